Source: an optimization exercise on an open RTL-to-GDS flow (aim: small area and a short achievable clock period). Production flows keep margins and buffers that such runs may drop. RTL that was checked went through simulation tests only; none was proved equivalent to the original. The runs stand in the order in which they began. Some may have run side by side, so a run need not build on the results above it, and the first need not be the original design. Some runs may be left out. An edit can pass the tests and still lose a function that they never use. Function not checked in runs 3 and 5: the RTL went through the layout flow alone.

==> flow/design.v <==
package axi_txn_sig_pkg;
    localparam int SIG_W      = 32;
    localparam int MAX_ADDR_W = 64;
    localparam int MAX_DATA_W = 1024;
    typedef struct packed {
        logic [MAX_ADDR_W-1:0] addr;
        logic [7:0]            len;
        logic [SIG_W-1:0]      data_sig;
        logic [8:0]            beats;
    } sig_rec_t;
    localparam int REC_W = MAX_ADDR_W + 8 + SIG_W + 9;
    function automatic logic [SIG_W-1:0] fold32(input logic [MAX_DATA_W-1:0] data);
        logic [SIG_W-1:0] f;
        f = '0;
        for (int i = 0; i < MAX_DATA_W / SIG_W; i++) begin
            f = f ^ data[i*SIG_W +: SIG_W];
        end
        fold32 = f;
    endfunction
endpackage
module axi_txn_sig_capture
#(
    parameter int ADDR_W = 32,
    parameter int DATA_W = 64,
    parameter int DEPTH  = 8
) (
    input  logic              aclk,
    input  logic              aresetn,
    input  logic              clr,
    input  logic              awvalid,
    input  logic              awready,
    input  logic [ADDR_W-1:0] awaddr,
    input  logic [7:0]        awlen,
    input  logic              wvalid,
    input  logic              wready,
    input  logic              wlast,
    input  logic [DATA_W-1:0] wdata,
    input  logic              rec_pop,
    output logic              rec_valid,
    output axi_txn_sig_pkg::sig_rec_t rec,
    output logic              overflow,
    output logic              len_err,
    output logic              empty
);
    localparam int PW = $clog2(DEPTH);
    localparam int MAX_ADDR_W_L = axi_txn_sig_pkg::MAX_ADDR_W;
    localparam int MAX_DATA_W_L = axi_txn_sig_pkg::MAX_DATA_W;
    localparam int REC_W        = axi_txn_sig_pkg::REC_W;
    localparam logic [PW:0] FULL_CNT = (PW+1)'(DEPTH);
    logic rst;
    assign rst = !aresetn || clr;
    logic             aw_hs, w_hs, last_hs;
    logic [axi_txn_sig_pkg::SIG_W-1:0] acc, acc_next;
    logic [8:0]       beats;
    assign aw_hs    = awvalid && awready;
    assign w_hs     = wvalid && wready;
    assign last_hs  = w_hs && wlast;
    assign acc_next = {acc[axi_txn_sig_pkg::SIG_W-2:0], acc[axi_txn_sig_pkg::SIG_W-1]} ^ axi_txn_sig_pkg::fold32(MAX_DATA_W_L'(wdata));
    logic [ADDR_W-1:0] cmd_addr_mem [DEPTH];
    logic [7:0]        cmd_len_mem  [DEPTH];
    logic [PW-1:0]     cmd_wp, cmd_rp;
    logic [PW:0]       cmd_cnt;
    logic [axi_txn_sig_pkg::SIG_W-1:0]  dsig_sig_mem   [DEPTH];
    logic [8:0]        dsig_beats_mem [DEPTH];
    logic [PW-1:0]     dsig_wp, dsig_rp;
    logic [PW:0]       dsig_cnt;
    logic [REC_W-1:0]  rec_mem [DEPTH];
    logic [PW-1:0]     rec_wp, rec_rp;
    logic [PW:0]       rec_cnt;
    logic     do_join, cmd_push, dsig_push, cmd_drop, dsig_drop;
    logic     rec_store, rec_take, beats_bad;
    axi_txn_sig_pkg::sig_rec_t join_rec;
    assign do_join = (cmd_cnt != '0) && (dsig_cnt != '0) && (rec_cnt != FULL_CNT);
    assign cmd_push  = aw_hs && ((cmd_cnt != FULL_CNT) || do_join);
    assign cmd_drop  = aw_hs && !cmd_push;
    assign dsig_push = last_hs && ((dsig_cnt != FULL_CNT) || do_join);
    assign dsig_drop = last_hs && !dsig_push;
    logic [MAX_ADDR_W_L-1:0] join_addr;
    assign join_addr         = MAX_ADDR_W_L'(cmd_addr_mem[cmd_rp]);
    assign join_rec.addr     = join_addr;
    assign join_rec.len      = cmd_len_mem[cmd_rp];
    assign join_rec.data_sig = dsig_sig_mem[dsig_rp];
    assign join_rec.beats    = dsig_beats_mem[dsig_rp];
    assign beats_bad = dsig_beats_mem[dsig_rp] != ({1'b0, cmd_len_mem[cmd_rp]} + 9'd1);
    assign rec_valid = (rec_cnt != '0) || do_join;
    assign rec       = (rec_cnt != '0) ? rec_mem[rec_rp] : join_rec;
    assign rec_take  = rec_pop && (rec_cnt != '0);
    assign rec_store = do_join && !((rec_cnt == '0) && rec_pop);
    assign empty = (cmd_cnt == '0) && (dsig_cnt == '0) && (rec_cnt == '0) && (beats == '0);
    always_ff @(posedge aclk) begin
        if (cmd_push) begin
            cmd_addr_mem[cmd_wp] <= awaddr;
            cmd_len_mem[cmd_wp]  <= awlen;
        end
        if (dsig_push) begin
            dsig_sig_mem[dsig_wp]   <= acc_next;
            dsig_beats_mem[dsig_wp] <= beats + 9'd1;
        end
        if (rec_store) begin
            rec_mem[rec_wp] <= join_rec;
        end
    end
    always_ff @(posedge aclk) begin
        if (rst) begin
            acc      <= '0;
            beats    <= '0;
            cmd_wp   <= '0;
            cmd_rp   <= '0;
            cmd_cnt  <= '0;
            dsig_wp  <= '0;
            dsig_rp  <= '0;
            dsig_cnt <= '0;
            rec_wp   <= '0;
            rec_rp   <= '0;
            rec_cnt  <= '0;
            overflow <= 1'b0;
            len_err  <= 1'b0;
        end else begin
            if (w_hs) begin
                acc   <= wlast ? '0 : acc_next;
                beats <= wlast ? '0 : beats + 9'd1;
            end
            if (cmd_push)  cmd_wp  <= cmd_wp + PW'(1);
            if (do_join)   cmd_rp  <= cmd_rp + PW'(1);
            if (dsig_push) dsig_wp <= dsig_wp + PW'(1);
            if (do_join)   dsig_rp <= dsig_rp + PW'(1);
            if (rec_store) rec_wp  <= rec_wp + PW'(1);
            if (rec_take)  rec_rp  <= rec_rp + PW'(1);
            cmd_cnt  <= cmd_cnt + (PW+1)'(cmd_push) - (PW+1)'(do_join);
            dsig_cnt <= dsig_cnt + (PW+1)'(dsig_push) - (PW+1)'(do_join);
            rec_cnt  <= rec_cnt + (PW+1)'(rec_store) - (PW+1)'(rec_take);
            if (cmd_drop || dsig_drop) overflow <= 1'b1;
            if (do_join && beats_bad)  len_err  <= 1'b1;
        end
    end
endmodule
module axi_txn_sig_scoreboard
#(
    parameter int ADDR_W  = 32,
    parameter int DATA_W  = 64,
    parameter int DEPTH   = 8,
    parameter int CNT_W   = 16,
    parameter int TIMEOUT = 1024
) (
    input  logic              aclk,
    input  logic              aresetn,
    input  logic              clr,
    input  logic              u_awvalid,
    input  logic              u_awready,
    input  logic [ADDR_W-1:0] u_awaddr,
    input  logic [7:0]        u_awlen,
    input  logic              u_wvalid,
    input  logic              u_wready,
    input  logic              u_wlast,
    input  logic [DATA_W-1:0] u_wdata,
    input  logic              d_awvalid,
    input  logic              d_awready,
    input  logic [ADDR_W-1:0] d_awaddr,
    input  logic [7:0]        d_awlen,
    input  logic              d_wvalid,
    input  logic              d_wready,
    input  logic              d_wlast,
    input  logic [DATA_W-1:0] d_wdata,
    output logic [CNT_W-1:0]  pass_cnt,
    output logic [CNT_W-1:0]  fail_cnt,
    output logic              mismatch,
    output logic [ADDR_W-1:0] first_fail_addr,
    output logic              overflow,
    output logic              len_err,
    output logic              idle
);
    if (DATA_W % axi_txn_sig_pkg::SIG_W != 0 || DATA_W > axi_txn_sig_pkg::MAX_DATA_W || ADDR_W > axi_txn_sig_pkg::MAX_ADDR_W ||
        DEPTH < 2 || (DEPTH & (DEPTH - 1)) != 0 || TIMEOUT < 1) begin : g_param_check
        $error("axi_txn_sig_scoreboard: illegal parameter set");
    end
    logic     rst;
    logic     u_rec_valid, d_rec_valid, u_ovf, d_ovf, u_len_err, d_len_err, u_empty, d_empty;
    axi_txn_sig_pkg::sig_rec_t u_rec, d_rec;
    logic     cmp;
    assign rst = !aresetn || clr;
    assign cmp = u_rec_valid && d_rec_valid;
    axi_txn_sig_capture #(.ADDR_W(ADDR_W), .DATA_W(DATA_W), .DEPTH(DEPTH)) u_cap (
        .aclk(aclk), .aresetn(aresetn), .clr(clr),
        .awvalid(u_awvalid), .awready(u_awready), .awaddr(u_awaddr), .awlen(u_awlen),
        .wvalid(u_wvalid), .wready(u_wready), .wlast(u_wlast), .wdata(u_wdata),
        .rec_pop(cmp), .rec_valid(u_rec_valid), .rec(u_rec),
        .overflow(u_ovf), .len_err(u_len_err), .empty(u_empty)
    );
    axi_txn_sig_capture #(.ADDR_W(ADDR_W), .DATA_W(DATA_W), .DEPTH(DEPTH)) d_cap (
        .aclk(aclk), .aresetn(aresetn), .clr(clr),
        .awvalid(d_awvalid), .awready(d_awready), .awaddr(d_awaddr), .awlen(d_awlen),
        .wvalid(d_wvalid), .wready(d_wready), .wlast(d_wlast), .wdata(d_wdata),
        .rec_pop(cmp), .rec_valid(d_rec_valid), .rec(d_rec),
        .overflow(d_ovf), .len_err(d_len_err), .empty(d_empty)
    );
    assign overflow = u_ovf || d_ovf;
    assign len_err  = u_len_err || d_len_err;
    assign idle     = u_empty && d_empty;
    always_ff @(posedge aclk) begin
        if (rst) begin
            pass_cnt        <= '0;
            fail_cnt        <= '0;
            mismatch        <= 1'b0;
            first_fail_addr <= '0;
        end else if (cmp) begin
            if (u_rec == d_rec) begin
                if (pass_cnt != '1) pass_cnt <= pass_cnt + CNT_W'(1);
            end else begin
                if (fail_cnt != '1) fail_cnt <= fail_cnt + CNT_W'(1);
                mismatch <= 1'b1;
                if (!mismatch) first_fail_addr <= u_rec.addr[ADDR_W-1:0];
            end
        end
    end
endmodule
==> flow/run.sh <==
#!/bin/bash
# synth_recipe.tcl (not shown) runs the flow's synth.tcl, then flattens the netlist and writes it again
# the make line also repeats each setting of config.mk as NAME=value (left out here)
make -C /OpenROAD-flow-scripts/flow DESIGN_CONFIG=/design/flow/config.mk WORK_HOME=/design/flow/orfs CLKGATE_MAP_FILE= SYNTH_SCRIPT=/design/flow/synth_recipe.tcl finish
==> flow/config.mk <==
export PLATFORM = sky130hd
export DESIGN_NAME = axi_txn_sig_scoreboard
export DESIGN_NICKNAME = axi_txn_sig_scoreboard
export VERILOG_FILES = /design/flow/design.v
export SDC_FILE = /design/flow/constraint.sdc
export NUM_CORES = 4
export LEC_CHECK = 0
export CAP_MARGIN = 20
export CORE_MARGIN = 2
export CORE_UTILIZATION = 40
export SLEW_MARGIN = 20
==> flow/constraint.sdc <==
create_clock -name core_clock -period 6.0 [get_ports {aclk}]
set_input_delay 1.2000 -clock core_clock [delete_from_list [all_inputs] [get_ports {aclk}]]
set_output_delay 1.2000 -clock core_clock [all_outputs]
set_load 0.01 [all_outputs]
==> run_summary.xml, run 1 <==
<?xml version="1.0" encoding="UTF-8"?>
<metrics>
  <group name="outcome">
    <metric name="outcome" unit="">complete, no violations</metric>
  </group>
  <group name="placed_design">
    <metric name="placed_area" unit="µm²">120000</metric>
    <metric name="placed_cells" unit="">9571</metric>
    <metric name="post-dp-hpwl" unit="µm">169000</metric>
    <metric name="globalplace.congestion" unit="">0.786</metric>
    <metric name="placement.io_buffers" unit="">288</metric>
  </group>
  <group name="cells_and_area">
    <metric name="mostFrequentLayoutCell" unit="">edfxtp_1</metric>
    <metric name="drive_gt1_share" unit="%">23.7</metric>
    <metric name="finalInstanceArea" unit="µm²">130000</metric>
    <metric name="mostFrequentLayoutCells" unit="">2592 x edfxtp_1, 626 x mux4_2, 313 x clkbuf_16</metric>
    <metric name="final_net_count" unit="">6457</metric>
    <metric name="layout-area-overhead-vs-synth" unit="%">16.5</metric>
    <metric name="post_layout_nonfiller_instances" unit="">10100</metric>
  </group>
  <group name="worst_setup_path">
    <metric name="kind_of_critical_path" unit="">reg2reg</metric>
    <metric name="worstPathMaxFanout" unit="">35</metric>
    <metric name="path_buf_inv" unit="">1</metric>
    <metric name="worst_path_dominant_cell_family" unit="">multiplexers</metric>
    <metric name="crit_path_cell_trace" unit="">mux4_2 -&gt; mux2_2 -&gt; mux2i_1 -&gt; xor2_1 -&gt; nand4_1 -&gt; nor4_1 -&gt; nand4_1 -&gt; or3_4 -&gt; nor2_1 -&gt; buf_4 -&gt; and4_1 -&gt; mux2i_1</metric>
    <metric name="critical_path.endpoint_type" unit="">register</metric>
    <metric name="max_stage_delay_on_crit_path" unit="ns">0.87</metric>
    <metric name="critPathLaunchType" unit="">register</metric>
    <metric name="slowest_stage" unit="">dfxtp_4</metric>
    <metric name="crit_path_required_time" unit="ns">6.79</metric>
    <metric name="worst_ep_arrival_time" unit="ns">5.94</metric>
  </group>
  <group name="grt">
    <metric name="antenna_violations_before_repair" unit="">24</metric>
    <metric name="grt_pass1_vias" unit="">56300</metric>
    <metric name="grt_pass1_wl" unit="µm">396000</metric>
    <metric name="grt_max_degree" unit="">92</metric>
    <metric name="gr-total-overflow" unit="">0</metric>
    <metric name="global_route.usage.total" unit="%">19.0</metric>
  </group>
  <group name="timing">
    <metric name="max_slew_margin" unit="%">22.6</metric>
    <metric name="hold_viol_final" unit="">0</metric>
    <metric name="timing_worst_slew_pin_value" unit="ns">1.15</metric>
    <metric name="setup_repair_after_global_routing_missed_its_margin" unit="">false</metric>
    <metric name="final-max-slew-violation-count" unit="">0</metric>
    <metric name="clock-skew-final" unit="ns">0.0594</metric>
    <metric name="finalCritPeriodShare" unit="%">85.8</metric>
    <metric name="final.min_clock_period" unit="ns">5.15</metric>
    <metric name="max_clock_freq" unit="GHz">0.194</metric>
    <metric name="final.setup.tns" unit="ns">0</metric>
    <metric name="finalSetupViolCount" unit="">0</metric>
  </group>
  <group name="logic_synthesis">
    <metric name="synth_simple_gate_area_share" unit="%">3.04</metric>
    <metric name="synthesis.area" unit="µm²">111000</metric>
    <metric name="synth.mux.area_fraction" unit="%">16.1</metric>
    <metric name="post_synthesis_compound_gate_area_fraction" unit="%">2.21</metric>
    <metric name="yosysWarnings" unit="">2</metric>
    <metric name="synth_nets" unit="">5895</metric>
    <metric name="asyncSetResetFlopFracSynth" unit="%">0</metric>
    <metric name="xor_xnor_share_of_the_synthesized_area" unit="%">2.17</metric>
    <metric name="ys_seq_area_share" unit="%">74.1</metric>
    <metric name="synthCells" unit="">5612</metric>
    <metric name="synth_comb_area_leader" unit="">multiplexers</metric>
    <metric name="edff_count_synth" unit="">2592</metric>
    <metric name="yosys.area_share.adder" unit="%">0.738</metric>
    <metric name="postSynthAreaPerCell" unit="µm²">19.8</metric>
    <metric name="ys_ff_latch" unit="">2821</metric>
    <metric name="synth.distinct_cells" unit="">67</metric>
    <metric name="yosys_most_used_dff" unit="">edfxtp_1</metric>
  </group>
  <group name="cts">
    <metric name="cts-hold-fix-buffers" unit="">0</metric>
    <metric name="cts.clk_slew.worst_paths" unit="ns">0.07</metric>
    <metric name="clock_latency" unit="ns">0.89</metric>
    <metric name="clock_sink_count" unit="">2821</metric>
    <metric name="clockBufferDepth" unit="">4</metric>
    <metric name="post_cts_resized" unit="">0</metric>
    <metric name="numCtsBuffers" unit="">305</metric>
    <metric name="root_buffer" unit="">clkbuf_16</metric>
    <metric name="cts_tree" unit="">done</metric>
    <metric name="h-tree-depth" unit="">5</metric>
    <metric name="postCtsSetupRepairBufs" unit="">0</metric>
  </group>
  <group name="drt">
    <metric name="detail_route.iter0.violations" unit="">5189</metric>
    <metric name="detail_route.drc_violations" unit="">0</metric>
    <metric name="routed-via-count" unit="">55200</metric>
    <metric name="wl_per_cell" unit="µm">27.0</metric>
    <metric name="ant_nets" unit="">0</metric>
    <metric name="post_drt_via_cell_ratio" unit="">5.45</metric>
    <metric name="first_pass_iters" unit="">6</metric>
    <metric name="total_wire_length" unit="µm">274000</metric>
  </group>
  <group name="flow_run">
    <metric name="max-cap-violations" unit="">0</metric>
  </group>
  <group name="hold_path">
    <metric name="min_path_type" unit="">reg2reg</metric>
    <metric name="min-delay-start" unit="">u_cap.len_err$_SDFFE_PP0P_</metric>
  </group>
  <group name="floorplan">
    <metric name="die_y" unit="µm">531</metric>
    <metric name="chipWidth" unit="µm">531</metric>
    <metric name="io_pins" unit="">289</metric>
    <metric name="die_outline_area" unit="µm²">282000</metric>
    <metric name="core" unit="µm²">276000</metric>
    <metric name="floorplan.initialDensity" unit="%">40.2</metric>
    <metric name="floorplan.rows" unit="">193</metric>
  </group>
</metrics>
## area by class of cell
class	count	area, µm²
clock buffers	414	8360
multi-input cells	2440	27400
well taps	3705	4640
fillers	23000	147000
inverters	77	289
clock inverters	133	1300
repair buffers	529	5190
flip-flops and latches	2821	82500
diodes	9	22.5
## flip-flops by register name, indices dropped and copies added, names as in the netlist, 72 cells and up, named ones only
signal                flops
u_cap.cmd_addr_mem      256
u_cap.dsig_beats_mem     72
d_cap.cmd_addr_mem      256
d_cap.dsig_sig_mem      256
d_cap.rec_mem           648
d_cap.dsig_beats_mem     72
u_cap.rec_mem           648
u_cap.dsig_sig_mem      256
## cells by family (layout without fill, tap and decap cells)
family / after synthesis / after routing
xor gates and xnor gates: 276 / 276
and+or+nand+nor: 744 / 744
other: 0 / 9
adders and majority gates: 62 / 62
DFF: 2821 / 2821
buffers and inverters: 351 / 1153
AOI/OAI and AO/OA: 374 / 374
muxes: 984 / 984
## per-layer routing
metal | part of all wire, % | global-route usage [%] | up-vias
li1 | - | - | 23700
met1 | 43 | 26.1 | 29500
met2 | 49 | 31.4 | 1599
met3 | 5.5 | 2.88 | 404
met4 | 3.0 | 5.58 | 22
met5 | 0.052 | 0 | -
## through the flow
stage	hold WS, ns	util (%)	setup WS [ns]
after global placement	0.449	43.4	0.598
after global routing	0.481	46.9	0.557
final	0.463	46.9	0.855
after floorplan	0.431	-	-0.224
after CTS	0.459	46.9	0.678
after detailed placement	0.451	43.4	0.696
## worst reg2reg max path: cells and delay by family, from the launching register on
kind | cells | cell delay (ns)
xor gates and xnor gates | 1 | 0.38
DFF | 1 | 0.87
muxes | 4 | 1.83
and+or+nand+nor | 6 | 1.71
buffers and inverters | 1 | 0.29
## synth_stat cells (3+ instances only)
| master | number | area share (%) |
|---|---|---|
| nor2b_1 | 12 | 0.067 |
| mux2_2 | 150 | 1.5 |
| nand2_1 | 225 | 0.76 |
| nand3_1 | 40 | 0.18 |
| xnor2_1 | 211 | 1.7 |
| a21o_1 | 11 | 0.074 |
| inv_1 | 76 | 0.26 |
| nor3_1 | 37 | 0.17 |
| a22o_1 | 57 | 0.45 |
| a211oi_1 | 4 | 0.027 |
| buf_4 | 45 | 0.30 |
| buf_6 | 42 | 0.43 |
| o31ai_1 | 3 | 0.020 |
| buf_1 | 19 | 0.064 |
| and3_1 | 23 | 0.13 |
| or4_1 | 7 | 0.047 |
| nand2b_1 | 65 | 0.37 |
| dfxtp_1 | 229 | 4.1 |
| or3_1 | 3 | 0.017 |
| a22oi_1 | 82 | 0.55 |
| clkbuf_1 | 95 | 0.32 |
| nor2_1 | 265 | 0.89 |
| o211ai_1 | 5 | 0.034 |
| nand4b_1 | 4 | 0.031 |
| fa_1 | 6 | 0.11 |
| o21ai_0 | 48 | 0.22 |
| edfxtp_1 | 2592 | 70 |
| and4_1 | 3 | 0.024 |
| a221oi_1 | 6 | 0.047 |
| xor2_1 | 65 | 0.51 |
| o21ai_1 | 6 | 0.027 |
| nand4_1 | 17 | 0.096 |
| a31oi_1 | 6 | 0.034 |
| mux2i_1 | 207 | 1.9 |
| nor4_1 | 16 | 0.090 |
| buf_2 | 72 | 0.32 |
| and2_1 | 15 | 0.084 |
| mux4_2 | 626 | 13 |
| a21oi_1 | 128 | 0.58 |
| ha_1 | 56 | 0.63 |
## worst paths after layout
kind	cells after the start	slack (ns)	end
setup reg to reg	12	0.85	pass_cnt[7]$_SDFFE_PP0P_
hold / removal	2	0.46	u_cap.len_err$_SDFFE_PP0P_
setup / recovery	12	0.85	pass_cnt[7]$_SDFFE_PP0P_
hold reg to reg	2	0.46	u_cap.len_err$_SDFFE_PP0P_
Power of run 1 is not shown: the default activity estimate is doubtful for this run.
==> run 2: changes to the inputs <==
==> flow/design.v (replaced) <==
package axi_txn_sig_pkg;
    localparam int SIG_W = 32;
    localparam int REC_W = 32 + 8 + SIG_W + 9;
endpackage
module axi_txn_sig_capture (
    input  logic        aclk,
    input  logic        rst,
    input  logic        awvalid,
    input  logic        awready,
    input  logic [31:0] awaddr,
    input  logic [7:0]  awlen,
    input  logic        wvalid,
    input  logic        wready,
    input  logic        wlast,
    input  logic [63:0] wdata,
    input  logic        rec_full,
    output logic        join_v,
    output logic [80:0] join_rec,
    output logic        overflow,
    output logic        len_err,
    output logic        empty
);
    logic        aw_hs, w_hs, last_hs;
    logic [31:0] acc, acc_next;
    logic [8:0]  beats;
    assign aw_hs    = awvalid && awready;
    assign w_hs     = wvalid && wready;
    assign last_hs  = w_hs && wlast;
    assign acc_next = {acc[30:0], acc[31]} ^ wdata[31:0] ^ wdata[63:32];
    logic [39:0] cmd_mem [8];
    logic [2:0]  cmd_wp, cmd_rp;
    logic [3:0]  cmd_cnt;
    logic [40:0] dsig_mem [8];
    logic [2:0]  dsig_wp, dsig_rp;
    logic [3:0]  dsig_cnt;
    logic cmd_push, dsig_push, cmd_drop, dsig_drop, beats_bad;
    logic [39:0] cmd_head;
    logic [40:0] dsig_head;
    assign join_v = (cmd_cnt != 4'd0) && (dsig_cnt != 4'd0) && !rec_full;
    assign cmd_push  = aw_hs && ((cmd_cnt != 4'd8) || join_v);
    assign cmd_drop  = aw_hs && !cmd_push;
    assign dsig_push = last_hs && ((dsig_cnt != 4'd8) || join_v);
    assign dsig_drop = last_hs && !dsig_push;
    assign cmd_head  = cmd_mem[cmd_rp];
    assign dsig_head = dsig_mem[dsig_rp];
    assign join_rec  = {cmd_head, dsig_head};
    assign beats_bad = dsig_head[8:0] != ({1'b0, cmd_head[7:0]} + 9'd1);
    assign empty = (cmd_cnt == 4'd0) && (dsig_cnt == 4'd0) && (beats == 9'd0);
    always_ff @(posedge aclk) begin
        if (cmd_push)  cmd_mem[cmd_wp]   <= {awaddr, awlen};
        if (dsig_push) dsig_mem[dsig_wp] <= {acc_next, beats + 9'd1};
    end
    always_ff @(posedge aclk) begin
        if (rst) begin
            acc      <= '0;
            beats    <= '0;
            cmd_wp   <= '0;
            cmd_rp   <= '0;
            cmd_cnt  <= '0;
            dsig_wp  <= '0;
            dsig_rp  <= '0;
            dsig_cnt <= '0;
            overflow <= 1'b0;
            len_err  <= 1'b0;
        end else begin
            if (w_hs) begin
                acc   <= wlast ? '0 : acc_next;
                beats <= wlast ? '0 : beats + 9'd1;
            end
            if (cmd_push)  cmd_wp  <= cmd_wp + 3'd1;
            if (join_v)    cmd_rp  <= cmd_rp + 3'd1;
            if (dsig_push) dsig_wp <= dsig_wp + 3'd1;
            if (join_v)    dsig_rp <= dsig_rp + 3'd1;
            cmd_cnt  <= cmd_cnt + {3'd0, cmd_push} - {3'd0, join_v};
            dsig_cnt <= dsig_cnt + {3'd0, dsig_push} - {3'd0, join_v};
            if (cmd_drop || dsig_drop) overflow <= 1'b1;
            if (join_v && beats_bad)   len_err  <= 1'b1;
        end
    end
endmodule
module axi_txn_sig_scoreboard (
    input  logic        aclk,
    input  logic        aresetn,
    input  logic        clr,
    input  logic        u_awvalid,
    input  logic        u_awready,
    input  logic [31:0] u_awaddr,
    input  logic [7:0]  u_awlen,
    input  logic        u_wvalid,
    input  logic        u_wready,
    input  logic        u_wlast,
    input  logic [63:0] u_wdata,
    input  logic        d_awvalid,
    input  logic        d_awready,
    input  logic [31:0] d_awaddr,
    input  logic [7:0]  d_awlen,
    input  logic        d_wvalid,
    input  logic        d_wready,
    input  logic        d_wlast,
    input  logic [63:0] d_wdata,
    output logic [15:0] pass_cnt,
    output logic [15:0] fail_cnt,
    output logic        mismatch,
    output logic [31:0] first_fail_addr,
    output logic        overflow,
    output logic        len_err,
    output logic        idle
);
    logic rst;
    assign rst = !aresetn || clr;
    logic        u_join, d_join, u_ovf, d_ovf, u_len_err, d_len_err, u_empty, d_empty;
    logic [80:0] u_jrec, d_jrec;
    logic [80:0] rec_mem [8];
    logic [2:0]  rec_wp, rec_rp;
    logic [3:0]  rec_cnt;
    logic        rec_own;       
    logic        rec_ne, u_has, d_has, rec_full;
    logic        cmp, rec_store, rec_take, u_store, d_store;
    logic [80:0] rec_head, u_head, d_head;
    assign rec_ne   = rec_cnt != 4'd0;
    assign rec_full = rec_cnt == 4'd8;
    assign u_has    = rec_ne && !rec_own;
    assign d_has    = rec_ne && rec_own;
    axi_txn_sig_capture u_cap (
        .aclk(aclk), .rst(rst),
        .awvalid(u_awvalid), .awready(u_awready), .awaddr(u_awaddr), .awlen(u_awlen),
        .wvalid(u_wvalid), .wready(u_wready), .wlast(u_wlast), .wdata(u_wdata),
        .rec_full(rec_full && !rec_own), .join_v(u_join), .join_rec(u_jrec),
        .overflow(u_ovf), .len_err(u_len_err), .empty(u_empty)
    );
    axi_txn_sig_capture d_cap (
        .aclk(aclk), .rst(rst),
        .awvalid(d_awvalid), .awready(d_awready), .awaddr(d_awaddr), .awlen(d_awlen),
        .wvalid(d_wvalid), .wready(d_wready), .wlast(d_wlast), .wdata(d_wdata),
        .rec_full(rec_full && rec_own), .join_v(d_join), .join_rec(d_jrec),
        .overflow(d_ovf), .len_err(d_len_err), .empty(d_empty)
    );
    assign rec_head  = rec_mem[rec_rp];
    assign u_head    = u_has ? rec_head : u_jrec;
    assign d_head    = d_has ? rec_head : d_jrec;
    assign cmp       = (u_has || u_join) && (d_has || d_join);
    assign rec_take  = cmp && rec_ne;
    assign u_store   = u_join && (u_has || !cmp);
    assign d_store   = d_join && (d_has || !cmp);
    assign rec_store = u_store || d_store;
    assign overflow = u_ovf || d_ovf;
    assign len_err  = u_len_err || d_len_err;
    assign idle     = u_empty && d_empty && !rec_ne;
    always_ff @(posedge aclk) begin
        if (rec_store) rec_mem[rec_wp] <= u_store ? u_jrec : d_jrec;
    end
    always_ff @(posedge aclk) begin
        if (rst) begin
            rec_wp  <= '0;
            rec_rp  <= '0;
            rec_cnt <= '0;
            rec_own <= 1'b0;
        end else begin
            if (rec_store) rec_wp <= rec_wp + 3'd1;
            if (rec_take)  rec_rp <= rec_rp + 3'd1;
            if (rec_store && !rec_ne) rec_own <= d_store;
            rec_cnt <= rec_cnt + {3'd0, rec_store} - {3'd0, rec_take};
        end
    end
    always_ff @(posedge aclk) begin
        if (rst) begin
            pass_cnt        <= '0;
            fail_cnt        <= '0;
            mismatch        <= 1'b0;
            first_fail_addr <= '0;
        end else if (cmp) begin
            if (u_head == d_head) begin
                if (pass_cnt != 16'hFFFF) pass_cnt <= pass_cnt + 16'd1;
            end else begin
                if (fail_cnt != 16'hFFFF) fail_cnt <= fail_cnt + 16'd1;
                mismatch <= 1'b1;
                if (!mismatch) first_fail_addr <= u_head[80:49];
            end
        end
    end
endmodule
==> run_summary.xml, run 2 <==
<?xml version="1.0" encoding="UTF-8"?>
<metrics>
  <group name="grt">
    <metric name="grt_pass1_vias" unit="">46700</metric>
    <metric name="gr-total-overflow" unit="">0</metric>
    <metric name="grt_max_degree" unit="">83</metric>
    <metric name="grt_pass1_wl" unit="µm">331000</metric>
    <metric name="global_route.usage.total" unit="%">20.4</metric>
    <metric name="antenna_violations_before_repair" unit="">8</metric>
  </group>
  <group name="worst_setup_path">
    <metric name="critPathLaunchType" unit="">register</metric>
    <metric name="worst_path_dominant_cell_family" unit="">simple AND/OR/NAND/NOR gates</metric>
    <metric name="max_stage_delay_on_crit_path" unit="ns">0.87</metric>
    <metric name="path_buf_inv" unit="">3</metric>
    <metric name="critical_path.endpoint_type" unit="">register</metric>
    <metric name="critical-path-top-cell-by-count" unit="">buf_4</metric>
    <metric name="worst_ep_arrival_time" unit="ns">6.33</metric>
    <metric name="kind_of_critical_path" unit="">reg2reg</metric>
    <metric name="worstPathMaxFanout" unit="">42</metric>
    <metric name="crit_path_required_time" unit="ns">6.77</metric>
    <metric name="slowest_stage" unit="">dfxtp_4</metric>
    <metric name="crit_path_cell_trace" unit="">buf_4 -&gt; mux4_2 -&gt; mux2i_1 -&gt; xor2_1 -&gt; o31ai_1 -&gt; nand4_1 -&gt; a2111o_1 -&gt; nor4_4 -&gt; buf_12 -&gt; nand3_2 -&gt; buf_4 -&gt; or4_1 -&gt; a21oi_1</metric>
  </group>
  <group name="floorplan">
    <metric name="floorplan.rows" unit="">172</metric>
    <metric name="die_y" unit="µm">473</metric>
    <metric name="floorplan.initialDensity" unit="%">40.1</metric>
    <metric name="chipWidth" unit="µm">473</metric>
    <metric name="io_pins" unit="">289</metric>
    <metric name="core" unit="µm²">219000</metric>
    <metric name="die_outline_area" unit="µm²">224000</metric>
  </group>
  <group name="drt">
    <metric name="routed-via-count" unit="">46700</metric>
    <metric name="ant_nets" unit="">0</metric>
    <metric name="detail_route.drc_violations" unit="">0</metric>
    <metric name="detail_route_met2_wl" unit="µm">109000</metric>
    <metric name="detail_route.iter0.violations" unit="">5323</metric>
    <metric name="first_pass_iters" unit="">8</metric>
    <metric name="total_wire_length" unit="µm">230000</metric>
    <metric name="top_layer" unit="">met5</metric>
    <metric name="detailroute.wirelength.met3" unit="µm">15600</metric>
    <metric name="post_drt_via_cell_ratio" unit="">5.61</metric>
    <metric name="met1_length" unit="µm">98900</metric>
    <metric name="wl_per_cell" unit="µm">27.6</metric>
  </group>
  <group name="cells_and_area">
    <metric name="largest_registers" unit="">rec_mem x648, d_cap.dsig_mem x328, u_cap.dsig_mem x328</metric>
    <metric name="finalInstanceArea" unit="µm²">103000</metric>
    <metric name="nFillCells" unit="">18400</metric>
    <metric name="layout-area-overhead-vs-synth" unit="%">16.8</metric>
    <metric name="final_net_count" unit="">5537</metric>
    <metric name="mostFrequentLayoutCell" unit="">edfxtp_1</metric>
    <metric name="largest_register_ff_count" unit="">648</metric>
    <metric name="top_register" unit="">rec_mem</metric>
    <metric name="fraction_of_the_core_area_covered_by_cells_at_the_end_of_the_flow" unit="%">46.9</metric>
    <metric name="mostFrequentLayoutCells" unit="">1944 x edfxtp_1, 465 x mux4_2, 335 x mux2i_1</metric>
    <metric name="drive_gt1_share" unit="%">20.9</metric>
    <metric name="post_layout_nonfiller_instances" unit="">8321</metric>
  </group>
  <group name="logic_synthesis">
    <metric name="postSynthAreaPerCell" unit="µm²">18.6</metric>
    <metric name="yosys.cell_count.top_type" unit="">edfxtp_1</metric>
    <metric name="synthCells" unit="">4731</metric>
    <metric name="synth_commonest_cells" unit="">1944 x edfxtp_1, 465 x mux4_2, 335 x mux2i_1</metric>
    <metric name="ys_ff_latch" unit="">2161</metric>
    <metric name="synth_nets" unit="">5005</metric>
    <metric name="yosys_most_used_dff" unit="">edfxtp_1</metric>
    <metric name="ys_seq_area_share" unit="%">71.4</metric>
    <metric name="netlist.area_leader.share" unit="%">66.4</metric>
    <metric name="cell_types_with_the_largest_area_share_after_synthesis" unit="">edfxtp_1 66%, mux4_2 12%, dfxtp_1 4.9%, mux2i_1 3.8%, xnor2_1 2.8%</metric>
    <metric name="yosysWarnings" unit="">2</metric>
    <metric name="synth_top_area_cell" unit="">edfxtp_1</metric>
    <metric name="asyncSetResetFlopFracSynth" unit="%">0</metric>
    <metric name="synth.distinct_cells" unit="">71</metric>
    <metric name="edff_count_synth" unit="">1944</metric>
    <metric name="synthesis.area" unit="µm²">87900</metric>
  </group>
  <group name="timing">
    <metric name="final.min_clock_period" unit="ns">5.56</metric>
    <metric name="layout_setup_ws" unit="ns">0.438</metric>
    <metric name="final-max-slew-violation-count" unit="">0</metric>
    <metric name="finalSetupViolCount" unit="">0</metric>
    <metric name="timing_worst_slew_pin_value" unit="ns">1.09</metric>
    <metric name="max_slew_margin" unit="%">27.1</metric>
    <metric name="setup_repair_after_global_routing_missed_its_margin" unit="">false</metric>
    <metric name="finalCritPeriodShare" unit="%">92.7</metric>
    <metric name="max_clock_freq" unit="GHz">0.180</metric>
    <metric name="hold_viol_final" unit="">0</metric>
    <metric name="clock-skew-final" unit="ns">0.0480</metric>
  </group>
  <group name="cts">
    <metric name="cts-hold-fix-buffers" unit="">0</metric>
    <metric name="clock_latency" unit="ns">0.86</metric>
    <metric name="postCtsSetupRepairBufs" unit="">0</metric>
    <metric name="h-tree-depth" unit="">4</metric>
    <metric name="cts.clk_slew.worst_paths" unit="ns">0.06</metric>
    <metric name="post_cts_resized" unit="">0</metric>
    <metric name="cts_tree" unit="">done</metric>
    <metric name="clock_sink_count" unit="">2161</metric>
    <metric name="numCtsBuffers" unit="">210</metric>
    <metric name="clockBufferDepth" unit="">3</metric>
    <metric name="root_buffer" unit="">clkbuf_16</metric>
  </group>
  <group name="hold_path">
    <metric name="min_path_type" unit="">reg2reg</metric>
  </group>
  <group name="placed_design">
    <metric name="globalplace.congestion" unit="">0.941</metric>
    <metric name="dp_slack" unit="ns">0.431</metric>
    <metric name="post-dp-hpwl" unit="µm">149000</metric>
    <metric name="placed_cells" unit="">7922</metric>
    <metric name="placement.io_buffers" unit="">288</metric>
    <metric name="placed_area" unit="µm²">95800</metric>
  </group>
  <group name="flow_run">
    <metric name="max-cap-violations" unit="">0</metric>
  </group>
  <group name="outcome">
    <metric name="outcome" unit="">complete, no violations</metric>
  </group>
</metrics>
==> run 2: cell count changes after synthesis, moves of 20 or more <==
| cell | before | now |
|---|---|---|
| mux4_2 | 626 | 465 |
| mux2_2 | 150 | 23 |
| nor2_1 | 265 | 212 |
| xor2_1 | 65 | 112 |
| xnor2_1 | 211 | 281 |
| nand2b_1 | 65 | 25 |
| inv_1 | 76 | 55 |
| a21oi_1 | 128 | 73 |
| buf_6 | 42 | 22 |
| a22o_1 | 57 | 2 |
| mux2i_1 | 207 | 335 |
| nand4_1 | 17 | 59 |
| nand2_1 | 225 | 193 |
| edfxtp_1 | 2592 | 1944 |
==> run 2: area by class of cell <==
type | count | area (µm²) | area share, %
well taps | 2871 | 3590 | 3.50
flip-flops and latches | 2161 | 62800 | 61.1
diodes | 3 | 7.51 | 0.00731
repair buffers | 553 | 5160 | 5.03
inverters | 58 | 218 | 0.212
clock buffers | 273 | 5720 | 5.57
multi-input cells | 2279 | 24000 | 23.4
clock inverters | 123 | 1150 | 1.12
==> run 2: through the flow <==
stage	hold slack, ns	TNS (ns)
global placement	0.439	0
detailed placement	0.454	0
global route	0.497	0
floorplan	0.429	-603.92
finish	0.465	0
CTS	0.469	0
==> run 2: final timing paths <==
kind | startpoint | endpoint | slack (ns) | cells past startpoint
worst min register to register | d_cap.overflow$_SDFFE_PP0P_ | d_cap.overflow$_SDFFE_PP0P_ | 0.46 | 2
worst max-delay path | register | pass_cnt[10]$_SDFFE_PP0P_ | 0.44 | 13
worst max register to register | register | pass_cnt[10]$_SDFFE_PP0P_ | 0.44 | 13
worst min-delay path | d_cap.overflow$_SDFFE_PP0P_ | d_cap.overflow$_SDFFE_PP0P_ | 0.46 | 2
==> run 2: metal layers <==
layer | track usage (%) | vias to the layer above
li1 | - | 19900
met1 | 28.8 | 24600
met2 | 32.6 | 1715
met3 | 3.54 | 361
met4 | 5.76 | 6
met5 | 0 | -
==> run 2: worst reg2reg max path, stage by stage, from the launching register on <==
cell and delay, ns:
dfxtp_4 0.87, buf_4 0.37, mux4_2 0.52, mux2i_1 0.68, xor2_1 0.15, o31ai_1 0.53
nand4_1 0.25, a2111o_1 0.47, nor4_4 0.56, buf_12 0.20, nand3_2 0.15, buf_4 0.20
or4_1 0.40, a21oi_1 0.15
==> run 2: cell families (layout without fill, tap and decap cells) <==
| group | Yosys count | in the layout | share of synthesized area [%] |
|---|---|---|---|
| flops | 2161 | 2161 | 71.4 |
| mux | 830 | 830 | 16.1 |
| simple gates | 686 | 686 | 3.73 |
| xor+xnor | 393 | 393 | 3.92 |
| compound gates | 317 | 317 | 2.40 |
| buf+inv | 291 | 1007 | 1.66 |
| fa+ha+maj | 53 | 53 | 0.797 |
| other cells | 0 | 3 | 0 |
Power of run 2 is not shown: the default activity estimate is doubtful for this run.
==> run 3: changes to the inputs <==
==> flow/design.v (replaced) <==
package axi_txn_sig_pkg;
    localparam int SIG_W = 32;
    localparam int REC_W = 32 + 8 + SIG_W + 9;
endpackage
module axi_txn_sig_fifo #(
    parameter int W = 40
) (
    input  logic         aclk,
    input  logic         rst,
    input  logic         push,
    input  logic         pop,
    input  logic [W-1:0] din,
    output logic [W-1:0] head,
    output logic         ne,
    output logic         full,
    output logic         empty_nx
);
    logic [W-1:0] ring [7];
    logic [2:0]   wp, rp;
    logic [3:0]   cnt;
    logic         one, h_in, h_ring, r_push;
    assign ne    = cnt != 4'd0;
    assign one   = cnt == 4'd1;
    assign full  = cnt == 4'd8;
    assign h_in   = push && (!ne || (one && pop));
    assign h_ring = pop && !one;
    assign r_push = push && !h_in;
    assign empty_nx = !push && (!ne || (one && pop));
    always_ff @(posedge aclk) begin
        if (h_in)        head <= din;
        else if (h_ring) head <= ring[rp];
        if (r_push)      ring[wp] <= din;
    end
    always_ff @(posedge aclk) begin
        if (rst) begin
            wp  <= '0;
            rp  <= '0;
            cnt <= '0;
        end else begin
            if (r_push) wp <= (wp == 3'd6) ? 3'd0 : wp + 3'd1;
            if (h_ring) rp <= (rp == 3'd6) ? 3'd0 : rp + 3'd1;
            cnt <= cnt + {3'd0, push} - {3'd0, pop};
        end
    end
endmodule
module axi_txn_sig_capture (
    input  logic        aclk,
    input  logic        rst,
    input  logic        awvalid,
    input  logic        awready,
    input  logic [31:0] awaddr,
    input  logic [7:0]  awlen,
    input  logic        wvalid,
    input  logic        wready,
    input  logic        wlast,
    input  logic [63:0] wdata,
    input  logic        rec_full,
    output logic        join_v,
    output logic [80:0] join_rec,
    output logic        drop,
    output logic        bad,
    output logic        empty_nx
);
    logic        aw_hs, w_hs, last_hs;
    logic [31:0] acc, acc_next;
    logic [8:0]  beats, beats_inc;
    assign aw_hs     = awvalid && awready;
    assign w_hs      = wvalid && wready;
    assign last_hs   = w_hs && wlast;
    assign acc_next  = {acc[30:0], acc[31]} ^ wdata[31:0] ^ wdata[63:32];
    assign beats_inc = beats + 9'd1;
    logic        cmd_ne, cmd_full, cmd_enx, dsig_ne, dsig_full, dsig_enx;
    logic        cmd_push, dsig_push;
    logic [39:0] cmd_head;
    logic [40:0] dsig_head;
    assign join_v    = cmd_ne && dsig_ne && !rec_full;
    assign cmd_push  = aw_hs && (!cmd_full || join_v);
    assign dsig_push = last_hs && (!dsig_full || join_v);
    assign drop      = (aw_hs && !cmd_push) || (last_hs && !dsig_push);
    axi_txn_sig_fifo #(.W(40)) cmd_q (
        .aclk(aclk), .rst(rst), .push(cmd_push), .pop(join_v), .din({awaddr, awlen}),
        .head(cmd_head), .ne(cmd_ne), .full(cmd_full), .empty_nx(cmd_enx)
    );
    axi_txn_sig_fifo #(.W(41)) dsig_q (
        .aclk(aclk), .rst(rst), .push(dsig_push), .pop(join_v), .din({acc_next, beats_inc}),
        .head(dsig_head), .ne(dsig_ne), .full(dsig_full), .empty_nx(dsig_enx)
    );
    assign join_rec = {cmd_head, dsig_head};
    assign bad      = join_v && (dsig_head[8:0] != ({1'b0, cmd_head[7:0]} + 9'd1));
    assign empty_nx = cmd_enx && dsig_enx &&
                      (w_hs ? (wlast || beats == 9'd511) : (beats == 9'd0));
    always_ff @(posedge aclk) begin
        if (rst) begin
            acc   <= '0;
            beats <= '0;
        end else if (w_hs) begin
            acc   <= wlast ? '0 : acc_next;
            beats <= wlast ? '0 : beats_inc;
        end
    end
endmodule
module axi_txn_sig_scoreboard (
    input  logic        aclk,
    input  logic        aresetn,
    input  logic        clr,
    input  logic        u_awvalid,
    input  logic        u_awready,
    input  logic [31:0] u_awaddr,
    input  logic [7:0]  u_awlen,
    input  logic        u_wvalid,
    input  logic        u_wready,
    input  logic        u_wlast,
    input  logic [63:0] u_wdata,
    input  logic        d_awvalid,
    input  logic        d_awready,
    input  logic [31:0] d_awaddr,
    input  logic [7:0]  d_awlen,
    input  logic        d_wvalid,
    input  logic        d_wready,
    input  logic        d_wlast,
    input  logic [63:0] d_wdata,
    output logic [15:0] pass_cnt,
    output logic [15:0] fail_cnt,
    output logic        mismatch,
    output logic [31:0] first_fail_addr,
    output logic        overflow,
    output logic        len_err,
    output logic        idle
);
    logic rst;
    assign rst = !aresetn || clr;
    logic        u_join, d_join, u_drop, d_drop, u_bad, d_bad, u_enx, d_enx;
    logic [80:0] u_jrec, d_jrec;
    logic        rec_own;       
    logic        rec_ne, rec_full, rec_enx, u_has, d_has;
    logic        cmp, rec_take, u_store, d_store, rec_store;
    logic [80:0] rec_head, u_head, d_head;
    assign u_has = rec_ne && !rec_own;
    assign d_has = rec_ne && rec_own;
    axi_txn_sig_capture u_cap (
        .aclk(aclk), .rst(rst),
        .awvalid(u_awvalid), .awready(u_awready), .awaddr(u_awaddr), .awlen(u_awlen),
        .wvalid(u_wvalid), .wready(u_wready), .wlast(u_wlast), .wdata(u_wdata),
        .rec_full(rec_full && !rec_own), .join_v(u_join), .join_rec(u_jrec),
        .drop(u_drop), .bad(u_bad), .empty_nx(u_enx)
    );
    axi_txn_sig_capture d_cap (
        .aclk(aclk), .rst(rst),
        .awvalid(d_awvalid), .awready(d_awready), .awaddr(d_awaddr), .awlen(d_awlen),
        .wvalid(d_wvalid), .wready(d_wready), .wlast(d_wlast), .wdata(d_wdata),
        .rec_full(rec_full && rec_own), .join_v(d_join), .join_rec(d_jrec),
        .drop(d_drop), .bad(d_bad), .empty_nx(d_enx)
    );
    assign cmp      = (u_has || u_join) && (d_has || d_join);
    assign rec_take = cmp && rec_ne;
    assign u_store   = u_join && (u_has || !cmp);
    assign d_store   = d_join && (d_has || !cmp);
    assign rec_store = u_store || d_store;
    axi_txn_sig_fifo #(.W(81)) rec_q (
        .aclk(aclk), .rst(rst), .push(rec_store), .pop(rec_take),
        .din(u_store ? u_jrec : d_jrec),
        .head(rec_head), .ne(rec_ne), .full(rec_full), .empty_nx(rec_enx)
    );
    assign u_head = u_has ? rec_head : u_jrec;
    assign d_head = d_has ? rec_head : d_jrec;
    always_ff @(posedge aclk) begin
        if (rst) begin
            rec_own  <= 1'b0;
            overflow <= 1'b0;
            len_err  <= 1'b0;
            idle     <= 1'b1;
        end else begin
            if (rec_store && !rec_ne) rec_own <= d_store;
            if (u_drop || d_drop) overflow <= 1'b1;
            if (u_bad || d_bad)   len_err  <= 1'b1;
            idle <= u_enx && d_enx && rec_enx;
        end
    end
    always_ff @(posedge aclk) begin
        if (rst) begin
            pass_cnt        <= '0;
            fail_cnt        <= '0;
            mismatch        <= 1'b0;
            first_fail_addr <= '0;
        end else if (cmp) begin
            if (u_head == d_head) begin
                if (pass_cnt != 16'hFFFF) pass_cnt <= pass_cnt + 16'd1;
            end else begin
                if (fail_cnt != 16'hFFFF) fail_cnt <= fail_cnt + 16'd1;
                mismatch <= 1'b1;
                if (!mismatch) first_fail_addr <= u_head[80:49];
            end
        end
    end
endmodule
--- a/flow/config.mk
+++ b/flow/config.mk
@@ -7,5 +7,6 @@
 export LEC_CHECK = 0
 export CAP_MARGIN = 20
 export CORE_MARGIN = 2
-export CORE_UTILIZATION = 40
+export CORE_UTILIZATION = 65
+export SETUP_SLACK_MARGIN = 2.0
 export SLEW_MARGIN = 20
==> run_summary.xml, run 3 <==
<?xml version="1.0" encoding="UTF-8"?>
<metrics>
  <group name="outcome">
    <metric name="outcome" unit="">complete, no violations</metric>
  </group>
  <group name="logic_synthesis">
    <metric name="synth_simple_gate_area_share" unit="%">5.03</metric>
    <metric name="synth_nets" unit="">5891</metric>
    <metric name="yosysWarnings" unit="">5</metric>
    <metric name="netlist.area_leader.share" unit="%">65.6</metric>
    <metric name="ys_seq_area_share" unit="%">70.4</metric>
    <metric name="yosys_most_used_dff" unit="">edfxtp_1</metric>
    <metric name="synth_comb_area_leader" unit="">multiplexers</metric>
    <metric name="synth_commonest_cells" unit="">1944 x edfxtp_1, 609 x mux2i_1, 438 x nand2_1</metric>
    <metric name="edff_count_synth" unit="">1944</metric>
    <metric name="asyncSetResetFlopFracSynth" unit="%">0</metric>
    <metric name="yosys.area_share.adder" unit="%">0.675</metric>
    <metric name="postSynthAreaPerCell" unit="µm²">15.8</metric>
    <metric name="synth.mux.area_fraction" unit="%">14.0</metric>
    <metric name="synth.distinct_cells" unit="">67</metric>
    <metric name="ys_ff_latch" unit="">2160</metric>
    <metric name="synth_top_area_cell" unit="">edfxtp_1</metric>
    <metric name="yosys.cell_count.top_type" unit="">edfxtp_1</metric>
    <metric name="synthCells" unit="">5625</metric>
    <metric name="cell_types_with_the_largest_area_share_after_synthesis" unit="">edfxtp_1 66%, mux2i_1 6.8%, mux4_2 6.1%, dfxtp_1 4.9%, o21ai_0 2.3%</metric>
    <metric name="synthesis.area" unit="µm²">89000</metric>
    <metric name="post_synthesis_compound_gate_area_fraction" unit="%">5.01</metric>
    <metric name="xor_xnor_share_of_the_synthesized_area" unit="%">3.23</metric>
  </group>
  <group name="cells_and_area">
    <metric name="mostFrequentLayoutCells" unit="">1944 x edfxtp_1, 609 x mux2i_1, 434 x nand2_1</metric>
    <metric name="layout-area-overhead-vs-synth" unit="%">14.0</metric>
    <metric name="top_register" unit="">rec_q.ring</metric>
    <metric name="largest_register_ff_count" unit="">567</metric>
    <metric name="mostFrequentLayoutCell" unit="">edfxtp_1</metric>
    <metric name="final_net_count" unit="">6198</metric>
    <metric name="fraction_of_the_core_area_covered_by_cells_at_the_end_of_the_flow" unit="%">74.8</metric>
    <metric name="drive_gt1_share" unit="%">14.4</metric>
    <metric name="largest_registers" unit="">rec_q.ring x567, d_cap.dsig_q.ring x287, u_cap.dsig_q.ring x287</metric>
  </group>
  <group name="flow_run">
    <metric name="max-cap-violations" unit="">0</metric>
  </group>
  <group name="worst_setup_path">
    <metric name="critPathLaunchType" unit="">register</metric>
    <metric name="worstPathMaxFanout" unit="">15</metric>
    <metric name="r2r.worst_path.cells" unit="">13</metric>
    <metric name="reg2reg_slack" unit="ns">2.08</metric>
    <metric name="worstReg2RegStart" unit="">rec_q.cnt[2]$_SDFF_PP0_</metric>
    <metric name="critical_path.endpoint_type" unit="">register</metric>
    <metric name="crit_path_required_time" unit="ns">6.76</metric>
    <metric name="worst_ep_arrival_time" unit="ns">4.67</metric>
    <metric name="timing.rr.end" unit="">pass_cnt[3]$_SDFFE_PP0P_</metric>
    <metric name="kind_of_critical_path" unit="">reg2reg</metric>
  </group>
  <group name="placed_design">
    <metric name="placement.io_buffers" unit="">288</metric>
    <metric name="globalplace.congestion" unit="">0.875</metric>
    <metric name="post-dp-hpwl" unit="µm">126000</metric>
  </group>
  <group name="timing">
    <metric name="final.min_clock_period" unit="ns">3.92</metric>
    <metric name="max_slew_margin" unit="%">28.0</metric>
    <metric name="clock-skew-final" unit="ns">0.0283</metric>
    <metric name="hold_viol_final" unit="">0</metric>
    <metric name="max_clock_freq" unit="GHz">0.255</metric>
    <metric name="final-max-slew-violation-count" unit="">0</metric>
    <metric name="setup_repair_after_global_routing_missed_its_margin" unit="">false</metric>
    <metric name="final.setup.tns" unit="ns">0</metric>
    <metric name="timing_worst_slew_pin_value" unit="ns">1.08</metric>
    <metric name="finalSetupViolCount" unit="">0</metric>
    <metric name="finalCritPeriodShare" unit="%">65.3</metric>
  </group>
  <group name="cts">
    <metric name="numCtsBuffers" unit="">208</metric>
    <metric name="clock_latency" unit="ns">0.84</metric>
    <metric name="cts.clk_slew.worst_paths" unit="ns">0.06</metric>
    <metric name="clockBufferDepth" unit="">3</metric>
    <metric name="cts_tree" unit="">done</metric>
    <metric name="root_buffer" unit="">clkbuf_16</metric>
    <metric name="clock_sink_count" unit="">2160</metric>
    <metric name="h-tree-depth" unit="">4</metric>
  </group>
  <group name="grt">
    <metric name="grt_pass1_wl" unit="µm">308000</metric>
    <metric name="grt_pass1_vias" unit="">48200</metric>
    <metric name="global_route.usage.total" unit="%">29.6</metric>
    <metric name="grt_max_degree" unit="">176</metric>
    <metric name="antenna_violations_before_repair" unit="">1</metric>
    <metric name="gr-total-overflow" unit="">0</metric>
  </group>
  <group name="drt">
    <metric name="detail_route.drc_violations" unit="">0</metric>
    <metric name="post_drt_via_cell_ratio" unit="">6.27</metric>
    <metric name="first_pass_iters" unit="">5</metric>
    <metric name="detail_route.iter0.violations" unit="">5201</metric>
    <metric name="routed-via-count" unit="">49500</metric>
    <metric name="ant_nets" unit="">0</metric>
    <metric name="total_wire_length" unit="µm">208000</metric>
    <metric name="wl_per_cell" unit="µm">26.3</metric>
  </group>
  <group name="hold_path">
    <metric name="timing.hold.worst_path_depth" unit="">1</metric>
    <metric name="worstHoldEndpoint" unit="">first_fail_addr[25]$_SDFFE_PP0P_</metric>
    <metric name="min-delay-start" unit="">first_fail_addr[25]$_SDFFE_PP0P_</metric>
    <metric name="min_path_type" unit="">reg2reg</metric>
  </group>
  <group name="floorplan">
    <metric name="floorplan.rows" unit="">135</metric>
    <metric name="die_outline_area" unit="µm²">140000</metric>
    <metric name="chipWidth" unit="µm">374</metric>
    <metric name="floorplan.initialDensity" unit="%">65.6</metric>
    <metric name="io_pins" unit="">289</metric>
    <metric name="die_y" unit="µm">374</metric>
    <metric name="core" unit="µm²">136000</metric>
  </group>
</metrics>
## run 3: cell count changes after synthesis, moves of 117 or more
cell      delta
a21oi_1    +117
clkbuf_1   +140
mux2i_1    +274
mux4_2     -222
nand2_1    +245
o21ai_0    +346
## run 3: worst max path at each step
stage,start,to,slack (ns),cells past startpoint
5_1_grt,rec_own$_SDFFE_PP0P_,pass_cnt[6]$_SDFFE_PP0P_,1.98,12
3_3_place_gp,u_wlast,u_cap.dsig_q.ring[4][24]$_DFFE_PP_,1.37,7
3_5_place_dp,u_wlast,u_cap.dsig_q.ring[4][24]$_DFFE_PP_,1.29,7
6_report,rec_q.cnt[2]$_SDFF_PP0_,pass_cnt[3]$_SDFFE_PP0P_,2.08,13
2_1_floorplan,rec_own$_SDFFE_PP0P_,rec_q.ring[6][0]$_DFFE_PP_,1.24,11
4_1_cts,rec_own$_SDFFE_PP0P_,pass_cnt[3]$_SDFFE_PP0P_,1.99,11
## run 3: area by class of cell
| type | instances | area [µm²] |
|---|---|---|
| tap | 1781 | 2230 |
| timing repair buffer | 407 | 4100 |
| inverter | 55 | 206 |
| sequential | 2160 | 62800 |
| multi-input combinational | 3100 | 25400 |
| clock buffer | 267 | 5580 |
| clock inverter | 122 | 1170 |
| antenna | 1 | 2.50 |
| fill | 8221 | 34200 |
## run 3: repair_timing
action	4_1_cts	5_1_grt
gates resized for setup	7	7
gates cloned	0	4
pin swaps	1	6
hold buffers	0	0
setup buffers	4	19
endpoints found under the setup margin	653	317
## run 3: metrics by stage
stage	hold WS, ns	instance area, µm²	setup slack, ns	cells
after floorplan	0.481	89300	1.24	5625
after global placement	0.468	94300	1.37	7474
after detailed placement	0.475	94400	1.29	7476
after CTS	0.489	101000	1.99	7869
after global routing	0.510	101000	1.98	7893
final	0.484	101000	2.08	7893
## run 3: logic make-up after synthesis
logic type / count (synthesis)
multiplexers: 929
XOR/XNOR: 328
AO/OA/AOI/OAI: 783
buffers and inverters: 369
adder cells (fa/ha/maj): 45
AND/OR/NAND/NOR: 1011
flip-flops: 2160
## run 3: metal layers
layer,global-route usage [%],wire (µm),vias to the layer above
li1,-,-,22200
met4,8.86,5940,0
met5,0,0,-
met1,42.2,85300,25100
met2,48.0,102000,1905
met3,4.23,14800,312
## run 3: critical path: stages (launching register included)
cell      delay, ns
dfxtp_1        0.30
inv_1          0.10
ha_1           0.21
nor3b_2        0.17
buf_4          0.29
nand4_1        0.28
or4_1          0.46
o21ai_0        0.10
nand4_1        0.21
o21bai_2       0.40
or2_4          0.41
buf_4          0.22
or4_1          0.52
a21oi_1        0.15
Power of run 3 is not shown: the default activity estimate is doubtful for this run.
==> run 4: changes to the inputs <==
--- a/flow/design.v
+++ b/flow/design.v
@@ -17,29 +17,32 @@
 );
     logic [W-1:0] ring [7];
     logic [2:0]   wp, rp;
-    logic [3:0]   cnt;
-    logic         one, h_in, h_ring, r_push;
-    assign ne    = cnt != 4'd0;
-    assign one   = cnt == 4'd1;
-    assign full  = cnt == 4'd8;
-    assign h_in   = push && (!ne || (one && pop));
-    assign h_ring = pop && !one;
-    assign r_push = push && !h_in;
+    logic [3:0]   cnt, cnt_nx;
+    logic         one, h_in, h_ring;
+    assign h_in     = push && (!ne || (one && pop));
+    assign h_ring   = pop && !one;
+    assign cnt_nx   = cnt + {3'd0, push} - {3'd0, pop};
     assign empty_nx = !push && (!ne || (one && pop));
     always_ff @(posedge aclk) begin
         if (h_in)        head <= din;
         else if (h_ring) head <= ring[rp];
-        if (r_push)      ring[wp] <= din;
-    end
-    always_ff @(posedge aclk) begin
-        if (rst) begin
-            wp  <= '0;
-            rp  <= '0;
-            cnt <= '0;
+        if (push)        ring[wp] <= din;
+    end
+    always_ff @(posedge aclk) begin
+        if (rst) begin
+            wp   <= '0;
+            rp   <= '0;
+            cnt  <= '0;
+            ne   <= 1'b0;
+            one  <= 1'b0;
+            full <= 1'b0;
         end else begin
-            if (r_push) wp <= (wp == 3'd6) ? 3'd0 : wp + 3'd1;
-            if (h_ring) rp <= (rp == 3'd6) ? 3'd0 : rp + 3'd1;
-            cnt <= cnt + {3'd0, push} - {3'd0, pop};
+            if (push && !h_in) wp <= (wp == 3'd6) ? 3'd0 : wp + 3'd1;
+            if (h_ring)        rp <= (rp == 3'd6) ? 3'd0 : rp + 3'd1;
+            cnt  <= cnt_nx;
+            ne   <= !empty_nx;
+            one  <= cnt_nx == 4'd1;
+            full <= cnt_nx == 4'd8;
         end
     end
 endmodule
@@ -131,24 +134,22 @@
     assign rst = !aresetn || clr;
     logic        u_join, d_join, u_drop, d_drop, u_bad, d_bad, u_enx, d_enx;
     logic [80:0] u_jrec, d_jrec;
-    logic        rec_own;       
-    logic        rec_ne, rec_full, rec_enx, u_has, d_has;
+    logic        rec_ne, rec_full, rec_enx;
+    logic        u_has, d_has;   
     logic        cmp, rec_take, u_store, d_store, rec_store;
-    logic [80:0] rec_head, u_head, d_head;
-    assign u_has = rec_ne && !rec_own;
-    assign d_has = rec_ne && rec_own;
+    logic [80:0] rec_head, u_head;
     axi_txn_sig_capture u_cap (
         .aclk(aclk), .rst(rst),
         .awvalid(u_awvalid), .awready(u_awready), .awaddr(u_awaddr), .awlen(u_awlen),
         .wvalid(u_wvalid), .wready(u_wready), .wlast(u_wlast), .wdata(u_wdata),
-        .rec_full(rec_full && !rec_own), .join_v(u_join), .join_rec(u_jrec),
+        .rec_full(rec_full && u_has), .join_v(u_join), .join_rec(u_jrec),
         .drop(u_drop), .bad(u_bad), .empty_nx(u_enx)
     );
     axi_txn_sig_capture d_cap (
         .aclk(aclk), .rst(rst),
         .awvalid(d_awvalid), .awready(d_awready), .awaddr(d_awaddr), .awlen(d_awlen),
         .wvalid(d_wvalid), .wready(d_wready), .wlast(d_wlast), .wdata(d_wdata),
-        .rec_full(rec_full && rec_own), .join_v(d_join), .join_rec(d_jrec),
+        .rec_full(rec_full && d_has), .join_v(d_join), .join_rec(d_jrec),
         .drop(d_drop), .bad(d_bad), .empty_nx(d_enx)
     );
     assign cmp      = (u_has || u_join) && (d_has || d_join);
@@ -162,15 +163,26 @@
         .head(rec_head), .ne(rec_ne), .full(rec_full), .empty_nx(rec_enx)
     );
     assign u_head = u_has ? rec_head : u_jrec;
-    assign d_head = d_has ? rec_head : d_jrec;
-    always_ff @(posedge aclk) begin
-        if (rst) begin
-            rec_own  <= 1'b0;
+    logic eq_rd, eq_ur, eq_ud, eq;
+    assign eq_rd = rec_head == d_jrec;
+    assign eq_ur = u_jrec == rec_head;
+    assign eq_ud = u_jrec == d_jrec;
+    assign eq    = u_has ? eq_rd : (d_has ? eq_ur : eq_ud);
+    always_ff @(posedge aclk) begin
+        if (rst) begin
+            u_has    <= 1'b0;
+            d_has    <= 1'b0;
             overflow <= 1'b0;
             len_err  <= 1'b0;
             idle     <= 1'b1;
         end else begin
-            if (rec_store && !rec_ne) rec_own <= d_store;
+            if (rec_enx) begin
+                u_has <= 1'b0;
+                d_has <= 1'b0;
+            end else if (!rec_ne) begin
+                u_has <= u_store;
+                d_has <= d_store;
+            end
             if (u_drop || d_drop) overflow <= 1'b1;
             if (u_bad || d_bad)   len_err  <= 1'b1;
             idle <= u_enx && d_enx && rec_enx;
@@ -183,7 +195,7 @@
             mismatch        <= 1'b0;
             first_fail_addr <= '0;
         end else if (cmp) begin
-            if (u_head == d_head) begin
+            if (eq) begin
                 if (pass_cnt != 16'hFFFF) pass_cnt <= pass_cnt + 16'd1;
             end else begin
                 if (fail_cnt != 16'hFFFF) fail_cnt <= fail_cnt + 16'd1;
--- a/flow/config.mk
+++ b/flow/config.mk
@@ -7,6 +7,6 @@
 export LEC_CHECK = 0
 export CAP_MARGIN = 20
 export CORE_MARGIN = 2
-export CORE_UTILIZATION = 65
-export SETUP_SLACK_MARGIN = 2.0
+export CORE_UTILIZATION = 60
+export SETUP_SLACK_MARGIN = 3.3
 export SLEW_MARGIN = 20
==> run_summary.xml, run 4 <==
<?xml version="1.0" encoding="UTF-8"?>
<metrics>
  <group name="cts">
    <metric name="clockBufferDepth" unit="">3</metric>
    <metric name="cts_tree" unit="">done</metric>
    <metric name="cts.clk_slew.worst_paths" unit="ns">0.06</metric>
    <metric name="clock_sink_count" unit="">2176</metric>
    <metric name="clock_latency" unit="ns">0.84</metric>
    <metric name="root_buffer" unit="">clkbuf_16</metric>
    <metric name="cts-hold-fix-buffers" unit="">0</metric>
    <metric name="h-tree-depth" unit="">4</metric>
    <metric name="numCtsBuffers" unit="">210</metric>
  </group>
  <group name="worst_setup_path">
    <metric name="critical_path.endpoint_type" unit="">register</metric>
    <metric name="r2r.worst_path.cells" unit="">10</metric>
    <metric name="worstReg2RegStart" unit="">d_has$_SDFFE_PP0N_</metric>
    <metric name="kind_of_critical_path" unit="">reg2reg</metric>
    <metric name="timing.rr.end" unit="">pass_cnt[5]$_SDFFE_PP0P_</metric>
    <metric name="max_stage_delay_on_crit_path" unit="ns">0.58</metric>
    <metric name="crit_path_cell_trace" unit="">buf_12 -&gt; mux2i_4 -&gt; xor2_4 -&gt; nand4_1 -&gt; or4_4 -&gt; nor4_4 -&gt; a21oi_4 -&gt; buf_12 -&gt; or4_1 -&gt; a21oi_2</metric>
    <metric name="critical-path-top-cell-by-count" unit="">buf_12</metric>
    <metric name="worstPathMaxFanout" unit="">14</metric>
    <metric name="crit_path_required_time" unit="ns">6.76</metric>
    <metric name="critPathLaunchType" unit="">register</metric>
    <metric name="slowest_stage" unit="">or4_4</metric>
    <metric name="reg2reg_slack" unit="ns">2.67</metric>
    <metric name="worst_ep_arrival_time" unit="ns">4.09</metric>
  </group>
  <group name="drt">
    <metric name="ant_nets" unit="">0</metric>
    <metric name="total_wire_length" unit="µm">232000</metric>
    <metric name="routed-via-count" unit="">51300</metric>
    <metric name="wl_per_cell" unit="µm">28.1</metric>
    <metric name="post_drt_via_cell_ratio" unit="">6.23</metric>
    <metric name="detail_route.drc_violations" unit="">0</metric>
    <metric name="first_pass_iters" unit="">6</metric>
    <metric name="detail_route.iter0.violations" unit="">5075</metric>
  </group>
  <group name="cells_and_area">
    <metric name="post_layout_nonfiller_instances" unit="">8237</metric>
    <metric name="mostFrequentLayoutCells" unit="">1944 x edfxtp_1, 613 x mux2i_1, 576 x nand2_1</metric>
    <metric name="top_register" unit="">rec_q.ring</metric>
    <metric name="mostFrequentLayoutCell" unit="">edfxtp_1</metric>
    <metric name="largest_registers" unit="">rec_q.ring x567, d_cap.dsig_q.ring x287, u_cap.dsig_q.ring x287</metric>
    <metric name="seqCellArea" unit="µm²">63100</metric>
    <metric name="drive_gt1_share" unit="%">17.6</metric>
    <metric name="final_net_count" unit="">6382</metric>
    <metric name="largest_register_ff_count" unit="">567</metric>
    <metric name="nFillCells" unit="">9569</metric>
    <metric name="layout-area-overhead-vs-synth" unit="%">17.2</metric>
    <metric name="multi_input_comb_area" unit="µm²">26200</metric>
  </group>
  <group name="logic_synthesis">
    <metric name="yosysWarnings" unit="">5</metric>
    <metric name="synth_commonest_cells" unit="">1944 x edfxtp_1, 617 x mux2i_1, 581 x nand2_1</metric>
    <metric name="postSynthAreaPerCell" unit="µm²">15.7</metric>
    <metric name="asyncSetResetFlopFracSynth" unit="%">0</metric>
    <metric name="synth_nets" unit="">5946</metric>
    <metric name="cell_types_with_the_largest_area_share_after_synthesis" unit="">edfxtp_1 65%, mux2i_1 6.9%, mux4_2 6.1%, dfxtp_1 5.2%, o21ai_0 2.9%</metric>
    <metric name="ys_seq_area_share" unit="%">70.5</metric>
    <metric name="synth.distinct_cells" unit="">68</metric>
    <metric name="synthCells" unit="">5690</metric>
    <metric name="edff_count_synth" unit="">1944</metric>
    <metric name="ys_ff_latch" unit="">2176</metric>
    <metric name="synthesis.area" unit="µm²">89400</metric>
    <metric name="netlist.area_leader.share" unit="%">65.3</metric>
    <metric name="yosys_most_used_dff" unit="">edfxtp_1</metric>
    <metric name="synth_top_area_cell" unit="">edfxtp_1</metric>
    <metric name="yosys.cell_count.top_type" unit="">edfxtp_1</metric>
  </group>
  <group name="placed_design">
    <metric name="post-dp-hpwl" unit="µm">132000</metric>
    <metric name="placed_cells" unit="">7690</metric>
    <metric name="globalplace.congestion" unit="">0.941</metric>
    <metric name="placement.io_buffers" unit="">288</metric>
  </group>
  <group name="grt">
    <metric name="global_route.usage.total" unit="%">29.8</metric>
    <metric name="grt_pass1_vias" unit="">49500</metric>
    <metric name="grt_max_degree" unit="">83</metric>
    <metric name="antenna_violations_before_repair" unit="">5</metric>
    <metric name="grt_pass1_wl" unit="µm">331000</metric>
    <metric name="gr-total-overflow" unit="">0</metric>
  </group>
  <group name="outcome">
    <metric name="outcome" unit="">complete, no violations</metric>
  </group>
  <group name="floorplan">
    <metric name="die_y" unit="µm">390</metric>
    <metric name="core" unit="µm²">148000</metric>
    <metric name="floorplan.initialDensity" unit="%">60.5</metric>
    <metric name="chipWidth" unit="µm">390</metric>
    <metric name="io_pins" unit="">289</metric>
    <metric name="die_outline_area" unit="µm²">152000</metric>
    <metric name="floorplan.rows" unit="">141</metric>
  </group>
  <group name="timing">
    <metric name="setup_repair_after_global_routing_missed_its_margin" unit="">true</metric>
    <metric name="fin_hold_ws" unit="ns">0.480</metric>
    <metric name="final-max-slew-violation-count" unit="">0</metric>
    <metric name="final.setup.tns" unit="ns">0</metric>
    <metric name="max_clock_freq" unit="GHz">0.300</metric>
    <metric name="clock-skew-final" unit="ns">0.0419</metric>
    <metric name="timing_worst_slew_pin_value" unit="ns">0.984</metric>
    <metric name="max_slew_margin" unit="%">34.4</metric>
    <metric name="finalCritPeriodShare" unit="%">55.6</metric>
    <metric name="hold_viol_final" unit="">0</metric>
    <metric name="finalSetupViolCount" unit="">0</metric>
    <metric name="final.min_clock_period" unit="ns">3.33</metric>
  </group>
  <group name="hold_path">
    <metric name="worstHoldEndpoint" unit="">pass_cnt[14]$_SDFFE_PP0P_</metric>
    <metric name="timing.hold.worst_path_depth" unit="">2</metric>
    <metric name="min_path_type" unit="">reg2reg</metric>
    <metric name="min-delay-start" unit="">pass_cnt[14]$_SDFFE_PP0P_</metric>
  </group>
  <group name="flow_run">
    <metric name="max-cap-violations" unit="">0</metric>
  </group>
</metrics>
[run 4: cell types whose count changed after synthesis, moves of 32 or more]
| cell | before | now |
|---|---|---|
| a211oi_1 | 5 | 39 |
| xnor2_1 | 205 | 253 |
| a31o_2 | 33 | 1 |
| xor2_1 | 123 | 37 |
| o21ai_0 | 403 | 514 |
| a21oi_1 | 190 | 66 |
| nor2_1 | 290 | 184 |
| nand2_1 | 438 | 581 |
[run 4: cell families after synthesis]
kind of cell,Yosys count,synth area share (%)
XOR/XNOR,290,2.84
multiplexers,941,14.0
buffers and inverters,365,1.59
AO/OA/AOI/OAI,777,4.93
adder cells (fa/ha/maj),35,0.532
flip-flops,2176,70.5
AND/OR/NAND/NOR,1106,5.61
[run 4: layout make-up]
| cell class | count | area share [%] |
|---|---|---|
| sequential | 2176 | 60.2 |
| clock buffer | 307 | 5.68 |
| inverter | 49 | 0.200 |
| multi-input combinational | 3156 | 25.0 |
| timing repair buffer | 533 | 5.92 |
| antenna | 2 | 0.00477 |
| clock inverter | 84 | 0.722 |
| tap | 1930 | 2.30 |
[run 4: worst max path at each step]
stage                                  endpoint          startpoint  cells after the start
floorplan            rec_q.ring[3][0]$_DFFE_PP_  d_has$_SDFFE_PP0N_                      9
global placement    d_cap.dsig_q.one$_SDFF_PP0_            d_wready                     12
global route           pass_cnt[5]$_SDFFE_PP0P_  d_has$_SDFFE_PP0N_                     10
finish                 pass_cnt[5]$_SDFFE_PP0P_  d_has$_SDFFE_PP0N_                     10
CTS                   pass_cnt[15]$_SDFFE_PP0P_  d_has$_SDFFE_PP0N_                     10
detailed placement  d_cap.dsig_q.one$_SDFF_PP0_            d_wready                     12
[run 4: worst max-delay path: cells and delay by family, from the launching register on]
kind / cells / cell delay, ns
AOI/OAI and AO/OA: 2 / 0.28
xor gates and xnor gates: 1 / 0.30
buffers and inverters: 2 / 0.31
DFF: 1 / 0.38
muxes: 1 / 0.28
and+or+nand+nor: 4 / 1.71
[run 4: timing repair]
action	4_1_cts	5_1_grt
hold endpoints to repair	0	0
endpoints found under the setup margin	2637	1105
pin swaps	45	20
gates resized for setup	379	116
gates cloned	22	32
setup buffers	73	26
[run 4: per-stage QoR]
| step | worst slack (ns) | utilization (%) | instance area [µm²] |
|---|---|---|---|
| final | 2.67 | 70.9 | 105000 |
| after global routing | 2.61 | 70.9 | 105000 |
| after CTS | 2.85 | 70.0 | 104000 |
| after detailed placement | 1.39 | 64.3 | 95000 |
| after global placement | 1.42 | 64.3 | 95000 |
| after floorplan | 1.40 | - | 89700 |
[run 4: metal layers]
layer	GRT usage, %	routed length (µm)	vias to the layer above
met5	0	13	-
met4	9.32	7690	2
met3	5.50	19100	391
met2	47.3	110000	2089
met1	42.3	95100	26100
li1	-	-	22800
Power of run 4 is not shown: the default activity estimate is doubtful for this run.
==> run 5: changes to the inputs <==
==> flow/design.v (replaced) <==
package axi_txn_sig_pkg;
    localparam int SIG_W = 32;    
    localparam int SLOTS = 16;    
endpackage
module axi_txn_sig_capture (
    input  logic        aclk,
    input  logic        rst,
    input  logic        awvalid,
    input  logic        awready,
    input  logic        wvalid,
    input  logic        wready,
    input  logic        wlast,
    input  logic [63:0] wdata,
    input  logic        cmp,
    output logic        cmd_push,
    output logic        sig_push,
    output logic [31:0] fold,        
    output logic [31:0] acc_rot,     
    output logic [8:0]  beats_inc,   
    output logic        join_v,
    output logic        rec_valid,
    output logic        drop,
    output logic        empty_nx,
    output logic [15:0] wc_oh,
    output logic [15:0] ws_oh,
    output logic [15:0] j_oh
);
    logic        aw_hs, w_hs, last_hs;
    logic [31:0] acc, acc_next;
    logic [8:0]  beats;
    assign aw_hs     = awvalid && awready;
    assign w_hs      = wvalid && wready;
    assign last_hs   = w_hs && wlast;
    assign fold      = wdata[31:0] ^ wdata[63:32];
    assign acc_rot   = {acc[30:0], acc[31]};
    assign acc_next  = acc_rot ^ fold;
    assign beats_inc = beats + 9'd1;
    logic [3:0] c_cnt, s_cnt, r_cnt, c_nx, s_nx, r_nx;
    logic       c_ne, c_full, s_ne, s_full, r_ne, r_full;
    logic       store, take;
    assign join_v    = c_ne && s_ne && !r_full;
    assign rec_valid = r_ne || join_v;
    assign cmd_push  = aw_hs && (!c_full || join_v);
    assign sig_push  = last_hs && (!s_full || join_v);
    assign drop      = (aw_hs && !cmd_push) || (last_hs && !sig_push);
    assign store     = join_v && (r_ne || !cmp);
    assign take      = cmp && r_ne;
    assign c_nx = c_cnt + {3'd0, cmd_push} - {3'd0, join_v};
    assign s_nx = s_cnt + {3'd0, sig_push} - {3'd0, join_v};
    assign r_nx = r_cnt + {3'd0, store} - {3'd0, take};
    assign empty_nx = (c_nx == 4'd0) && (s_nx == 4'd0) && (r_nx == 4'd0) &&
                      (w_hs ? (wlast || beats == 9'd511) : (beats == 9'd0));
    always_ff @(posedge aclk) begin
        if (rst) begin
            acc    <= '0;
            beats  <= '0;
            c_cnt  <= '0;
            s_cnt  <= '0;
            r_cnt  <= '0;
            c_ne   <= 1'b0;
            c_full <= 1'b0;
            s_ne   <= 1'b0;
            s_full <= 1'b0;
            r_ne   <= 1'b0;
            r_full <= 1'b0;
            wc_oh  <= 16'd1;
            ws_oh  <= 16'd1;
            j_oh   <= 16'd1;
        end else begin
            if (w_hs) begin
                acc   <= wlast ? '0 : acc_next;
                beats <= wlast ? '0 : beats_inc;
            end
            c_cnt  <= c_nx;
            s_cnt  <= s_nx;
            r_cnt  <= r_nx;
            c_ne   <= c_nx != 4'd0;
            c_full <= c_nx == 4'd8;
            s_ne   <= s_nx != 4'd0;
            s_full <= s_nx == 4'd8;
            r_ne   <= r_nx != 4'd0;
            r_full <= r_nx == 4'd8;
            if (cmd_push) wc_oh <= {wc_oh[14:0], wc_oh[15]};
            if (sig_push) ws_oh <= {ws_oh[14:0], ws_oh[15]};
            if (join_v)   j_oh  <= {j_oh[14:0], j_oh[15]};
        end
    end
endmodule
module axi_txn_sig_scoreboard (
    input  logic        aclk,
    input  logic        aresetn,
    input  logic        clr,
    input  logic        u_awvalid,
    input  logic        u_awready,
    input  logic [31:0] u_awaddr,
    input  logic [7:0]  u_awlen,
    input  logic        u_wvalid,
    input  logic        u_wready,
    input  logic        u_wlast,
    input  logic [63:0] u_wdata,
    input  logic        d_awvalid,
    input  logic        d_awready,
    input  logic [31:0] d_awaddr,
    input  logic [7:0]  d_awlen,
    input  logic        d_wvalid,
    input  logic        d_wready,
    input  logic        d_wlast,
    input  logic [63:0] d_wdata,
    output logic [15:0] pass_cnt,
    output logic [15:0] fail_cnt,
    output logic        mismatch,
    output logic [31:0] first_fail_addr,
    output logic        overflow,
    output logic        len_err,
    output logic        idle
);
    logic rst;
    assign rst = !aresetn || clr;
    logic        cmp;
    logic        u_cpush, u_spush, u_join, u_rv, u_drop, u_enx;
    logic        d_cpush, d_spush, d_join, d_rv, d_drop, d_enx;
    logic [31:0] u_fold, u_arot, d_fold, d_arot;
    logic [8:0]  u_binc, d_binc;
    logic [15:0] u_wc, u_ws, u_j, d_wc, d_ws, d_j;
    axi_txn_sig_capture u_cap (
        .aclk(aclk), .rst(rst),
        .awvalid(u_awvalid), .awready(u_awready),
        .wvalid(u_wvalid), .wready(u_wready), .wlast(u_wlast), .wdata(u_wdata),
        .cmp(cmp), .cmd_push(u_cpush), .sig_push(u_spush),
        .fold(u_fold), .acc_rot(u_arot), .beats_inc(u_binc),
        .join_v(u_join), .rec_valid(u_rv), .drop(u_drop), .empty_nx(u_enx),
        .wc_oh(u_wc), .ws_oh(u_ws), .j_oh(u_j)
    );
    axi_txn_sig_capture d_cap (
        .aclk(aclk), .rst(rst),
        .awvalid(d_awvalid), .awready(d_awready),
        .wvalid(d_wvalid), .wready(d_wready), .wlast(d_wlast), .wdata(d_wdata),
        .cmp(cmp), .cmd_push(d_cpush), .sig_push(d_spush),
        .fold(d_fold), .acc_rot(d_arot), .beats_inc(d_binc),
        .join_v(d_join), .rec_valid(d_rv), .drop(d_drop), .empty_nx(d_enx),
        .wc_oh(d_wc), .ws_oh(d_ws), .j_oh(d_j)
    );
    assign cmp = u_rv && d_rv;
    logic [15:0][31:0] a_mem;         
    logic [15:0][7:0]  lu_mem, ld_mem;
    logic [15:0]       ceq;           
    logic [15:0][31:0] s_mem;         
    logic [15:0][8:0]  bu_mem, bd_mem;
    logic [15:0]       seq;           
    logic [5:0] dc, ds, dc_nx, ds_nx;
    logic       c_ulag, c_dlag, s_ulag, s_dlag;
    assign dc_nx = dc + {5'd0, u_cpush} - {5'd0, d_cpush};
    assign ds_nx = ds + {5'd0, u_spush} - {5'd0, d_spush};
    logic [15:0] lc_oh, ls_oh;
    logic [31:0] a_l, s_l;
    logic [7:0]  lu_l, ld_l;
    logic [8:0]  bu_l, bd_l;
    logic lc_adv, ls_adv;
    assign lc_adv = c_ulag ? u_cpush : (c_dlag ? d_cpush : (u_cpush && d_cpush));
    assign ls_adv = s_ulag ? u_spush : (s_dlag ? d_spush : (u_spush && d_spush));
    always_comb begin
        a_l  = '0;
        lu_l = '0;
        ld_l = '0;
        s_l  = '0;
        bu_l = '0;
        bd_l = '0;
        for (int k = 0; k < 16; k++) begin
            a_l  = a_l  | (a_mem[k]  & {32{lc_oh[k]}});
            lu_l = lu_l | (lu_mem[k] & {8{lc_oh[k]}});
            ld_l = ld_l | (ld_mem[k] & {8{lc_oh[k]}});
            s_l  = s_l  | (s_mem[k]  & {32{ls_oh[k]}});
            bu_l = bu_l | (bu_mem[k] & {9{ls_oh[k]}});
            bd_l = bd_l | (bd_mem[k] & {9{ls_oh[k]}});
        end
    end
    logic c_eq_u, c_eq_d, c_eq_b, s_eq_u, s_eq_d, s_eq_b;
    assign c_eq_u = (u_awaddr == a_l) && (u_awlen == ld_l);
    assign c_eq_d = (d_awaddr == a_l) && (d_awlen == lu_l);
    assign c_eq_b = (u_awaddr == d_awaddr) && (u_awlen == d_awlen);
    assign s_eq_u = (u_fold == (u_arot ^ s_l)) && (u_binc == bd_l);
    assign s_eq_d = (d_fold == (d_arot ^ s_l)) && (d_binc == bu_l);
    assign s_eq_b = ((u_fold ^ d_fold) == (u_arot ^ d_arot)) && (u_binc == d_binc);
    logic        a_we_u, a_we_d, ceq_we_u, ceq_we_d, ceq_d;
    logic        s_we_u, s_we_d, seq_we_u, seq_we_d, seq_d;
    logic [31:0] a_wd, s_wd;
    assign a_we_u   = u_cpush && !c_ulag;
    assign a_we_d   = d_cpush && (c_ulag || (!c_dlag && !u_cpush));
    assign a_wd     = a_we_u ? u_awaddr : d_awaddr;
    assign ceq_we_u = u_cpush && (c_ulag || (!c_dlag && d_cpush));
    assign ceq_we_d = d_cpush && c_dlag;
    assign ceq_d    = c_ulag ? c_eq_u : (c_dlag ? c_eq_d : c_eq_b);
    assign s_we_u   = u_spush && !s_ulag;
    assign s_we_d   = d_spush && (s_ulag || (!s_dlag && !u_spush));
    assign s_wd     = s_we_u ? (u_arot ^ u_fold) : (d_arot ^ d_fold);
    assign seq_we_u = u_spush && (s_ulag || (!s_dlag && d_spush));
    assign seq_we_d = d_spush && s_dlag;
    assign seq_d    = s_ulag ? s_eq_u : (s_dlag ? s_eq_d : s_eq_b);
    always_ff @(posedge aclk) begin
        for (int k = 0; k < 16; k++) begin
            if ((a_we_u && u_wc[k]) || (a_we_d && d_wc[k])) a_mem[k] <= a_wd;
            if (u_cpush && u_wc[k]) lu_mem[k] <= u_awlen;
            if (d_cpush && d_wc[k]) ld_mem[k] <= d_awlen;
            if ((ceq_we_u && u_wc[k]) || (ceq_we_d && d_wc[k])) ceq[k] <= ceq_d;
            if ((s_we_u && u_ws[k]) || (s_we_d && d_ws[k])) s_mem[k] <= s_wd;
            if (u_spush && u_ws[k]) bu_mem[k] <= u_binc;
            if (d_spush && d_ws[k]) bd_mem[k] <= d_binc;
            if ((seq_we_u && u_ws[k]) || (seq_we_d && d_ws[k])) seq[k] <= seq_d;
        end
    end
    logic [7:0] lu_j, ld_j;
    logic [8:0] bu_j, bd_j;
    always_comb begin
        lu_j = '0;
        ld_j = '0;
        bu_j = '0;
        bd_j = '0;
        for (int k = 0; k < 16; k++) begin
            lu_j = lu_j | (lu_mem[k] & {8{u_j[k]}});
            bu_j = bu_j | (bu_mem[k] & {9{u_j[k]}});
            ld_j = ld_j | (ld_mem[k] & {8{d_j[k]}});
            bd_j = bd_j | (bd_mem[k] & {9{d_j[k]}});
        end
    end
    logic u_bad, d_bad;
    assign u_bad = u_join && (bu_j != ({1'b0, lu_j} + 9'd1));
    assign d_bad = d_join && (bd_j != ({1'b0, ld_j} + 9'd1));
    logic [15:0] k_oh, cand_oh;
    logic [31:0] a_k, cand;
    logic        cand_v, cand_hit, eq;
    always_comb begin
        a_k = '0;
        for (int k = 0; k < 16; k++) a_k = a_k | (a_mem[k] & {32{k_oh[k]}});
    end
    assign eq       = |(ceq & seq & k_oh);
    assign cand_hit = cand_v && |(cand_oh & k_oh);
    always_ff @(posedge aclk) begin
        if (rst) begin
            k_oh     <= 16'd1;
            lc_oh    <= 16'd1;
            ls_oh    <= 16'd1;
            dc       <= '0;
            ds       <= '0;
            c_ulag   <= 1'b0;
            c_dlag   <= 1'b0;
            s_ulag   <= 1'b0;
            s_dlag   <= 1'b0;
            cand_v   <= 1'b0;
            overflow <= 1'b0;
            len_err  <= 1'b0;
            idle     <= 1'b1;
        end else begin
            if (cmp)    k_oh  <= {k_oh[14:0], k_oh[15]};
            if (lc_adv) lc_oh <= {lc_oh[14:0], lc_oh[15]};
            if (ls_adv) ls_oh <= {ls_oh[14:0], ls_oh[15]};
            dc     <= dc_nx;
            ds     <= ds_nx;
            c_ulag <= dc_nx[5];
            c_dlag <= !dc_nx[5] && (dc_nx != 6'd0);
            s_ulag <= ds_nx[5];
            s_dlag <= !ds_nx[5] && (ds_nx != 6'd0);
            if (u_cpush && c_ulag && !c_eq_u && !cand_v) cand_v <= 1'b1;
            else if (cmp && cand_hit)                    cand_v <= 1'b0;
            if (u_drop || d_drop) overflow <= 1'b1;
            if (u_bad || d_bad)   len_err  <= 1'b1;
            idle <= u_enx && d_enx;
        end
    end
    always_ff @(posedge aclk) begin
        if (u_cpush && c_ulag && !cand_v) begin
            cand    <= u_awaddr;
            cand_oh <= u_wc;
        end
    end
    always_ff @(posedge aclk) begin
        if (rst) begin
            pass_cnt        <= '0;
            fail_cnt        <= '0;
            mismatch        <= 1'b0;
            first_fail_addr <= '0;
        end else if (cmp) begin
            if (eq) begin
                if (pass_cnt != 16'hFFFF) pass_cnt <= pass_cnt + 16'd1;
            end else begin
                if (fail_cnt != 16'hFFFF) fail_cnt <= fail_cnt + 16'd1;
                mismatch <= 1'b1;
                if (!mismatch) first_fail_addr <= cand_hit ? cand : a_k;
            end
        end
    end
endmodule
==> run_summary.xml, run 5 <==
<?xml version="1.0" encoding="UTF-8"?>
<metrics>
  <group name="placed_design">
    <metric name="placement.io_buffers" unit="">288</metric>
    <metric name="placed_cells" unit="">7921</metric>
    <metric name="globalplace.congestion" unit="">1.00</metric>
    <metric name="post-dp-hpwl" unit="µm">185000</metric>
  </group>
  <group name="timing">
    <metric name="final.setup.tns" unit="ns">0</metric>
    <metric name="setup_repair_after_global_routing_missed_its_margin" unit="">true</metric>
    <metric name="finalSetupViolCount" unit="">0</metric>
    <metric name="finalCritPeriodShare" unit="%">61.2</metric>
    <metric name="final-max-slew-violation-count" unit="">0</metric>
    <metric name="clock-skew-final" unit="ns">0.0388</metric>
    <metric name="hold_viol_final" unit="">0</metric>
    <metric name="final.min_clock_period" unit="ns">3.67</metric>
    <metric name="max_slew_margin" unit="%">19.9</metric>
    <metric name="timing_worst_slew_pin_value" unit="ns">1.20</metric>
    <metric name="max_clock_freq" unit="GHz">0.272</metric>
  </group>
  <group name="worst_setup_path">
    <metric name="max_stage_delay_on_crit_path" unit="ns">0.50</metric>
    <metric name="slowest_stage" unit="">nand4_1</metric>
    <metric name="critical_path.endpoint_type" unit="">register</metric>
    <metric name="critPathLaunchType" unit="">register</metric>
    <metric name="reg2reg_slack" unit="ns">2.33</metric>
    <metric name="crit_path_cell_trace" unit="">buf_12 -&gt; buf_8 -&gt; a22o_1 -&gt; a221oi_1 -&gt; nand3_1 -&gt; nor2_2 -&gt; xor2_2 -&gt; nand4_1 -&gt; nor4_2 -&gt; nand3_1 -&gt; a2bb2oi_4 -&gt; buf_12</metric>
    <metric name="kind_of_critical_path" unit="">reg2reg</metric>
    <metric name="crit_path_required_time" unit="ns">6.69</metric>
    <metric name="worstPathMaxFanout" unit="">16</metric>
    <metric name="worst_ep_arrival_time" unit="ns">4.36</metric>
  </group>
  <group name="floorplan">
    <metric name="die_outline_area" unit="µm²">142000</metric>
    <metric name="core" unit="µm²">138000</metric>
    <metric name="floorplan.initialDensity" unit="%">60.6</metric>
    <metric name="chipWidth" unit="µm">377</metric>
    <metric name="floorplan.rows" unit="">136</metric>
    <metric name="die_y" unit="µm">377</metric>
    <metric name="io_pins" unit="">289</metric>
  </group>
  <group name="logic_synthesis">
    <metric name="yosys.cell_count.top_type" unit="">edfxtp_1</metric>
    <metric name="yosys_most_used_dff" unit="">edfxtp_1</metric>
    <metric name="edff_count_synth" unit="">1648</metric>
    <metric name="ys_ff_latch" unit="">1993</metric>
    <metric name="postSynthAreaPerCell" unit="µm²">13.7</metric>
    <metric name="synthesis.area" unit="µm²">83600</metric>
    <metric name="asyncSetResetFlopFracSynth" unit="%">0</metric>
    <metric name="yosysWarnings" unit="">2</metric>
    <metric name="synth_nets" unit="">6380</metric>
    <metric name="cell_types_with_the_largest_area_share_after_synthesis" unit="">edfxtp_1 59%, dfxtp_1 8.3%, a22o_1 5.2%, a221oi_1 4.5%, a22oi_1 4.4%</metric>
    <metric name="synthCells" unit="">6103</metric>
    <metric name="synth.distinct_cells" unit="">65</metric>
    <metric name="synth_top_area_cell" unit="">edfxtp_1</metric>
    <metric name="netlist.area_leader.share" unit="%">59.2</metric>
    <metric name="ys_seq_area_share" unit="%">67.5</metric>
    <metric name="synth_commonest_cells" unit="">1648 x edfxtp_1, 496 x a22o_1, 493 x a22oi_1</metric>
  </group>
  <group name="hold_path">
    <metric name="min_path_type" unit="">reg2reg</metric>
  </group>
  <group name="drt">
    <metric name="first_pass_iters" unit="">14</metric>
    <metric name="detail_route.iter0.violations" unit="">14300</metric>
    <metric name="ant_nets" unit="">0</metric>
    <metric name="total_wire_length" unit="µm">366000</metric>
    <metric name="detail_route.drc_violations" unit="">0</metric>
    <metric name="routed-via-count" unit="">68600</metric>
    <metric name="wl_per_cell" unit="µm">41.2</metric>
    <metric name="post_drt_via_cell_ratio" unit="">7.73</metric>
  </group>
  <group name="cells_and_area">
    <metric name="post_layout_nonfiller_instances" unit="">8876</metric>
    <metric name="largest_registers" unit="">a_mem x512, s_mem x512</metric>
    <metric name="final_net_count" unit="">7179</metric>
    <metric name="mostFrequentLayoutCells" unit="">1648 x edfxtp_1, 493 x a22oi_1, 457 x a22o_1</metric>
    <metric name="nFillCells" unit="">7812</metric>
    <metric name="fraction_of_the_core_area_covered_by_cells_at_the_end_of_the_flow" unit="%">78.2</metric>
    <metric name="mostFrequentLayoutCell" unit="">edfxtp_1</metric>
    <metric name="drive_gt1_share" unit="%">24.4</metric>
    <metric name="seqCellArea" unit="µm²">56600</metric>
    <metric name="multi_input_comb_area" unit="µm²">29800</metric>
    <metric name="layout-area-overhead-vs-synth" unit="%">29.0</metric>
  </group>
  <group name="grt">
    <metric name="met2_usage" unit="%">69.7</metric>
    <metric name="global_route.usage.total" unit="%">48.5</metric>
    <metric name="globalRouteMet3Util" unit="%">17.8</metric>
    <metric name="grt_pass1_vias" unit="">62600</metric>
    <metric name="grt.busiest_layer" unit="">met2</metric>
    <metric name="antenna_violations_before_repair" unit="">8</metric>
    <metric name="gr-total-overflow" unit="">0</metric>
    <metric name="grt_util_met1" unit="%">58.4</metric>
    <metric name="grt_pass1_wl" unit="µm">478000</metric>
    <metric name="grt_max_degree" unit="">116</metric>
  </group>
  <group name="cts">
    <metric name="cts.clk_slew.worst_paths" unit="ns">0.06</metric>
    <metric name="h-tree-depth" unit="">4</metric>
    <metric name="cts_tree" unit="">done</metric>
    <metric name="clock_sink_count" unit="">1993</metric>
    <metric name="numCtsBuffers" unit="">197</metric>
    <metric name="clock_latency" unit="ns">0.85</metric>
    <metric name="cts-hold-fix-buffers" unit="">0</metric>
    <metric name="clockBufferDepth" unit="">3</metric>
    <metric name="root_buffer" unit="">clkbuf_16</metric>
  </group>
  <group name="flow_run">
    <metric name="max-cap-violations" unit="">0</metric>
  </group>
  <group name="outcome">
    <metric name="outcome" unit="">complete, no violations</metric>
  </group>
</metrics>
-- run 5: changes by cell type after synthesis, sizes merged, moves of 296 or more --
cell,before,now
a22oi,75,493
mux2i,617,52
o21ai,515,71
a221oi,3,433
a22o,0,496
edfxtp,1944,1648
-- run 5: kinds of logic (layout without fill, tap and decap cells) --
family | after synthesis | in the layout | synth area share (%)
AO/OA/AOI/OAI | 1765 | 1799 | 16.5
XOR/XNOR | 449 | 449 | 4.71
adder cells (fa/ha/maj) | 56 | 56 | 0.910
buffers and inverters | 565 | 1472 | 2.67
flip-flops | 1993 | 1993 | 67.5
multiplexers | 84 | 98 | 1.05
other | 0 | 11 | 0
AND/OR/NAND/NOR | 1191 | 1204 | 6.68
-- run 5: stage by stage --
step           worst slack (ns)  area (µm²)  hold WS [ns]
6_report                   2.33      108000         0.484
3_3_place_gp               1.47       90200         0.468
3_5_place_dp               1.42       90200         0.474
4_1_cts                    2.98      103000         0.484
5_1_grt                    2.38      108000         0.516
2_1_floorplan              2.44       85400         0.450
-- run 5: routing by layer --
| metal | up-vias | wire (µm) |
|---|---|---|
| met3 | 2406 | 63500 |
| met1 | 32600 | 111000 |
| met4 | 2 | 41900 |
| met5 | - | 80 |
| met2 | 7613 | 149000 |
| li1 | 26000 | - |
-- run 5: layout make-up --
cell class              instances  area share, %
flip-flops and latches       1993           52.5
multi-input cells            3606           27.6
repair buffers                965           10.9
clock buffers                 259           5.06
well taps                    1794           2.08
clock inverters               109           1.21
inverters                     138          0.630
diodes                         11         0.0255
repair inverters                1        0.00464
-- run 5: path summary, 6_finish.rpt --
kind	end	from	depth (start not counted)
worst min-delay path	first_fail_addr[9]$_SDFFE_PP0P_	first_fail_addr[9]$_SDFFE_PP0P_	2
worst max-delay path	ceq[3]$_DFFE_PP_	lc_oh[0]$_SDFFE_PP1P_	12
worst max register to register	ceq[3]$_DFFE_PP_	lc_oh[0]$_SDFFE_PP1P_	12
worst min register to register	first_fail_addr[9]$_SDFFE_PP0P_	first_fail_addr[9]$_SDFFE_PP0P_	2
-- run 5: what timing repair did --
action | 4_1_cts | 5_1_grt
cloned | 55 | 36
endpoints found under the setup margin | 2674 | 2289
gates resized for setup | 696 | 336
pin swaps | 143 | 128
setup buffers | 284 | 201
-- run 5: critical path, delay by kind of cell (launching register included) --
kind | cells | cell delay, ns
AOI/OAI and AO/OA | 3 | 0.71
xor gates and xnor gates | 1 | 0.48
buffers and inverters | 3 | 0.48
DFF | 1 | 0.37
and+or+nand+nor | 5 | 1.46
Power of run 5 is not shown: the default activity estimate is doubtful for this run.
==> run 6: changes to the inputs <==
--- a/flow/design.v
+++ b/flow/design.v
@@ -23,7 +23,7 @@
     output logic        empty_nx,
     output logic [15:0] wc_oh,
     output logic [15:0] ws_oh,
-    output logic [15:0] j_oh
+    output logic [7:0]  j_oh
 );
     logic        aw_hs, w_hs, last_hs;
     logic [31:0] acc, acc_next;
@@ -45,10 +45,20 @@
     assign drop      = (aw_hs && !cmd_push) || (last_hs && !sig_push);
     assign store     = join_v && (r_ne || !cmp);
     assign take      = cmp && r_ne;
-    assign c_nx = c_cnt + {3'd0, cmd_push} - {3'd0, join_v};
-    assign s_nx = s_cnt + {3'd0, sig_push} - {3'd0, join_v};
-    assign r_nx = r_cnt + {3'd0, store} - {3'd0, take};
-    assign empty_nx = (c_nx == 4'd0) && (s_nx == 4'd0) && (r_nx == 4'd0) &&
+    logic [3:0] c_keep, c_inc, s_keep, s_inc;
+    assign c_keep = c_cnt - {3'd0, join_v};
+    assign c_inc  = c_cnt + {3'd0, !join_v};
+    assign s_keep = s_cnt - {3'd0, join_v};
+    assign s_inc  = s_cnt + {3'd0, !join_v};
+    assign c_nx   = cmd_push ? c_inc : c_keep;
+    assign s_nx   = sig_push ? s_inc : s_keep;
+    assign r_nx   = r_cnt + {3'd0, store} - {3'd0, take};
+    logic c_ne_nx, c_full_nx, s_ne_nx, s_full_nx;
+    assign c_ne_nx   = cmd_push || (c_keep != 4'd0);
+    assign c_full_nx = cmd_push ? (c_inc == 4'd8) : (c_keep == 4'd8);
+    assign s_ne_nx   = sig_push || (s_keep != 4'd0);
+    assign s_full_nx = sig_push ? (s_inc == 4'd8) : (s_keep == 4'd8);
+    assign empty_nx = !c_ne_nx && !s_ne_nx && (r_nx == 4'd0) &&
                       (w_hs ? (wlast || beats == 9'd511) : (beats == 9'd0));
     always_ff @(posedge aclk) begin
         if (rst) begin
@@ -65,7 +75,7 @@
             r_full <= 1'b0;
             wc_oh  <= 16'd1;
             ws_oh  <= 16'd1;
-            j_oh   <= 16'd1;
+            j_oh   <= 8'd1;
         end else begin
             if (w_hs) begin
                 acc   <= wlast ? '0 : acc_next;
@@ -74,15 +84,15 @@
             c_cnt  <= c_nx;
             s_cnt  <= s_nx;
             r_cnt  <= r_nx;
-            c_ne   <= c_nx != 4'd0;
-            c_full <= c_nx == 4'd8;
-            s_ne   <= s_nx != 4'd0;
-            s_full <= s_nx == 4'd8;
+            c_ne   <= c_ne_nx;
+            c_full <= c_full_nx;
+            s_ne   <= s_ne_nx;
+            s_full <= s_full_nx;
             r_ne   <= r_nx != 4'd0;
             r_full <= r_nx == 4'd8;
             if (cmd_push) wc_oh <= {wc_oh[14:0], wc_oh[15]};
             if (sig_push) ws_oh <= {ws_oh[14:0], ws_oh[15]};
-            if (join_v)   j_oh  <= {j_oh[14:0], j_oh[15]};
+            if (join_v)   j_oh  <= {j_oh[6:0], j_oh[7]};
         end
     end
 endmodule
@@ -121,7 +131,8 @@
     logic        d_cpush, d_spush, d_join, d_rv, d_drop, d_enx;
     logic [31:0] u_fold, u_arot, d_fold, d_arot;
     logic [8:0]  u_binc, d_binc;
-    logic [15:0] u_wc, u_ws, u_j, d_wc, d_ws, d_j;
+    logic [15:0] u_wc, u_ws, d_wc, d_ws;
+    logic [7:0]  u_j8, d_j8;
     axi_txn_sig_capture u_cap (
         .aclk(aclk), .rst(rst),
         .awvalid(u_awvalid), .awready(u_awready),
@@ -129,7 +140,7 @@
         .cmp(cmp), .cmd_push(u_cpush), .sig_push(u_spush),
         .fold(u_fold), .acc_rot(u_arot), .beats_inc(u_binc),
         .join_v(u_join), .rec_valid(u_rv), .drop(u_drop), .empty_nx(u_enx),
-        .wc_oh(u_wc), .ws_oh(u_ws), .j_oh(u_j)
+        .wc_oh(u_wc), .ws_oh(u_ws), .j_oh(u_j8)
     );
     axi_txn_sig_capture d_cap (
         .aclk(aclk), .rst(rst),
@@ -138,93 +149,113 @@
         .cmp(cmp), .cmd_push(d_cpush), .sig_push(d_spush),
         .fold(d_fold), .acc_rot(d_arot), .beats_inc(d_binc),
         .join_v(d_join), .rec_valid(d_rv), .drop(d_drop), .empty_nx(d_enx),
-        .wc_oh(d_wc), .ws_oh(d_ws), .j_oh(d_j)
+        .wc_oh(d_wc), .ws_oh(d_ws), .j_oh(d_j8)
     );
     assign cmp = u_rv && d_rv;
     logic [15:0][31:0] a_mem;         
-    logic [15:0][7:0]  lu_mem, ld_mem;
+    logic [15:0][7:0]  l_mem;         
     logic [15:0]       ceq;           
     logic [15:0][31:0] s_mem;         
-    logic [15:0][8:0]  bu_mem, bd_mem;
+    logic [15:0][8:0]  b_mem;         
     logic [15:0]       seq;           
-    logic [5:0] dc, ds, dc_nx, ds_nx;
+    logic [5:0] dc, ds, dc_p, dc_m, ds_p, ds_m, dc_nx, ds_nx;
     logic       c_ulag, c_dlag, s_ulag, s_dlag;
-    assign dc_nx = dc + {5'd0, u_cpush} - {5'd0, d_cpush};
-    assign ds_nx = ds + {5'd0, u_spush} - {5'd0, d_spush};
+    logic       c_ulag_nx, c_dlag_nx, s_ulag_nx, s_dlag_nx;
+    logic       c_up, c_dn, s_up, s_dn;
+    assign dc_p = dc + 6'd1;
+    assign dc_m = dc - 6'd1;
+    assign ds_p = ds + 6'd1;
+    assign ds_m = ds - 6'd1;
+    assign c_up = u_cpush && !d_cpush;
+    assign c_dn = d_cpush && !u_cpush;
+    assign s_up = u_spush && !d_spush;
+    assign s_dn = d_spush && !u_spush;
+    assign dc_nx = c_up ? dc_p : (c_dn ? dc_m : dc);
+    assign ds_nx = s_up ? ds_p : (s_dn ? ds_m : ds);
+    assign c_ulag_nx = c_up ? dc_p[5] : (c_dn ? dc_m[5] : c_ulag);
+    assign c_dlag_nx = c_up ? (!dc_p[5] && dc_p != 6'd0) : (c_dn ? (!dc_m[5] && dc_m != 6'd0) : c_dlag);
+    assign s_ulag_nx = s_up ? ds_p[5] : (s_dn ? ds_m[5] : s_ulag);
+    assign s_dlag_nx = s_up ? (!ds_p[5] && ds_p != 6'd0) : (s_dn ? (!ds_m[5] && ds_m != 6'd0) : s_dlag);
     logic [15:0] lc_oh, ls_oh;
     logic [31:0] a_l, s_l;
-    logic [7:0]  lu_l, ld_l;
-    logic [8:0]  bu_l, bd_l;
+    logic [7:0]  l_l;
+    logic [8:0]  b_l;
     logic lc_adv, ls_adv;
     assign lc_adv = c_ulag ? u_cpush : (c_dlag ? d_cpush : (u_cpush && d_cpush));
     assign ls_adv = s_ulag ? u_spush : (s_dlag ? d_spush : (u_spush && d_spush));
     always_comb begin
-        a_l  = '0;
-        lu_l = '0;
-        ld_l = '0;
-        s_l  = '0;
-        bu_l = '0;
-        bd_l = '0;
+        a_l = '0;
+        l_l = '0;
+        s_l = '0;
+        b_l = '0;
         for (int k = 0; k < 16; k++) begin
-            a_l  = a_l  | (a_mem[k]  & {32{lc_oh[k]}});
-            lu_l = lu_l | (lu_mem[k] & {8{lc_oh[k]}});
-            ld_l = ld_l | (ld_mem[k] & {8{lc_oh[k]}});
-            s_l  = s_l  | (s_mem[k]  & {32{ls_oh[k]}});
-            bu_l = bu_l | (bu_mem[k] & {9{ls_oh[k]}});
-            bd_l = bd_l | (bd_mem[k] & {9{ls_oh[k]}});
+            a_l = a_l | (a_mem[k] & {32{lc_oh[k]}});
+            l_l = l_l | (l_mem[k] & {8{lc_oh[k]}});
+            s_l = s_l | (s_mem[k] & {32{ls_oh[k]}});
+            b_l = b_l | (b_mem[k] & {9{ls_oh[k]}});
         end
     end
     logic c_eq_u, c_eq_d, c_eq_b, s_eq_u, s_eq_d, s_eq_b;
-    assign c_eq_u = (u_awaddr == a_l) && (u_awlen == ld_l);
-    assign c_eq_d = (d_awaddr == a_l) && (d_awlen == lu_l);
+    assign c_eq_u = (u_awaddr == a_l) && (u_awlen == l_l);
+    assign c_eq_d = (d_awaddr == a_l) && (d_awlen == l_l);
     assign c_eq_b = (u_awaddr == d_awaddr) && (u_awlen == d_awlen);
-    assign s_eq_u = (u_fold == (u_arot ^ s_l)) && (u_binc == bd_l);
-    assign s_eq_d = (d_fold == (d_arot ^ s_l)) && (d_binc == bu_l);
+    assign s_eq_u = (u_fold == (u_arot ^ s_l)) && (u_binc == b_l);
+    assign s_eq_d = (d_fold == (d_arot ^ s_l)) && (d_binc == b_l);
     assign s_eq_b = ((u_fold ^ d_fold) == (u_arot ^ d_arot)) && (u_binc == d_binc);
-    logic        a_we_u, a_we_d, ceq_we_u, ceq_we_d, ceq_d;
-    logic        s_we_u, s_we_d, seq_we_u, seq_we_d, seq_d;
     logic [31:0] a_wd, s_wd;
-    assign a_we_u   = u_cpush && !c_ulag;
-    assign a_we_d   = d_cpush && (c_ulag || (!c_dlag && !u_cpush));
-    assign a_wd     = a_we_u ? u_awaddr : d_awaddr;
-    assign ceq_we_u = u_cpush && (c_ulag || (!c_dlag && d_cpush));
-    assign ceq_we_d = d_cpush && c_dlag;
-    assign ceq_d    = c_ulag ? c_eq_u : (c_dlag ? c_eq_d : c_eq_b);
-    assign s_we_u   = u_spush && !s_ulag;
-    assign s_we_d   = d_spush && (s_ulag || (!s_dlag && !u_spush));
-    assign s_wd     = s_we_u ? (u_arot ^ u_fold) : (d_arot ^ d_fold);
-    assign seq_we_u = u_spush && (s_ulag || (!s_dlag && d_spush));
-    assign seq_we_d = d_spush && s_dlag;
-    assign seq_d    = s_ulag ? s_eq_u : (s_dlag ? s_eq_d : s_eq_b);
+    logic [7:0]  l_wd;
+    logic [8:0]  b_wd;
+    logic        ceq_d, seq_d;
+    assign a_wd  = (u_cpush && !c_ulag) ? u_awaddr : d_awaddr;
+    assign l_wd  = (u_cpush && !c_ulag) ? u_awlen : d_awlen;
+    assign s_wd  = (u_spush && !s_ulag) ? (u_arot ^ u_fold) : (d_arot ^ d_fold);
+    assign b_wd  = (u_spush && !s_ulag) ? u_binc : d_binc;
+    assign ceq_d = c_ulag ? c_eq_u : (c_dlag ? c_eq_d : c_eq_b);
+    assign seq_d = s_ulag ? s_eq_u : (s_dlag ? s_eq_d : s_eq_b);
     always_ff @(posedge aclk) begin
         for (int k = 0; k < 16; k++) begin
-            if ((a_we_u && u_wc[k]) || (a_we_d && d_wc[k])) a_mem[k] <= a_wd;
-            if (u_cpush && u_wc[k]) lu_mem[k] <= u_awlen;
-            if (d_cpush && d_wc[k]) ld_mem[k] <= d_awlen;
-            if ((ceq_we_u && u_wc[k]) || (ceq_we_d && d_wc[k])) ceq[k] <= ceq_d;
-            if ((s_we_u && u_ws[k]) || (s_we_d && d_ws[k])) s_mem[k] <= s_wd;
-            if (u_spush && u_ws[k]) bu_mem[k] <= u_binc;
-            if (d_spush && d_ws[k]) bd_mem[k] <= d_binc;
-            if ((seq_we_u && u_ws[k]) || (seq_we_d && d_ws[k])) seq[k] <= seq_d;
+            if ((u_cpush && u_wc[k] && !c_ulag) || (d_cpush && d_wc[k] && !c_dlag)) begin
+                a_mem[k] <= a_wd;
+                l_mem[k] <= l_wd;
+            end
+            if ((u_cpush && u_wc[k] && !c_dlag) || (d_cpush && d_wc[k] && !c_ulag)) ceq[k] <= ceq_d;
+            if ((u_spush && u_ws[k] && !s_ulag) || (d_spush && d_ws[k] && !s_dlag)) begin
+                s_mem[k] <= s_wd;
+                b_mem[k] <= b_wd;
+            end
+            if ((u_spush && u_ws[k] && !s_dlag) || (d_spush && d_ws[k] && !s_ulag)) seq[k] <= seq_d;
+        end
+    end
+    logic [7:0][8:0] lu_q, ld_q, bu_q, bd_q;
+    logic [7:0]      u_wc8, u_ws8, d_wc8, d_ws8;
+    logic [8:0]      lu_j, ld_j, bu_j, bd_j;
+    assign u_wc8 = u_wc[7:0] | u_wc[15:8];
+    assign u_ws8 = u_ws[7:0] | u_ws[15:8];
+    assign d_wc8 = d_wc[7:0] | d_wc[15:8];
+    assign d_ws8 = d_ws[7:0] | d_ws[15:8];
+    always_ff @(posedge aclk) begin
+        for (int k = 0; k < 8; k++) begin
+            if (u_cpush && u_wc8[k]) lu_q[k] <= {1'b0, u_awlen} + 9'd1;
+            if (d_cpush && d_wc8[k]) ld_q[k] <= {1'b0, d_awlen} + 9'd1;
+            if (u_spush && u_ws8[k]) bu_q[k] <= u_binc;
+            if (d_spush && d_ws8[k]) bd_q[k] <= d_binc;
         end
     end
-    logic [7:0] lu_j, ld_j;
-    logic [8:0] bu_j, bd_j;
     always_comb begin
         lu_j = '0;
         ld_j = '0;
         bu_j = '0;
         bd_j = '0;
-        for (int k = 0; k < 16; k++) begin
-            lu_j = lu_j | (lu_mem[k] & {8{u_j[k]}});
-            bu_j = bu_j | (bu_mem[k] & {9{u_j[k]}});
-            ld_j = ld_j | (ld_mem[k] & {8{d_j[k]}});
-            bd_j = bd_j | (bd_mem[k] & {9{d_j[k]}});
+        for (int k = 0; k < 8; k++) begin
+            lu_j = lu_j | (lu_q[k] & {9{u_j8[k]}});
+            bu_j = bu_j | (bu_q[k] & {9{u_j8[k]}});
+            ld_j = ld_j | (ld_q[k] & {9{d_j8[k]}});
+            bd_j = bd_j | (bd_q[k] & {9{d_j8[k]}});
         end
     end
     logic u_bad, d_bad;
-    assign u_bad = u_join && (bu_j != ({1'b0, lu_j} + 9'd1));
-    assign d_bad = d_join && (bd_j != ({1'b0, ld_j} + 9'd1));
+    assign u_bad = u_join && (bu_j != lu_j);
+    assign d_bad = d_join && (bd_j != ld_j);
     logic [15:0] k_oh, cand_oh;
     logic [31:0] a_k, cand;
     logic        cand_v, cand_hit, eq;
@@ -255,10 +286,10 @@
             if (ls_adv) ls_oh <= {ls_oh[14:0], ls_oh[15]};
             dc     <= dc_nx;
             ds     <= ds_nx;
-            c_ulag <= dc_nx[5];
-            c_dlag <= !dc_nx[5] && (dc_nx != 6'd0);
-            s_ulag <= ds_nx[5];
-            s_dlag <= !ds_nx[5] && (ds_nx != 6'd0);
+            c_ulag <= c_ulag_nx;
+            c_dlag <= c_dlag_nx;
+            s_ulag <= s_ulag_nx;
+            s_dlag <= s_dlag_nx;
             if (u_cpush && c_ulag && !c_eq_u && !cand_v) cand_v <= 1'b1;
             else if (cmp && cand_hit)                    cand_v <= 1'b0;
             if (u_drop || d_drop) overflow <= 1'b1;
==> flow/flow/run.sh (new file) <==
#!/bin/bash
# Layout flow: the standard flow (standard.sh) with its synthesis unchanged.
# Two changes to how the layout is made: the port buffers that global placement
# inserts are buf_4 cells, and timing repair may pick any drive strength of a
# cell (not only cells of the same footprint).
set -euo pipefail
bash standard.sh synth > synth.log 2>&1
bash standard.sh MATCH_CELL_FOOTPRINT=0 "BUFFER_PORTS_ARGS=-buffer_cell sky130_fd_sc_hd__buf_4" finish > layout.log 2>&1
==> flow/standard.sh (new file) <==
#!/bin/bash
# synth_recipe.tcl (not shown) runs the flow's synth.tcl, then flattens the netlist and writes it again
# the make line also repeats each setting of config.mk as NAME=value (left out here)
make -C /OpenROAD-flow-scripts/flow DESIGN_CONFIG=/design/flow/config.mk WORK_HOME=/design/flow/orfs CLKGATE_MAP_FILE= SYNTH_SCRIPT=/design/flow/synth_recipe.tcl "${@:-finish}"
--- a/flow/config.mk
+++ b/flow/config.mk
@@ -7,6 +7,8 @@
 export LEC_CHECK = 0
 export CAP_MARGIN = 20
 export CORE_MARGIN = 2
-export CORE_UTILIZATION = 60
+export CORE_UTILIZATION = 50
+export CTS_CLUSTER_DIAMETER = 80
+export CTS_CLUSTER_SIZE = 30
 export SETUP_SLACK_MARGIN = 3.3
 export SLEW_MARGIN = 20
removed: flow/run.sh
==> run_summary.xml, run 6 <==
<?xml version="1.0" encoding="UTF-8"?>
<metrics>
  <group name="placed_design">
    <metric name="post-dp-hpwl" unit="µm">157000</metric>
    <metric name="globalplace.congestion" unit="">0.937</metric>
    <metric name="placement.io_buffers" unit="">288</metric>
  </group>
  <group name="timing">
    <metric name="final.setup.tns" unit="ns">0</metric>
    <metric name="max_clock_freq" unit="GHz">0.318</metric>
    <metric name="final.min_clock_period" unit="ns">3.15</metric>
    <metric name="timing_worst_slew_pin_value" unit="ns">1.09</metric>
    <metric name="setup_repair_after_global_routing_missed_its_margin" unit="">true</metric>
    <metric name="finalCritPeriodShare" unit="%">52.4</metric>
    <metric name="hold_viol_final" unit="">0</metric>
    <metric name="clock-skew-final" unit="ns">0.0532</metric>
    <metric name="final-max-slew-violation-count" unit="">0</metric>
    <metric name="max_slew_margin" unit="%">27.0</metric>
    <metric name="finalSetupViolCount" unit="">0</metric>
  </group>
  <group name="drt">
    <metric name="detail_route.drc_violations" unit="">0</metric>
    <metric name="post_drt_via_cell_ratio" unit="">6.87</metric>
    <metric name="detail_route.iter0.violations" unit="">8063</metric>
    <metric name="first_pass_iters" unit="">9</metric>
    <metric name="ant_nets" unit="">0</metric>
    <metric name="routed-via-count" unit="">56800</metric>
    <metric name="total_wire_length" unit="µm">303000</metric>
    <metric name="wl_per_cell" unit="µm">36.6</metric>
  </group>
  <group name="worst_setup_path">
    <metric name="worstReg2RegStart" unit="">lc_oh[15]$_SDFFE_PP0P_</metric>
    <metric name="critical_path.endpoint_type" unit="">register</metric>
    <metric name="slowest_stage" unit="">or4_4</metric>
    <metric name="launch_point_of_the_worst_path" unit="">lc_oh[15]$_SDFFE_PP0P_</metric>
    <metric name="critPathLaunchType" unit="">register</metric>
    <metric name="reg2reg_slack" unit="ns">2.85</metric>
    <metric name="crit_path_cell_trace" unit="">buf_12 -&gt; a22o_1 -&gt; a221oi_1 -&gt; and4_2 -&gt; xor2_1 -&gt; nand4_1 -&gt; or4_4 -&gt; o31ai_4 -&gt; buf_12 -&gt; mux2_4</metric>
    <metric name="setup.worst_path.end" unit="">ceq[2]$_DFFE_PP_</metric>
    <metric name="path_buf_inv" unit="">2</metric>
    <metric name="critical-path-top-cell-by-count" unit="">buf_12</metric>
    <metric name="crit_path_required_time" unit="ns">6.62</metric>
    <metric name="worst_ep_arrival_time" unit="ns">3.76</metric>
    <metric name="kind_of_critical_path" unit="">reg2reg</metric>
    <metric name="worstPathMaxFanout" unit="">8</metric>
    <metric name="timing.rr.end" unit="">ceq[2]$_DFFE_PP_</metric>
    <metric name="worst-path-stages" unit="">10</metric>
    <metric name="max_stage_delay_on_crit_path" unit="ns">0.53</metric>
    <metric name="worst_path_dominant_cell_family" unit="">simple AND/OR/NAND/NOR gates</metric>
    <metric name="r2r.worst_path.cells" unit="">10</metric>
  </group>
  <group name="logic_synthesis">
    <metric name="synth_commonest_cells" unit="">1664 x edfxtp_1, 447 x a22oi_1, 403 x a22o_1</metric>
    <metric name="postSynthAreaPerCell" unit="µm²">14.3</metric>
    <metric name="yosys_most_used_dff" unit="">edfxtp_1</metric>
    <metric name="cell_types_with_the_largest_area_share_after_synthesis" unit="">edfxtp_1 62%, dfxtp_1 8.1%, a22o_1 4.4%, a22oi_1 4.1%, xnor2_1 3.7%</metric>
    <metric name="asyncSetResetFlopFracSynth" unit="%">0</metric>
    <metric name="synthesis.area" unit="µm²">81000</metric>
    <metric name="synth_top_area_cell" unit="">edfxtp_1</metric>
    <metric name="ys_seq_area_share" unit="%">69.8</metric>
    <metric name="synthCells" unit="">5653</metric>
    <metric name="synth_nets" unit="">5920</metric>
    <metric name="netlist.area_leader.share" unit="%">61.7</metric>
    <metric name="yosysWarnings" unit="">2</metric>
    <metric name="edff_count_synth" unit="">1664</metric>
    <metric name="ys_ff_latch" unit="">1993</metric>
    <metric name="yosys.cell_count.top_type" unit="">edfxtp_1</metric>
    <metric name="synth.distinct_cells" unit="">56</metric>
  </group>
  <group name="cells_and_area">
    <metric name="largest_registers" unit="">a_mem x512, s_mem x512, b_mem x144</metric>
    <metric name="final_net_count" unit="">6284</metric>
    <metric name="drive_gt1_share" unit="%">22.0</metric>
    <metric name="mostFrequentLayoutCells" unit="">1664 x edfxtp_1, 458 x buf_4, 446 x a22oi_1</metric>
    <metric name="mostFrequentLayoutCell" unit="">edfxtp_1</metric>
    <metric name="layout-area-overhead-vs-synth" unit="%">17.6</metric>
    <metric name="nFillCells" unit="">12500</metric>
    <metric name="multi_input_comb_area" unit="µm²">25800</metric>
    <metric name="seqCellArea" unit="µm²">56800</metric>
  </group>
  <group name="grt">
    <metric name="global_route.usage.total" unit="%">35.8</metric>
    <metric name="gr-total-overflow" unit="">0</metric>
    <metric name="grt_pass1_wl" unit="µm">414000</metric>
    <metric name="grt_max_degree" unit="">150</metric>
    <metric name="grt_pass1_vias" unit="">53700</metric>
    <metric name="antenna_violations_before_repair" unit="">4</metric>
  </group>
  <group name="hold_path">
    <metric name="min-delay-start" unit="">overflow$_SDFFE_PP0P_</metric>
    <metric name="min_path_type" unit="">reg2reg</metric>
  </group>
  <group name="outcome">
    <metric name="outcome" unit="">complete, no violations</metric>
  </group>
  <group name="cts">
    <metric name="cts_tree" unit="">done</metric>
    <metric name="h-tree-depth" unit="">3</metric>
    <metric name="numCtsBuffers" unit="">104</metric>
    <metric name="clock_sink_count" unit="">1993</metric>
    <metric name="clockBufferDepth" unit="">3</metric>
    <metric name="root_buffer" unit="">clkbuf_16</metric>
    <metric name="cts.clk_slew.worst_paths" unit="ns">0.11</metric>
    <metric name="clock_latency" unit="ns">0.80</metric>
  </group>
  <group name="floorplan">
    <metric name="die_y" unit="µm">407</metric>
    <metric name="die_outline_area" unit="µm²">165000</metric>
    <metric name="floorplan.initialDensity" unit="%">50.4</metric>
    <metric name="chipWidth" unit="µm">407</metric>
    <metric name="floorplan.rows" unit="">147</metric>
    <metric name="core" unit="µm²">161000</metric>
    <metric name="io_pins" unit="">289</metric>
  </group>
  <group name="flow_run">
    <metric name="max-cap-violations" unit="">0</metric>
  </group>
</metrics>
==> run 6: cell count changes after synthesis, moves of 30 or more <==
cell      change
xor2_1       -71
buf_1        -38
a221oi_1     -93
a21oi_1      -40
nand3_1      -78
a22oi_1      -46
a22o_1       -93
inv_1        -82
o21ai_0      -30
xnor2_1      +87
and4_1       +44
==> run 6: cell type report <==
type / instances / share of cell area [%]
Antenna cell: 5 / 0.0131
Tap cell: 2160 / 2.84
Clock inverter: 83 / 1.21
Timing Repair Buffer: 596 / 6.18
Inverter: 54 / 0.264
Clock buffer: 112 / 2.84
Sequential cell: 1993 / 59.5
Multi-Input combinational cell: 3268 / 27.1
==> run 6: worst min-delay path by stage <==
| stage | endpoint | cells after the start |
|---|---|---|
| after floorplan | d_cap.beats[8]$_SDFFE_PP0P_ | 2 |
| after global placement | mismatch$_SDFFE_PP0P_ | 2 |
| final | overflow$_SDFFE_PP0P_ | 2 |
| after CTS | overflow$_SDFFE_PP0P_ | 2 |
| after global routing | overflow$_SDFFE_PP0P_ | 2 |
| after detailed placement | mismatch$_SDFFE_PP0P_ | 2 |
==> run 6: timing repair <==
| action | in CTS | in global routing |
|---|---|---|
| setup buffers | 176 | 30 |
| endpoints found under the setup margin | 2964 | 1311 |
| hold buffers | 0 | 0 |
| gates resized for setup | 375 | 159 |
| gates cloned | 40 | 9 |
| pin swaps | 96 | 73 |
==> run 6: through the flow <==
step | instance area (µm²) | utilization (%) | cells | hold slack [ns] | worst slack, ns
2_1_floorplan | 82200 | - | 5653 | 0.449 | 3.00
3_3_place_gp | 86400 | 53.7 | 7815 | 0.452 | 1.75
3_5_place_dp | 86400 | 53.7 | 7816 | 0.456 | 1.67
4_1_cts | 94200 | 58.6 | 8227 | 0.494 | 2.96
5_1_grt | 95300 | 59.3 | 8266 | 0.521 | 2.77
6_report | 95300 | 59.3 | 8271 | 0.489 | 2.85
==> run 6: cells by family (layout without fill, tap and decap cells) <==
logic type / count (synthesis) / in the layout / synth area share, %
flip-flops: 1993 / 1993 / 69.8
AO/OA/AOI/OAI: 1454 / 1487 / 14.1
AND/OR/NAND/NOR: 1157 / 1165 / 6.83
XOR/XNOR: 464 / 464 / 5.02
buffers and inverters: 434 / 845 / 2.19
multiplexers: 105 / 106 / 1.37
adder cells (fa/ha/maj): 46 / 46 / 0.729
other: 0 / 5 / 0
==> run 6: routing by layer <==
layer | track usage (%) | up-vias | part of all wire [%]
met1 | 45.4 | 28200 | 35
li1 | - | 23200 | -
met2 | 55.0 | 4182 | 45
met5 | 0.149 | - | 0.0089
met3 | 8.18 | 1175 | 12
met4 | 24.2 | 4 | 8.5
==> run 6: tightest hold or removal path, delay by kind of cell, from the launching register on <==
family / cells / cell delay (ns)
AND/OR/NAND/NOR: 2 / 0.12
flip-flops: 1 / 0.34
Power of run 6 is not shown: the default activity estimate is doubtful for this run.
==> run 7: changes to the inputs <==
==> flow/design.v: back to that of run 4 <==
--- a/flow/config.mk
+++ b/flow/config.mk
@@ -7,7 +7,7 @@
 export LEC_CHECK = 0
 export CAP_MARGIN = 20
 export CORE_MARGIN = 2
-export CORE_UTILIZATION = 50
+export CORE_UTILIZATION = 60
 export CTS_CLUSTER_DIAMETER = 80
 export CTS_CLUSTER_SIZE = 30
 export SETUP_SLACK_MARGIN = 3.3
==> run_summary.xml, run 7 <==
<?xml version="1.0" encoding="UTF-8"?>
<metrics>
  <group name="outcome">
    <metric name="outcome" unit="">complete, no violations</metric>
  </group>
  <group name="flow_run">
    <metric name="max-cap-violations" unit="">0</metric>
  </group>
  <group name="drt">
    <metric name="detail_route.iter0.violations" unit="">5972</metric>
    <metric name="detail_route.drc_violations" unit="">0</metric>
    <metric name="post_drt_via_cell_ratio" unit="">6.36</metric>
    <metric name="total_wire_length" unit="µm">240000</metric>
    <metric name="first_pass_iters" unit="">6</metric>
    <metric name="routed-via-count" unit="">51700</metric>
    <metric name="ant_nets" unit="">0</metric>
    <metric name="wl_per_cell" unit="µm">29.6</metric>
  </group>
  <group name="worst_setup_path">
    <metric name="critical-path-top-cell-by-count" unit="">buf_12</metric>
    <metric name="worst_ep_arrival_time" unit="ns">3.96</metric>
    <metric name="kind_of_critical_path" unit="">reg2reg</metric>
    <metric name="crit_path_required_time" unit="ns">6.66</metric>
    <metric name="worst_path_dominant_cell_family" unit="">buffers and inverters</metric>
    <metric name="path_buf_inv" unit="">7</metric>
    <metric name="critical_path.endpoint_type" unit="">register</metric>
    <metric name="max_stage_delay_on_crit_path" unit="ns">0.37</metric>
    <metric name="slowest_stage" unit="">dfxtp_4</metric>
    <metric name="critPathLaunchType" unit="">register</metric>
    <metric name="worstPathMaxFanout" unit="">8</metric>
    <metric name="crit_path_cell_trace" unit="">buf_4 -&gt; buf_12 -&gt; clkbuf_16 -&gt; buf_12 -&gt; mux2i_4 -&gt; xnor2_1 -&gt; nor4_1 -&gt; nand4_1 -&gt; nor4_4 -&gt; buf_4 -&gt; a211oi_4 -&gt; buf_12 -&gt; buf_12 -&gt; a211oi_2</metric>
  </group>
  <group name="logic_synthesis">
    <metric name="synth_commonest_cells" unit="">1944 x edfxtp_1, 617 x mux2i_1, 581 x nand2_1</metric>
    <metric name="netlist.area_leader.share" unit="%">65.3</metric>
    <metric name="ys_seq_area_share" unit="%">70.5</metric>
    <metric name="edff_count_synth" unit="">1944</metric>
    <metric name="yosys_most_used_dff" unit="">edfxtp_1</metric>
    <metric name="postSynthAreaPerCell" unit="µm²">15.7</metric>
    <metric name="cell_types_with_the_largest_area_share_after_synthesis" unit="">edfxtp_1 65%, mux2i_1 6.9%, mux4_2 6.1%, dfxtp_1 5.2%, o21ai_0 2.9%</metric>
    <metric name="asyncSetResetFlopFracSynth" unit="%">0</metric>
    <metric name="synthCells" unit="">5690</metric>
    <metric name="yosysWarnings" unit="">5</metric>
    <metric name="synth_top_area_cell" unit="">edfxtp_1</metric>
    <metric name="ys_ff_latch" unit="">2176</metric>
    <metric name="synth.distinct_cells" unit="">68</metric>
    <metric name="synthesis.area" unit="µm²">89400</metric>
    <metric name="synth_nets" unit="">5946</metric>
    <metric name="yosys.cell_count.top_type" unit="">edfxtp_1</metric>
  </group>
  <group name="floorplan">
    <metric name="core" unit="µm²">148000</metric>
    <metric name="chipWidth" unit="µm">390</metric>
    <metric name="floorplan.rows" unit="">141</metric>
    <metric name="floorplan.initialDensity" unit="%">60.5</metric>
    <metric name="die_outline_area" unit="µm²">152000</metric>
    <metric name="die_y" unit="µm">390</metric>
    <metric name="io_pins" unit="">289</metric>
  </group>
  <group name="timing">
    <metric name="finalCritPeriodShare" unit="%">55.0</metric>
    <metric name="finalSetupViolCount" unit="">0</metric>
    <metric name="final-max-slew-violation-count" unit="">0</metric>
    <metric name="clock-skew-final" unit="ns">0.0331</metric>
    <metric name="timing_worst_slew_pin_value" unit="ns">0.980</metric>
    <metric name="hold_viol_final" unit="">0</metric>
    <metric name="setup_repair_after_global_routing_missed_its_margin" unit="">true</metric>
    <metric name="final.min_clock_period" unit="ns">3.30</metric>
    <metric name="max_clock_freq" unit="GHz">0.303</metric>
    <metric name="final.setup.tns" unit="ns">0</metric>
    <metric name="max_slew_margin" unit="%">34.2</metric>
  </group>
  <group name="placed_design">
    <metric name="globalplace.congestion" unit="">0.936</metric>
    <metric name="post-dp-hpwl" unit="µm">132000</metric>
    <metric name="placement.io_buffers" unit="">288</metric>
  </group>
  <group name="grt">
    <metric name="grt_pass1_wl" unit="µm">323000</metric>
    <metric name="global_route.usage.total" unit="%">29.0</metric>
    <metric name="grt_max_degree" unit="">115</metric>
    <metric name="antenna_violations_before_repair" unit="">7</metric>
    <metric name="gr-total-overflow" unit="">0</metric>
    <metric name="grt_pass1_vias" unit="">47700</metric>
  </group>
  <group name="cells_and_area">
    <metric name="largest_register_ff_count" unit="">567</metric>
    <metric name="drive_gt1_share" unit="%">22.4</metric>
    <metric name="nFillCells" unit="">9681</metric>
    <metric name="top_register" unit="">rec_q.ring</metric>
    <metric name="largest_registers" unit="">rec_q.ring x567, d_cap.dsig_q.ring x287, u_cap.dsig_q.ring x287</metric>
    <metric name="final_net_count" unit="">6359</metric>
    <metric name="mostFrequentLayoutCell" unit="">edfxtp_1</metric>
    <metric name="mostFrequentLayoutCells" unit="">1944 x edfxtp_1, 590 x mux2i_1, 573 x nand2_1</metric>
    <metric name="layout-area-overhead-vs-synth" unit="%">15.3</metric>
  </group>
  <group name="cts">
    <metric name="h-tree-depth" unit="">3</metric>
    <metric name="cts.clk_slew.worst_paths" unit="ns">0.10</metric>
    <metric name="clock_sink_count" unit="">2176</metric>
    <metric name="cts_tree" unit="">done</metric>
    <metric name="clockBufferDepth" unit="">3</metric>
    <metric name="root_buffer" unit="">clkbuf_16</metric>
    <metric name="clock_latency" unit="ns">0.78</metric>
    <metric name="cts-hold-fix-buffers" unit="">0</metric>
    <metric name="numCtsBuffers" unit="">102</metric>
  </group>
  <group name="hold_path">
    <metric name="min_path_type" unit="">reg2reg</metric>
  </group>
</metrics>
## run 7: changes by cell type after synthesis, moves of 83 or more
cell / previous run / this run
a22oi_1: 447 / 75
dfxtp_1: 329 / 232
a22o_1: 403 / 0
edfxtp_1: 1664 / 1944
mux2i_1: 58 / 617
nand2_1: 303 / 581
nor2_1: 397 / 184
a221oi_1: 336 / 3
xnor2_1: 344 / 253
mux4_2: 0 / 243
a21oi_1: 156 / 66
xor2_1: 120 / 37
o21ai_0: 37 / 514
## run 7: what timing repair did
action,in CTS,in global routing
gates cloned,22,75
hold endpoints to repair,0,0
setup endpoints to repair,2621,784
gates resized for setup,214,274
pin swaps,43,44
setup buffers,59,87
## run 7: kinds of logic (layout without fill, tap and decap cells)
group | count (synthesis) | after routing | share of synthesized area [%]
xor+xnor | 290 | 290 | 2.84
fa+ha+maj | 35 | 35 | 0.532
flops | 2176 | 2176 | 70.5
other cells | 0 | 3 | 0
buf+inv | 365 | 852 | 1.59
mux | 941 | 941 | 14.0
simple gates | 1106 | 1115 | 5.61
compound gates | 777 | 778 | 4.93
## run 7: per-layer routing
layer | up-vias | track usage (%) | part of all wire [%]
li1 | 22600 | - | -
met1 | 26400 | 41.5 | 40
met2 | 2271 | 47.4 | 48
met3 | 369 | 4.21 | 8.9
met4 | 6 | 7.67 | 3.4
met5 | - | 0 | 0.020
## run 7: area by class of cell
type	instances	area, µm²	share of cell area, %
tap	1930	2410	2.34
inverter	49	203	0.197
multi-input combinational	3159	26900	26.1
clock inverter	64	893	0.867
antenna	3	7.51	0.00728
clock buffer	124	2730	2.65
timing repair buffer	615	6850	6.64
sequential	2176	63100	61.2
## run 7: worst paths after layout
check	cells after the start	slack [ns]	endpoint	startpoint
hold / removal	2	0.49	d_cap.beats[1]$_SDFFE_PP0N_	d_cap.beats[1]$_SDFFE_PP0N_
hold reg to reg	2	0.49	d_cap.beats[1]$_SDFFE_PP0N_	d_cap.beats[1]$_SDFFE_PP0N_
setup reg to reg	14	2.70	first_fail_addr[15]$_SDFFE_PP0P_	d_has$_SDFFE_PP0N_
setup / recovery	14	2.70	first_fail_addr[15]$_SDFFE_PP0P_	d_has$_SDFFE_PP0N_
## run 7: metrics by stage
stage / instance area [µm²] / std cells / setup slack (ns) / utilization [%] / hold WS (ns)
global placement: 94300 / 7686 / 1.72 / 63.8 / 0.467
CTS: 99700 / 7955 / 2.85 / 67.5 / 0.492
global route: 103000 / 8120 / 2.70 / 69.7 / 0.521
detailed placement: 94300 / 7686 / 1.64 / 63.8 / 0.478
floorplan: 89700 / 5690 / 1.44 / - / 0.449
finish: 103000 / 8120 / 2.70 / 69.7 / 0.493
## run 7: tightest hold or removal path: stages (launching register included)
cell and delay (ns):
dfxtp_1 0.35, nand2_1 0.06, a21oi_1 0.05
Power of run 7 is not shown: the default activity estimate is doubtful for this run.
==> run 8: changes to the inputs <==
==> flow/design.v: back to that of run 6 <==
--- a/flow/config.mk
+++ b/flow/config.mk
@@ -7,8 +7,8 @@
 export LEC_CHECK = 0
 export CAP_MARGIN = 20
 export CORE_MARGIN = 2
-export CORE_UTILIZATION = 60
-export CTS_CLUSTER_DIAMETER = 80
-export CTS_CLUSTER_SIZE = 30
+export CORE_UTILIZATION = 50
+export CTS_CLUSTER_DIAMETER = 60
+export CTS_CLUSTER_SIZE = 24
 export SETUP_SLACK_MARGIN = 3.3
 export SLEW_MARGIN = 20
==> run_summary.xml, run 8 <==
<?xml version="1.0" encoding="UTF-8"?>
<metrics>
  <group name="cells_and_area">
    <metric name="multi_input_comb_area" unit="µm²">26600</metric>
    <metric name="post_layout_nonfiller_instances" unit="">8493</metric>
    <metric name="final_net_count" unit="">6471</metric>
    <metric name="largest_registers" unit="">a_mem x512, s_mem x512, b_mem x144</metric>
    <metric name="mostFrequentLayoutCells" unit="">1664 x edfxtp_1, 488 x buf_4, 446 x a22oi_1</metric>
    <metric name="layout-area-overhead-vs-synth" unit="%">22.3</metric>
    <metric name="mostFrequentLayoutCell" unit="">edfxtp_1</metric>
    <metric name="drive_gt1_share" unit="%">24.4</metric>
    <metric name="seqCellArea" unit="µm²">56700</metric>
    <metric name="fraction_of_the_core_area_covered_by_cells_at_the_end_of_the_flow" unit="%">61.6</metric>
    <metric name="nFillCells" unit="">12000</metric>
  </group>
  <group name="cts">
    <metric name="clock_latency" unit="ns">0.83</metric>
    <metric name="cts.clk_slew.worst_paths" unit="ns">0.08</metric>
    <metric name="root_buffer" unit="">clkbuf_16</metric>
    <metric name="cts_tree" unit="">done</metric>
    <metric name="clock_sink_count" unit="">1993</metric>
    <metric name="numCtsBuffers" unit="">138</metric>
    <metric name="h-tree-depth" unit="">4</metric>
    <metric name="clockBufferDepth" unit="">3</metric>
    <metric name="cts-hold-fix-buffers" unit="">0</metric>
  </group>
  <group name="outcome">
    <metric name="outcome" unit="">complete, no violations</metric>
  </group>
  <group name="grt">
    <metric name="gr-total-overflow" unit="">0</metric>
    <metric name="grt_pass1_wl" unit="µm">444000</metric>
    <metric name="antenna_violations_before_repair" unit="">17</metric>
    <metric name="global_route.usage.total" unit="%">39.0</metric>
    <metric name="grt_max_degree" unit="">150</metric>
    <metric name="grt_pass1_vias" unit="">55400</metric>
  </group>
  <group name="logic_synthesis">
    <metric name="ys_ff_latch" unit="">1993</metric>
    <metric name="asyncSetResetFlopFracSynth" unit="%">0</metric>
    <metric name="edff_count_synth" unit="">1664</metric>
    <metric name="synth_nets" unit="">5920</metric>
    <metric name="netlist.area_leader.share" unit="%">61.7</metric>
    <metric name="synth_commonest_cells" unit="">1664 x edfxtp_1, 447 x a22oi_1, 403 x a22o_1</metric>
    <metric name="ys_seq_area_share" unit="%">69.8</metric>
    <metric name="yosys_most_used_dff" unit="">edfxtp_1</metric>
    <metric name="yosys.cell_count.top_type" unit="">edfxtp_1</metric>
    <metric name="yosysWarnings" unit="">2</metric>
    <metric name="postSynthAreaPerCell" unit="µm²">14.3</metric>
    <metric name="cell_types_with_the_largest_area_share_after_synthesis" unit="">edfxtp_1 62%, dfxtp_1 8.1%, a22o_1 4.4%, a22oi_1 4.1%, xnor2_1 3.7%</metric>
    <metric name="synth.distinct_cells" unit="">56</metric>
    <metric name="synthesis.area" unit="µm²">81000</metric>
    <metric name="synth_top_area_cell" unit="">edfxtp_1</metric>
    <metric name="synthCells" unit="">5653</metric>
  </group>
  <group name="drt">
    <metric name="wl_per_cell" unit="µm">39.1</metric>
    <metric name="detail_route.drc_violations" unit="">0</metric>
    <metric name="ant_nets" unit="">0</metric>
    <metric name="routed-via-count" unit="">60600</metric>
    <metric name="total_wire_length" unit="µm">332000</metric>
    <metric name="detail_route.iter0.violations" unit="">10200</metric>
    <metric name="post_drt_via_cell_ratio" unit="">7.14</metric>
    <metric name="first_pass_iters" unit="">12</metric>
  </group>
  <group name="timing">
    <metric name="finalCritPeriodShare" unit="%">52.8</metric>
    <metric name="clock-skew-final" unit="ns">0.0424</metric>
    <metric name="fin_hold_ws" unit="ns">0.485</metric>
    <metric name="hold_viol_final" unit="">0</metric>
    <metric name="max_clock_freq" unit="GHz">0.316</metric>
    <metric name="timing_worst_slew_pin_value" unit="ns">1.36</metric>
    <metric name="final.min_clock_period" unit="ns">3.17</metric>
    <metric name="setup_repair_after_global_routing_missed_its_margin" unit="">true</metric>
    <metric name="final-max-slew-violation-count" unit="">0</metric>
    <metric name="max_slew_margin" unit="%">9.42</metric>
    <metric name="final.setup.tns" unit="ns">0</metric>
    <metric name="finalSetupViolCount" unit="">0</metric>
  </group>
  <group name="placed_design">
    <metric name="placement.io_buffers" unit="">288</metric>
    <metric name="globalplace.congestion" unit="">0.937</metric>
    <metric name="placed_cells" unit="">7816</metric>
    <metric name="post-dp-hpwl" unit="µm">157000</metric>
  </group>
  <group name="flow_run">
    <metric name="max-cap-violations" unit="">0</metric>
  </group>
  <group name="floorplan">
    <metric name="die_y" unit="µm">407</metric>
    <metric name="io_pins" unit="">289</metric>
    <metric name="core" unit="µm²">161000</metric>
    <metric name="floorplan.rows" unit="">147</metric>
    <metric name="die_outline_area" unit="µm²">165000</metric>
    <metric name="chipWidth" unit="µm">407</metric>
    <metric name="floorplan.initialDensity" unit="%">50.4</metric>
  </group>
  <group name="worst_setup_path">
    <metric name="worst_ep_arrival_time" unit="ns">3.81</metric>
    <metric name="critPathLaunchType" unit="">register</metric>
    <metric name="worstPathMaxFanout" unit="">9</metric>
    <metric name="kind_of_critical_path" unit="">reg2reg</metric>
    <metric name="crit_path_required_time" unit="ns">6.65</metric>
    <metric name="critical_path.endpoint_type" unit="">register</metric>
  </group>
  <group name="hold_path">
    <metric name="min_path_type" unit="">reg2reg</metric>
  </group>
</metrics>
==> run 8: changes by cell type in the layout (fill, tap and decap cells not counted), moves of 93 or more <==
cell and delta:
edfxtp_1 -280, nand2_1 -286, a221oi_1 +281, o21ai_0 -485, mux4_2 -243, a22oi_1 +372
nor2_1 +229, mux2i_1 -533, a22o_4 +95, a22o_1 +371, a21oi_1 +93
==> run 8: layout make-up <==
class	count	area share, %
sequential	1993	57.3
multi-input combinational	3306	26.8
timing repair buffer	711	7.98
clock buffer	156	3.77
tap	2160	2.73
clock inverter	95	1.13
inverter	54	0.250
antenna	18	0.0455
==> run 8: what timing repair did <==
action,CTS,global route
cloned,83,10
setup buffers,199,116
pin swaps,107,69
gates resized for setup,429,152
setup endpoints to repair,2959,1919
==> run 8: routing by layer <==
metal	track usage, %	vias up	wire (µm)
li1	-	23800	-
met1	47.5	29900	111000
met2	57.3	5240	142000
met3	15.1	1703	48000
met4	26.4	18	30800
met5	1.72	-	184
==> run 8: final timing paths <==
| path | startpoint | endpoint | slack [ns] | depth (start not counted) |
|---|---|---|---|---|
| max | lc_oh[3]$_SDFFE_PP0P_ | ceq[1]$_DFFE_PP_ | 2.83 | 11 |
| max reg2reg | lc_oh[3]$_SDFFE_PP0P_ | ceq[1]$_DFFE_PP_ | 2.83 | 11 |
| min reg2reg | overflow$_SDFFE_PP0P_ | overflow$_SDFFE_PP0P_ | 0.49 | 2 |
| min | overflow$_SDFFE_PP0P_ | overflow$_SDFFE_PP0P_ | 0.49 | 2 |
==> run 8: metrics by stage <==
step	worst slack (ns)	instance area, µm²
global route	2.81	99000
global placement	1.75	86400
CTS	3.00	96600
floorplan	3.00	82200
detailed placement	1.67	86400
finish	2.83	99100
==> run 8: cell families after synthesis <==
kind of cell / share of synthesized area [%]
AO/OA/AOI/OAI: 14.1
adder cells (fa/ha/maj): 0.729
XOR/XNOR: 5.02
AND/OR/NAND/NOR: 6.83
buffers and inverters: 2.19
flip-flops: 69.8
multiplexers: 1.37
==> run 8: worst max-delay path, cell delays in order (launching register included) <==
cell and delay [ns]:
dfxtp_4 0.37, buf_4 0.21, clkbuf_16 0.23, a22o_1 0.22
a221oi_1 0.22, and4_4 0.32, xnor2_1 0.10, nor4_2 0.40
nand4_1 0.21, o31ai_4 0.29, buf_12 0.18, mux2_4 0.23
Power of run 8 is not shown: the default activity estimate is doubtful for this run.

==> re-timing with driven ports <==
How much do the figures lean on ideal ports? The routed layouts below were timed once more, with nothing changed but the port constraints.
Step 1 sets driving cells, clkbuf_16 on the clock port and buf_2 on the other inputs (assumed; they add their load-dependent delay and slew).
Step 2 also shifts input and output timing later by t, the mid clock arrival at the registers, as if the neighbouring blocks saw the same clock.
Slacks: ideal ports / drivers / drivers and shift; pairs: ideal ports / drivers.
| run | shift t [ns] | setup slack, ns | clock arrival spread, ns | worst slew at a driven data input, ns | cell pins on the clock port's net |
|---|---|---|---|---|---|
| run 1 | 0.943 | 0.855 / 0.855 / 0.855 | 0.075 / 0.075 | 0.14 | 1 |
| run 2 | 0.916 | 0.438 / 0.438 / 0.438 | 0.048 / 0.049 | 0.12 | 1 |
| run 3 | 0.909 | 2.084 / 2.084 / 1.398 | 0.030 / 0.031 | 0.09 | 1 |
| run 4 | 0.905 | 2.665 / 2.665 / 2.385 | 0.042 / 0.042 | 0.11 | 1 |
| run 5 | 0.923 | 2.329 / 2.329 / 1.935 | 0.039 / 0.039 | 0.09 | 1 |
| run 6 | 0.869 | 2.855 / 2.855 / 2.188 | 0.068 / 0.068 | 0.07 | 1 |
| run 7 | 0.845 | 2.701 / 2.701 / 2.533 | 0.036 / 0.036 | 0.11 | 1 |
| run 8 | 0.900 | 2.834 / 2.834 / 2.234 | 0.047 / 0.046 | 0.06 | 1 |
After both steps setup and hold are still met in every run listed. For run 3, which loses most, drivers alone change the setup slack by 0.000 ns; drivers and shift together by -0.686 ns.
